Background: an optimization exercise with open tools, aiming at small area, a short achievable clock period and few clock cycles. Do not read the settings as production practice.
In this exercise RTL edits were held to simulation tests only and were not proved equivalent to the original.
Order is by start time. A run may have started before the one above it ended, and the first run may already hold edits.
Some runs may be left out. An edit can pass the tests and still lose a function that they never use.
Power figures rest on the tool's default switching activity, not on a simulated workload.

--- flow/config.mk ---
export PLATFORM = sky130hd
export DESIGN_NAME = retransmit_slot_tracker
export DESIGN_NICKNAME = retransmit_slot_tracker
export VERILOG_FILES = /design/flow/design.v
export SDC_FILE = /design/flow/constraint.sdc
export NUM_CORES = 4
export LEC_CHECK = 0
export CAP_MARGIN = 20
export CORE_MARGIN = 2
export CORE_UTILIZATION = 40
export SLEW_MARGIN = 20
--- flow/constraint.sdc ---
create_clock -name core_clock -period 10.0 [get_ports {clk}]
set_input_delay 2.0000 -clock core_clock [delete_from_list [all_inputs] [get_ports {clk}]]
set_output_delay 2.0000 -clock core_clock [all_outputs]
set_load 0.01 [all_outputs]
--- flow/design.v ---
`timescale 1ns / 1ps
package rstk_pkg;
	localparam logic [1:0] CMD_SEND  = 2'd0;
	localparam logic [1:0] CMD_ACK   = 2'd1;
	localparam logic [1:0] CMD_OTHER = 2'd2;
	localparam logic [1:0] CMD_TICK  = 2'd3;
	localparam logic [3:0] KIND_SENT      = 4'd0;
	localparam logic [3:0] KIND_FULL      = 4'd1;
	localparam logic [3:0] KIND_NOT_EST   = 4'd2;
	localparam logic [3:0] KIND_REDUNDANT = 4'd3;
	localparam logic [3:0] KIND_ACKED     = 4'd4;
	localparam logic [3:0] KIND_ACTIVITY  = 4'd5;
	localparam logic [3:0] KIND_RESEND    = 4'd6;
	localparam logic [3:0] KIND_HEARTBEAT = 4'd7;
	localparam logic [3:0] KIND_DEAD      = 4'd8;
	localparam logic [3:0] KIND_SCAN_DONE = 4'd9;
	localparam logic [1:0] REG_IS_SERVER = 2'd0;
	localparam logic [1:0] REG_LINK      = 2'd1;
	localparam logic [1:0] REG_DEAD      = 2'd2;
	localparam logic [1:0] REG_HEARTBEAT = 2'd3;
	localparam logic [31:0] DEAD_RESET      = 32'd3600000;
	localparam logic [31:0] HEARTBEAT_RESET = 32'd240000;
	localparam logic [31:0] RTT_RESET       = 32'd20;
	localparam logic [34:0] RECIP5_MUL      = 35'h6_6666_6667;
	localparam int          RECIP5_SH       = 37;
	localparam int          DIV_W           = 35;
	localparam int          TIME_W          = 48;
	typedef enum logic [1:0] {
		SLOT_ZERO,
		SLOT_IDX,
		SLOT_ACK
	} slot_sel_t;
	typedef struct packed {
		logic      latch;
		logic      idx_from_ptr;
		logic      idx_step;
		logic      alloc;
		logic      mod_start;
		logic      mod_rd;
		logic      sample_cap;
		logic      sum_start;
		logic      ack_fin;
		logic      gap_cap;
		logic      dead_clr;
		logic      scan_init;
		logic      scan_rd;
		logic      scan_wr;
		logic      emit;
		logic [3:0] kind;
		slot_sel_t slot_sel;
		logic      last;
	} rstk_cmd_t;
	typedef struct packed {
		logic [1:0] cmd;
		logic       link;
		logic       full;
		logic       idx_busy;
		logic       ack_busy;
		logic       div_busy;
		logic       dead_hit;
		logic       hb_hit;
		logic       scan_hit;
		logic       idx_last;
		logic       can_emit;
	} rstk_stat_t;
endpackage
`timescale 1ns / 1ps
module rstk_ram #(
	parameter int WIDTH = 48,
	parameter int DEPTH = 32
) (
	input  logic                                  clk,
	input  logic                                  we,
	input  logic [(DEPTH > 1 ? $clog2(DEPTH) : 1)-1:0] waddr,
	input  logic [WIDTH-1:0]                      wdata,
	input  logic                                  re,
	input  logic [(DEPTH > 1 ? $clog2(DEPTH) : 1)-1:0] raddr,
	output logic [WIDTH-1:0]                      rdata
);
	logic [WIDTH-1:0] mem_q [DEPTH];
	logic [WIDTH-1:0] rdata_q;
	always_ff @(posedge clk) begin
		if (we) begin
			mem_q[waddr] <= wdata;
		end
		if (re) begin
			rdata_q <= mem_q[raddr];
		end
	end
	assign rdata = rdata_q;
endmodule
`timescale 1ns / 1ps
module rstk_ctrl
(
	input  logic       clk,
	input  logic       arst_n,
	input  logic       in_valid,
	output logic       in_ready,
	input  rstk_pkg::rstk_stat_t stat,
	output rstk_pkg::rstk_cmd_t  cmd
);
	typedef enum logic [4:0] {
		ST_IDLE, ST_DISP,
		ST_S_CHK, ST_S_SCAN,
		ST_A_MOD, ST_A_MODW, ST_A_CHK, ST_A_SUM, ST_A_DIVW, ST_A_FIN, ST_A_EMIT,
		ST_O_EMIT,
		ST_T_GAP, ST_T_DEC, ST_T_RD, ST_T_CMP, ST_T_END
	} state_t;
	state_t state_q, state_d;
	always_ff @(posedge clk or negedge arst_n) begin
		if (!arst_n) begin
			state_q <= ST_IDLE;
		end else begin
			state_q <= state_d;
		end
	end
	assign in_ready = (state_q == ST_IDLE);
	always_comb begin
		cmd = '0;
		cmd.slot_sel = rstk_pkg::SLOT_ZERO;
		state_d = state_q;
		case (state_q)
			ST_IDLE: begin
				if (in_valid) begin
					cmd.latch = 1'b1;
					state_d = ST_DISP;
				end
			end
			ST_DISP: begin
				case (stat.cmd)
					rstk_pkg::CMD_SEND:  state_d = ST_S_CHK;
					rstk_pkg::CMD_ACK:   state_d = ST_A_MOD;
					rstk_pkg::CMD_OTHER: state_d = ST_O_EMIT;
					default:   state_d = ST_T_GAP;
				endcase
			end
			ST_S_CHK: begin
				if (!stat.link || stat.full) begin
					cmd.kind = stat.link ? rstk_pkg::KIND_FULL : rstk_pkg::KIND_NOT_EST;
					cmd.last = 1'b1;
					if (stat.can_emit) begin
						cmd.emit = 1'b1;
						state_d = ST_IDLE;
					end
				end else begin
					cmd.idx_from_ptr = 1'b1;
					state_d = ST_S_SCAN;
				end
			end
			ST_S_SCAN: begin
				if (stat.idx_busy) begin
					cmd.idx_step = 1'b1;
				end else if (stat.can_emit) begin
					cmd.alloc = 1'b1;
					cmd.emit = 1'b1;
					cmd.kind = rstk_pkg::KIND_SENT;
					cmd.slot_sel = rstk_pkg::SLOT_IDX;
					cmd.last = 1'b1;
					state_d = ST_IDLE;
				end
			end
			ST_A_MOD: begin
				cmd.mod_start = 1'b1;
				state_d = ST_A_MODW;
			end
			ST_A_MODW: begin
				if (!stat.div_busy) begin
					cmd.mod_rd = 1'b1;
					state_d = ST_A_CHK;
				end
			end
			ST_A_CHK: begin
				if (stat.ack_busy) begin
					cmd.sample_cap = 1'b1;
					state_d = ST_A_SUM;
				end else begin
					cmd.kind = rstk_pkg::KIND_REDUNDANT;
					cmd.last = 1'b1;
					if (stat.can_emit) begin
						cmd.emit = 1'b1;
						state_d = ST_IDLE;
					end
				end
			end
			ST_A_SUM: begin
				cmd.sum_start = 1'b1;
				state_d = ST_A_DIVW;
			end
			ST_A_DIVW: begin
				if (!stat.div_busy) begin
					state_d = ST_A_FIN;
				end
			end
			ST_A_FIN: begin
				cmd.ack_fin = 1'b1;
				state_d = ST_A_EMIT;
			end
			ST_A_EMIT: begin
				cmd.kind = rstk_pkg::KIND_ACKED;
				cmd.slot_sel = rstk_pkg::SLOT_ACK;
				cmd.last = 1'b1;
				if (stat.can_emit) begin
					cmd.emit = 1'b1;
					state_d = ST_IDLE;
				end
			end
			ST_O_EMIT: begin
				cmd.kind = rstk_pkg::KIND_ACTIVITY;
				cmd.last = 1'b1;
				if (stat.can_emit) begin
					cmd.emit = 1'b1;
					state_d = ST_IDLE;
				end
			end
			ST_T_GAP: begin
				cmd.gap_cap = 1'b1;
				state_d = ST_T_DEC;
			end
			ST_T_DEC: begin
				if (stat.dead_hit || stat.hb_hit) begin
					cmd.kind = stat.dead_hit ? rstk_pkg::KIND_DEAD :
						(stat.link ? rstk_pkg::KIND_HEARTBEAT : rstk_pkg::KIND_NOT_EST);
					cmd.last = 1'b1;
					if (stat.can_emit) begin
						cmd.emit = 1'b1;
						cmd.dead_clr = stat.dead_hit;
						state_d = ST_IDLE;
					end
				end else begin
					cmd.scan_init = 1'b1;
					state_d = ST_T_RD;
				end
			end
			ST_T_RD: begin
				cmd.scan_rd = 1'b1;
				state_d = ST_T_CMP;
			end
			ST_T_CMP: begin
				cmd.kind = rstk_pkg::KIND_RESEND;
				cmd.slot_sel = rstk_pkg::SLOT_IDX;
				if (!(stat.scan_hit && stat.link) || stat.can_emit) begin
					cmd.scan_wr = stat.scan_hit;
					cmd.emit = stat.scan_hit && stat.link;
					if (stat.idx_last) begin
						state_d = ST_T_END;
					end else begin
						cmd.idx_step = 1'b1;
						state_d = ST_T_RD;
					end
				end
			end
			ST_T_END: begin
				cmd.kind = rstk_pkg::KIND_SCAN_DONE;
				cmd.last = 1'b1;
				if (stat.can_emit) begin
					cmd.emit = 1'b1;
					state_d = ST_IDLE;
				end
			end
			default: state_d = ST_IDLE;
		endcase
	end
endmodule
`timescale 1ns / 1ps
module rstk_dp
#(
	parameter int SLOTS = 32
) (
	input  logic         clk,
	input  logic         arst_n,
	input  logic         cfg_we,
	input  logic [1:0]   cfg_index,
	input  logic [31:0]  cfg_data,
	input  logic [1:0]   command,
	input  logic [15:0]  ack_number,
	input  logic [47:0]  now_ms,
	input  logic         out_ready,
	output logic         out_valid,
	output logic [3:0]   result_kind,
	output logic [4:0]   slot_index,
	output logic [31:0]  smoothed_rtt_ms,
	output logic [31:0]  min_rtt_ms,
	output logic         last_result,
	input  rstk_pkg::rstk_cmd_t    cmd,
	output rstk_pkg::rstk_stat_t   stat
);
	localparam int SW = (SLOTS > 1) ? $clog2(SLOTS) : 1;
	localparam logic [SW-1:0] IDX_LAST = SW'(SLOTS - 1);
	localparam logic [21:0] MOD_MUL = 22'((2**22 + SLOTS - 1) / SLOTS);
	localparam logic [15:0] SLOTS16 = 16'(SLOTS);
	logic              is_server_q, link_q;
	logic [31:0]       dead_q, hb_q;
	logic [SLOTS-1:0]  busy_q;
	logic [SW:0]       cnt_q;
	logic [SW-1:0]     ptr_q, idx_q, ack_slot_q;
	logic [31:0]       rtt_q, rmin_q;
	logic [47:0]       last_act_q;
	logic [1:0]        cmd_q;
	logic [15:0]       ackn_q;
	logic [47:0]       now_q, gap_q;
	logic [31:0]       sample_q;
	logic [32:0]       step_q;
	logic [37:0]       mod_prod;
	logic [15:0]       mod_q_q, mod_rem;
	logic [rstk_pkg::DIV_W-1:0]  div_x_q;
	logic [17:0]       div_mul_b;
	logic [52:0]       div_pp, div_lo_q, div_hi_q;
	logic [69:0]       div_sum;
	logic [31:0]       div_quo_q;
	logic [1:0]        div_cnt_q;
	logic              out_valid_q, last_q;
	logic [3:0]        kind_q;
	logic [4:0]        slot_q;
	logic [31:0]       out_rtt_q, out_min_q;
	logic [47:0]       send_rdata, dl_rdata, dl_wdata, diff;
	logic              dl_we;
	logic [SW-1:0]     raddr;
	logic [SW-1:0]     idx_next;
	assign idx_next = (idx_q == IDX_LAST) ? '0 : idx_q + 1'b1;
	assign raddr    = cmd.mod_rd ? mod_rem[SW-1:0] : idx_q;
	assign dl_we    = cmd.alloc || cmd.scan_wr;
	assign dl_wdata = cmd.alloc ? now_q + 48'(rtt_q) : dl_rdata + 48'(step_q);
	assign diff     = now_q - send_rdata;
	assign mod_prod = 38'(ackn_q) * 38'(MOD_MUL);
	assign mod_rem  = ackn_q - mod_q_q * SLOTS16;
	assign div_mul_b = (div_cnt_q == 2'd3) ? rstk_pkg::RECIP5_MUL[17:0] : {1'b0, rstk_pkg::RECIP5_MUL[34:18]};
	assign div_pp    = 53'(div_x_q) * 53'(div_mul_b);
	assign div_sum   = {div_hi_q[51:0], 18'd0} + 70'(div_lo_q);
	rstk_ram #(.WIDTH(rstk_pkg::TIME_W), .DEPTH(SLOTS)) u_send_ram (
		.clk   (clk),
		.we    (cmd.alloc),
		.waddr (idx_q),
		.wdata (now_q),
		.re    (cmd.mod_rd),
		.raddr (raddr),
		.rdata (send_rdata)
	);
	rstk_ram #(.WIDTH(rstk_pkg::TIME_W), .DEPTH(SLOTS)) u_dl_ram (
		.clk   (clk),
		.we    (dl_we),
		.waddr (idx_q),
		.wdata (dl_wdata),
		.re    (cmd.scan_rd),
		.raddr (raddr),
		.rdata (dl_rdata)
	);
	always_ff @(posedge clk or negedge arst_n) begin
		if (!arst_n) begin
			is_server_q <= 1'b1;
			link_q      <= 1'b0;
			dead_q      <= rstk_pkg::DEAD_RESET;
			hb_q        <= rstk_pkg::HEARTBEAT_RESET;
			busy_q      <= '0;
			cnt_q       <= '0;
			ptr_q       <= '0;
			rtt_q       <= rstk_pkg::RTT_RESET;
			rmin_q      <= rstk_pkg::RTT_RESET;
			last_act_q  <= '0;
			div_cnt_q   <= '0;
			out_valid_q <= 1'b0;
		end else begin
			if (cfg_we) begin
				case (cfg_index)
					rstk_pkg::REG_IS_SERVER: is_server_q <= cfg_data[0];
					rstk_pkg::REG_LINK:      link_q      <= cfg_data[0];
					rstk_pkg::REG_DEAD:      dead_q      <= cfg_data;
					rstk_pkg::REG_HEARTBEAT: hb_q        <= cfg_data;
					default:       is_server_q <= is_server_q;
				endcase
			end
			if (cmd.latch && (command == rstk_pkg::CMD_ACK || command == rstk_pkg::CMD_OTHER)) begin
				last_act_q <= now_ms;
			end
			if (cmd.alloc) begin
				busy_q[idx_q] <= 1'b1;
				cnt_q         <= cnt_q + 1'b1;
				ptr_q         <= idx_next;
			end
			if (cmd.ack_fin) begin
				rtt_q <= div_quo_q;
				if (div_quo_q < rmin_q) begin
					rmin_q <= div_quo_q;
				end
				busy_q[ack_slot_q] <= 1'b0;
				if (cnt_q != '0) begin
					cnt_q <= cnt_q - 1'b1;
				end
			end
			if (cmd.dead_clr) begin
				busy_q <= '0;
				cnt_q  <= '0;
			end
			if (cmd.sum_start) begin
				div_cnt_q <= 2'd3;
			end else if (div_cnt_q != '0) begin
				div_cnt_q <= div_cnt_q - 1'b1;
			end
			if (cmd.emit) begin
				out_valid_q <= 1'b1;
			end else if (out_ready) begin
				out_valid_q <= 1'b0;
			end
		end
	end
	always_ff @(posedge clk) begin
		if (cmd.latch) begin
			cmd_q  <= command;
			ackn_q <= ack_number;
			now_q  <= now_ms;
		end
		if (cmd.idx_from_ptr) begin
			idx_q <= ptr_q;
		end else if (cmd.scan_init) begin
			idx_q <= '0;
		end else if (cmd.idx_step) begin
			idx_q <= idx_next;
		end
		if (cmd.scan_init) begin
			step_q <= 33'(rtt_q) + 33'(rtt_q >> 1);
		end
		if (cmd.gap_cap) begin
			gap_q <= (now_q > last_act_q) ? now_q - last_act_q : '0;
		end
		if (cmd.mod_start) begin
			mod_q_q <= mod_prod[37:22];
		end
		if (cmd.mod_rd) begin
			ack_slot_q <= mod_rem[SW-1:0];
		end
		if (cmd.sample_cap) begin
			if (now_q <= send_rdata) begin
				sample_q <= 32'd1;
			end else if (diff[47:32] != '0) begin
				sample_q <= '1;
			end else begin
				sample_q <= diff[31:0];
			end
		end
		if (cmd.sum_start) begin
			div_x_q <= rstk_pkg::DIV_W'({rtt_q, 2'b00}) + rstk_pkg::DIV_W'(sample_q);
		end
		if (div_cnt_q == 2'd3) begin
			div_lo_q <= div_pp;
		end
		if (div_cnt_q == 2'd2) begin
			div_hi_q <= div_pp;
		end
		if (div_cnt_q == 2'd1) begin
			div_quo_q <= div_sum[rstk_pkg::RECIP5_SH+31:rstk_pkg::RECIP5_SH];
		end
		if (cmd.emit) begin
			kind_q    <= cmd.kind;
			last_q    <= cmd.last;
			out_rtt_q <= rtt_q;
			out_min_q <= rmin_q;
			case (cmd.slot_sel)
				rstk_pkg::SLOT_IDX: slot_q <= 5'(idx_q);
				rstk_pkg::SLOT_ACK: slot_q <= 5'(ack_slot_q);
				default:  slot_q <= '0;
			endcase
		end
	end
	assign stat.cmd      = cmd_q;
	assign stat.link     = link_q;
	assign stat.full     = (cnt_q >= (SW+1)'(SLOTS));
	assign stat.idx_busy = busy_q[idx_q];
	assign stat.ack_busy = busy_q[ack_slot_q];
	assign stat.div_busy = (div_cnt_q != '0);
	assign stat.dead_hit = is_server_q && (gap_q >= 48'(dead_q));
	assign stat.hb_hit   = is_server_q && (gap_q > 48'(hb_q));
	assign stat.scan_hit = busy_q[idx_q] && (dl_rdata <= now_q);
	assign stat.idx_last = (idx_q == IDX_LAST);
	assign stat.can_emit = !out_valid_q || out_ready;
	assign out_valid       = out_valid_q;
	assign result_kind     = kind_q;
	assign slot_index      = slot_q;
	assign smoothed_rtt_ms = out_rtt_q;
	assign min_rtt_ms      = out_min_q;
	assign last_result     = last_q;
endmodule
`timescale 1ns / 1ps
module retransmit_slot_tracker
#(
	parameter int SLOTS = 32
) (
	input  logic        clk,
	input  logic        arst_n,
	input  logic        cfg_we,
	input  logic [1:0]  cfg_index,
	input  logic [31:0] cfg_data,
	input  logic        in_valid,
	output logic        in_ready,
	input  logic [1:0]  command,
	input  logic [15:0] ack_number,
	input  logic [47:0] now_ms,
	output logic        out_valid,
	input  logic        out_ready,
	output logic [3:0]  result_kind,
	output logic [4:0]  slot_index,
	output logic [31:0] smoothed_rtt_ms,
	output logic [31:0] min_rtt_ms,
	output logic        last_result
);
	rstk_pkg::rstk_cmd_t  cmd;
	rstk_pkg::rstk_stat_t stat;
	rstk_ctrl u_ctrl (
		.clk      (clk),
		.arst_n   (arst_n),
		.in_valid (in_valid),
		.in_ready (in_ready),
		.stat     (stat),
		.cmd      (cmd)
	);
	rstk_dp #(.SLOTS(SLOTS)) u_dp (
		.clk             (clk),
		.arst_n          (arst_n),
		.cfg_we          (cfg_we),
		.cfg_index       (cfg_index),
		.cfg_data        (cfg_data),
		.command         (command),
		.ack_number      (ack_number),
		.now_ms          (now_ms),
		.out_ready       (out_ready),
		.out_valid       (out_valid),
		.result_kind     (result_kind),
		.slot_index      (slot_index),
		.smoothed_rtt_ms (smoothed_rtt_ms),
		.min_rtt_ms      (min_rtt_ms),
		.last_result     (last_result),
		.cmd             (cmd),
		.stat            (stat)
	);
endmodule
--- flow/run.sh ---
#!/bin/bash
# synth_recipe.tcl (not shown) runs the flow's synth.tcl, then flattens the netlist and writes it again
# the make line also repeats each setting of config.mk as NAME=value (left out here)
make -C /OpenROAD-flow-scripts/flow DESIGN_CONFIG=/design/flow/config.mk WORK_HOME=/design/flow/orfs CLKGATE_MAP_FILE= SYNTH_SCRIPT=/design/flow/synth_recipe.tcl finish
==> impl.org, run 1 <==
** Cells and area
- Layout net count :: 13,000
- Share of cells above drive strength 1 :: 16.6%
- Area growth syn-to-layout :: 13.2%

** Global route
- Antenna violations before repair :: 29
- Number of global-route vias before repair :: 105,000
- Global-route wire length before repair :: 753 mm
- Overall overflow remaining after global route :: 0
- Maximum number of pins on one net before global-route repair :: 150
- Total global routing track utilization :: 23.0%

** Synthesis
- Cell type with the largest total area after synthesis :: sky130_fd_sc_hd__edfxtp_1
- Most common cell in the netlist :: sky130_fd_sc_hd__edfxtp_1
- In the synthesized netlist the async set-or-reset flop fraction comes to 6.02%.
- Most used flip-flop cell after synthesis :: sky130_fd_sc_hd__edfxtp_1
- Ranking of synthesized cells by instance count :: sky130_fd_sc_hd__edfxtp_1 (3,573), sky130_fd_sc_hd__nand2_1 (1,196), sky130_fd_sc_hd__mux4_2 (788), sky130_fd_sc_hd__inv_1 (768), sky130_fd_sc_hd__nand3_1 (661)
- Yosys printed 3 warnings.
- A synthesized cell averages 15.4 sq um.
- The synthesized netlist occupies a cell area of 177,000 sq um.
- After synthesis, the netlist uses 86 different library cells.
- Portion of the post-synthesis area used by sequential elements :: 63.8%
- The number of nets in the synthesized netlist is 12,600.
- Area fraction of the dominant cell type after synthesis :: 60.5%
- Largest cells by area after synthesis :: sky130_fd_sc_hd__edfxtp_1 (61%), sky130_fd_sc_hd__mux4_2 (10%), sky130_fd_sc_hd__ha_1 (4.3%), sky130_fd_sc_hd__fa_1 (4.3%), sky130_fd_sc_hd__dfrtp_1 (2.9%)
- The synthesized design contains 3,573 enable-type register cells.
- The cell count after synthesis came out at 11,500.
- In this run, synthesis produced a sequential element count of 3,802.

** CTS
- Buffers inserted during clock tree synthesis total 393.
- Once the clock tree was built, the setup fixing pass inserted 0 buffers.
- TritonCTS built the clock tree.
- Clock transition at path regs :: 60 ps
- Clk sink count :: 3,802
- Hold repair after CTS inserted 0 buffers.
- Longest Clk Path Bufs :: 4
- Worst skew pair latency :: 1000 ps
- The number of gates resized after CTS was 0.
- Number of levels the H-tree was split into :: 5
- The tree is rooted in a sky130_fd_sc_hd__clkbuf_16.

** Hold path
- Destination of the worst hold path :: u_dp.div_x_q[1]
- In this run the most critical hold path is launched from u_dp.sample_q[1].
- Instance count along the most critical hold path :: 0
- In this run the worst hold path is classified as reg2reg.

** STA
- Worst setup skew after layout :: 105 ps
- In this run the tightest slew margin relative to its limit is 22.3%.
- Worst-margin pin slew :: 1170 ps
- Dividing the final minimum period by the clock period gives 89.4%.
- Setup violations remaining at the end of the flow were counted as 0.
- Sum Neg Setup Slack :: 0 ps
- The max-slew violation count is 0.
- Setup repair after global routing left no endpoint under its margin.
- Maximum clock frequency :: 112 MHz
- Final hold viol count :: 0
- The worst path needs 8940 ps of the cycle, external delays included.

** Route
- Total via count after detailed routing :: 104,000
- Met1 Wirelength :: 218 mm
- DRC violations left :: 0
- After detailed routing, the number of vias per cell comes to 5.73.
- Topmost layer with routed signal wires :: met5
- Iteration-0 DRC count of the detailed router :: 12,100
- After detailed routing, the average wire length per cell comes to 29.0 um.
- Total iterations of the first detailed-routing run :: 6
- Wire segments on met2 add up to 250 mm in the final route.
- Final wirelength :: 525 mm
- The routed design uses 37.1 mm of met3 wire.
- Post-route antenna net violation count :: 0

** Setup path
- Worst R2R Start :: u_dp.div_cnt_q[0]
- Highest fanout seen on the critical path :: 51
- The worst setup path is captured at a flop.
- Endpoint of the worst register-to-register path :: u_dp.div_lo_q[52]
- STA classifies the critical path startpoint as a flop.
- Arrival time at the worst endpoint :: 9630 ps
- Setup slack on the worst reg-to-reg path comes out at 1060 ps.
- Type of the setup path with the least slack :: reg2reg
- Data on the critical path is required at its endpoint by 10,690 ps.
- Measured in cells, the most critical reg-to-reg path has a length of 26.

** Floorplanning
- Starting Density :: 40.2%
- Pin placement for this block handled 181 I/O pins.
- The die is 670 um wide.
- Chip height :: 670 um
- Standard cell core area :: 441,000 sq um
- Total number of placement rows :: 244
- The floorplan step defined a die boundary enclosing 449,000 sq um.

** Status
- Outcome :: timing/DRC/antenna clean

** Place
- Routability-driven placement finished with a final weighted congestion of 0.899.
- Buffers placed on the I/O ports in this run total 169.
- DP HPWL :: 332 mm

** Flow run
- Across the run, the number of max-cap violations was 0.
==> sequential cells by signal, indices dropped and copies added, names as in the netlist, 6 cells and up <==
| register | cells |
|---|---|
| u_dp.u_send_ram.mem_q | 1536 |
| u_dp.busy_q | 32 |
| u_dp.step_q | 33 |
| u_dp.out_min_q | 32 |
| u_dp.cnt_q | 6 |
| u_dp.div_hi_q | 51 |
| u_dp.div_quo_q | 32 |
| u_dp.last_act_q | 48 |
| u_dp.rtt_q | 32 |
| u_dp.out_rtt_q | 32 |
| u_dp.u_dl_ram.mem_q | 1536 |
| u_dp.hb_q | 32 |
| u_dp.sample_q | 32 |
| u_dp.u_dl_ram.rdata_q | 48 |
| u_dp.gap_q | 48 |
| u_dp.div_lo_q | 35 |
| u_dp.div_x_q | 35 |
| u_dp.u_send_ram.rdata_q | 48 |
| u_dp.now_q | 48 |
| u_dp.rmin_q | 32 |
| u_dp.dead_q | 32 |
==> critical path, stage by stage (launching register included) <==
cell and delay, ps:
sky130_fd_sc_hd__dfrtp_1 510, sky130_fd_sc_hd__ha_4 600, sky130_fd_sc_hd__inv_1 660, sky130_fd_sc_hd__nand2_1 240, sky130_fd_sc_hd__nand2_1 100, sky130_fd_sc_hd__ha_1 360
sky130_fd_sc_hd__inv_1 80, sky130_fd_sc_hd__fa_1 480, sky130_fd_sc_hd__inv_1 50, sky130_fd_sc_hd__fa_1 530, sky130_fd_sc_hd__fa_1 450, sky130_fd_sc_hd__fa_1 520
sky130_fd_sc_hd__inv_1 60, sky130_fd_sc_hd__fa_1 480, sky130_fd_sc_hd__inv_1 50, sky130_fd_sc_hd__ha_1 340, sky130_fd_sc_hd__nand2_1 110, sky130_fd_sc_hd__nor2_1 50
sky130_fd_sc_hd__a2111oi_0 580, sky130_fd_sc_hd__o211a_1 340, sky130_fd_sc_hd__o21bai_1 200, sky130_fd_sc_hd__a21o_1 260, sky130_fd_sc_hd__o311ai_1 480, sky130_fd_sc_hd__nor4b_1 410
sky130_fd_sc_hd__o31ai_1 210, sky130_fd_sc_hd__a221oi_1 380, sky130_fd_sc_hd__xnor2_1 110
==> final cells by class <==
| type | instances | area (sq um) |
|---|---|---|
| well taps | 5904 | 7390 |
| clock inverters | 243 | 2450 |
| multi-input cells | 6466 | 60500 |
| inverters | 768 | 2880 |
| repair buffers | 454 | 4250 |
| clock buffers | 475 | 10200 |
| fillers | 38400 | 241000 |
| diodes | 10 | 25.0 |
| flip-flops and latches | 3802 | 113000 |
==> layer usage <==
layer	track usage [%]	vias up
met3	2.82	807
met2	37.6	4402
met5	0	-
met1	31.9	54400
li1	-	44300
met4	7.99	2
==> through the flow <==
| stage | hold slack [ps] | area [sq um] | worst slack, ps | cells | util [%] |
|---|---|---|---|---|---|
| 2_1_floorplan | 400 | 177000 | 1900 | 11500 | - |
| 4_1_cts | 438 | 201000 | 1050 | 18100 | 45.5 |
| 5_1_grt | 466 | 201000 | 618 | 18100 | 45.5 |
| 6_report | 449 | 201000 | 1060 | 18100 | 45.5 |
| 3_3_place_gp | 448 | 188000 | 1210 | 17400 | 42.5 |
| 3_5_place_dp | 458 | 188000 | 1080 | 17400 | 42.6 |
==> worst max-delay path by stage <==
| stage | slack, ps | from | cells after the start | to |
|---|---|---|---|---|
| finish | 1060 | u_dp.div_cnt_q[0] | 26 | u_dp.div_lo_q[52] |
| CTS | 1050 | u_dp.div_cnt_q[0] | 26 | u_dp.div_lo_q[52] |
| global placement | 1210 | u_dp.div_cnt_q[0] | 25 | u_dp.div_lo_q[52] |
| global route | 620 | u_dp.div_cnt_q[0] | 23 | u_dp.div_lo_q[52] |
| floorplan | 1900 | u_dp.div_cnt_q[0] | 26 | u_dp.div_lo_q[52] |
| detailed placement | 1080 | u_dp.div_cnt_q[0] | 23 | u_dp.div_lo_q[52] |
==> layout by cell type (no fill, tap or decap), types with 65 or more instances in the layout <==
cell type                         Yosys  routed
sky130_fd_sc_hd__a21o_1             233     233
sky130_fd_sc_hd__a21oi_1            408     389
sky130_fd_sc_hd__buf_4                0     250
sky130_fd_sc_hd__clkbuf_1           339      74
sky130_fd_sc_hd__clkbuf_16            0     394
sky130_fd_sc_hd__clkdlybuf4s50_1      0     168
sky130_fd_sc_hd__clkinv_1             0      80
sky130_fd_sc_hd__clkinv_2             0      75
sky130_fd_sc_hd__dfrtp_1            206     206
sky130_fd_sc_hd__edfxtp_1          3573    3573
sky130_fd_sc_hd__fa_1               380     380
sky130_fd_sc_hd__ha_1               609     606
sky130_fd_sc_hd__inv_1              768     768
sky130_fd_sc_hd__mux2_2             180     177
sky130_fd_sc_hd__mux4_2             788     788
sky130_fd_sc_hd__nand2_1           1196    1193
sky130_fd_sc_hd__nand2b_1            82      82
sky130_fd_sc_hd__nand3_1            661     661
sky130_fd_sc_hd__nand4_1             71      71
sky130_fd_sc_hd__nor2_1             430     365
sky130_fd_sc_hd__nor2_4               0      66
sky130_fd_sc_hd__nor2b_1             92      92
sky130_fd_sc_hd__nor3_1             111     107
sky130_fd_sc_hd__o21a_1              65      65
sky130_fd_sc_hd__o21ai_0            240     228
sky130_fd_sc_hd__o21bai_1            76      76
sky130_fd_sc_hd__xnor2_1            221     221
sky130_fd_sc_hd__xor2_1             126     126
==> logic make-up (layout without fill, tap and decap cells) <==
logic type / after synthesis / after routing / synth area share [%]
other cells: 0 / 10 / 0
fa+ha+maj: 989 / 989 / 8.59
compound gates: 1294 / 1294 / 4.68
buf+inv: 1254 / 1940 / 2.72
flops: 3802 / 3802 / 63.8
xor+xnor: 347 / 347 / 1.71
mux: 995 / 995 / 11.3
simple gates: 2841 / 2841 / 7.24
Testbench counts, summed over its fixed seeds: cycles 55,725.
Power of run 1 is not shown: default switching activity piles up to over one toggle a cycle in this logic, so the estimate is an artifact.
==> run 2: changes to the inputs <==
==> flow/design.v (replaced) <==
`timescale 1ns / 1ps
package rstk_pkg;
	localparam logic [1:0] CMD_SEND  = 2'd0;
	localparam logic [1:0] CMD_ACK   = 2'd1;
	localparam logic [1:0] CMD_OTHER = 2'd2;
	localparam logic [1:0] CMD_TICK  = 2'd3;
	localparam logic [3:0] KIND_SENT      = 4'd0;
	localparam logic [3:0] KIND_FULL      = 4'd1;
	localparam logic [3:0] KIND_NOT_EST   = 4'd2;
	localparam logic [3:0] KIND_REDUNDANT = 4'd3;
	localparam logic [3:0] KIND_ACKED     = 4'd4;
	localparam logic [3:0] KIND_ACTIVITY  = 4'd5;
	localparam logic [3:0] KIND_RESEND    = 4'd6;
	localparam logic [3:0] KIND_HEARTBEAT = 4'd7;
	localparam logic [3:0] KIND_DEAD      = 4'd8;
	localparam logic [3:0] KIND_SCAN_DONE = 4'd9;
	localparam logic [1:0] REG_IS_SERVER = 2'd0;
	localparam logic [1:0] REG_LINK      = 2'd1;
	localparam logic [1:0] REG_DEAD      = 2'd2;
	localparam logic [1:0] REG_HEARTBEAT = 2'd3;
	localparam logic [31:0] DEAD_RESET      = 32'd3600000;
	localparam logic [31:0] HEARTBEAT_RESET = 32'd240000;
	localparam logic [31:0] RTT_RESET       = 32'd20;
	localparam logic [34:0] RECIP5_MUL      = 35'h6_6666_6667;
	localparam int          RECIP5_SH       = 37;
	localparam int          DIV_W           = 35;
	localparam int          TIME_W          = 48;
	typedef enum logic [1:0] {
		SLOT_ZERO,
		SLOT_IDX,
		SLOT_ACK
	} slot_sel_t;
	typedef struct packed {
		logic      latch;
		logic      idx_from_ptr;
		logic      idx_step;
		logic      alloc;
		logic      mod_start;
		logic      mod_rd;
		logic      sample_cap;
		logic      sum_start;
		logic      ack_fin;
		logic      gap_cap;
		logic      dead_clr;
		logic      scan_init;
		logic      scan_rd;
		logic      scan_wr;
		logic      emit;
		logic [3:0] kind;
		slot_sel_t slot_sel;
		logic      last;
	} rstk_cmd_t;
	typedef struct packed {
		logic [1:0] cmd;
		logic       link;
		logic       full;
		logic       idx_busy;
		logic       ack_busy;
		logic       div_busy;
		logic       dead_hit;
		logic       hb_hit;
		logic       scan_hit;
		logic       idx_last;
		logic       can_emit;
	} rstk_stat_t;
endpackage
`timescale 1ns / 1ps
module retransmit_slot_tracker
#(
	parameter int SLOTS = 32
) (
	input  logic        clk,
	input  logic        arst_n,
	input  logic        cfg_we,
	input  logic [1:0]  cfg_index,
	input  logic [31:0] cfg_data,
	input  logic        in_valid,
	output logic        in_ready,
	input  logic [1:0]  command,
	input  logic [15:0] ack_number,
	input  logic [47:0] now_ms,
	output logic        out_valid,
	input  logic        out_ready,
	output logic [3:0]  result_kind,
	output logic [4:0]  slot_index,
	output logic [31:0] smoothed_rtt_ms,
	output logic [31:0] min_rtt_ms,
	output logic        last_result
);
	localparam int N = 32;
	function automatic logic [64:0] padd(input logic [63:0] a, input logic [63:0] b, input logic cin);
		logic [63:0] g, p, gg, pp;
		logic [64:0] c;
		g = a & b;
		p = a ^ b;
		gg = g;
		pp = p;
		for (int l = 0; l < 6; l++) begin
			for (int i = 0; i < 64; i++) begin
				if (((i >> l) & 1) == 1) begin
					gg[i] = gg[i] | (pp[i] & gg[((i >> l) << l) - 1]);
					pp[i] = pp[i] & pp[((i >> l) << l) - 1];
				end
			end
		end
		c[0] = cin;
		for (int i = 0; i < 64; i++) c[i + 1] = gg[i] | (pp[i] & cin);
		padd = {c[64], p ^ c[63:0]};
	endfunction
	function automatic logic [31:0] lowbit(input logic [31:0] x);
		logic [31:0] po;
		po = x;
		for (int d = 1; d < 32; d = d * 2) po = po | (po << d);
		lowbit = x & ~(po << 1);
	endfunction
	function automatic logic [64:0] pcarry(input logic [63:0] a, input logic [63:0] b);
		logic [63:0] gg, pp;
		gg = a & b;
		pp = a | b;
		for (int l = 0; l < 6; l++) begin
			for (int i = 0; i < 64; i++) begin
				if (((i >> l) & 1) == 1) begin
					gg[i] = gg[i] | (pp[i] & gg[((i >> l) << l) - 1]);
					pp[i] = pp[i] & pp[((i >> l) << l) - 1];
				end
			end
		end
		pcarry = {gg, 1'b0};
	endfunction
	function automatic logic le64(input logic [63:0] a, input logic [63:0] b);
		logic [63:0] g, p;
		g = b & ~a;
		p = b | ~a;
		for (int l = 0; l < 6; l++) begin
			for (int i = 0; i < 32; i++) begin
				if (i < (32 >> l)) begin
					g[i] = g[2*i + 1] | (p[2*i + 1] & g[2*i]);
					p[i] = p[2*i + 1] & p[2*i];
				end
			end
		end
		le64 = g[0] | p[0];
	endfunction
	function automatic logic [2:0] m5(input logic [3:0] v);
		case (v)
			4'd0: m5 = 3'd0;
			4'd1: m5 = 3'd1;
			4'd2: m5 = 3'd2;
			4'd3: m5 = 3'd3;
			4'd4: m5 = 3'd4;
			4'd5: m5 = 3'd0;
			4'd6: m5 = 3'd1;
			4'd7: m5 = 3'd2;
			4'd8: m5 = 3'd3;
			4'd9: m5 = 3'd4;
			4'd10: m5 = 3'd0;
			4'd11: m5 = 3'd1;
			4'd12: m5 = 3'd2;
			4'd13: m5 = 3'd3;
			4'd14: m5 = 3'd4;
			4'd15: m5 = 3'd0;
			default: m5 = 3'd0;
		endcase
	endfunction
	function automatic logic [2:0] a5(input logic [5:0] v);
		case (v)
			6'd0: a5 = 3'd0;
			6'd1: a5 = 3'd1;
			6'd2: a5 = 3'd2;
			6'd3: a5 = 3'd3;
			6'd4: a5 = 3'd4;
			6'd5: a5 = 3'd0;
			6'd6: a5 = 3'd0;
			6'd7: a5 = 3'd0;
			6'd8: a5 = 3'd1;
			6'd9: a5 = 3'd2;
			6'd10: a5 = 3'd3;
			6'd11: a5 = 3'd4;
			6'd12: a5 = 3'd0;
			6'd13: a5 = 3'd0;
			6'd14: a5 = 3'd0;
			6'd15: a5 = 3'd0;
			6'd16: a5 = 3'd2;
			6'd17: a5 = 3'd3;
			6'd18: a5 = 3'd4;
			6'd19: a5 = 3'd0;
			6'd20: a5 = 3'd1;
			6'd21: a5 = 3'd0;
			6'd22: a5 = 3'd0;
			6'd23: a5 = 3'd0;
			6'd24: a5 = 3'd3;
			6'd25: a5 = 3'd4;
			6'd26: a5 = 3'd0;
			6'd27: a5 = 3'd1;
			6'd28: a5 = 3'd2;
			6'd29: a5 = 3'd0;
			6'd30: a5 = 3'd0;
			6'd31: a5 = 3'd0;
			6'd32: a5 = 3'd4;
			6'd33: a5 = 3'd0;
			6'd34: a5 = 3'd1;
			6'd35: a5 = 3'd2;
			6'd36: a5 = 3'd3;
			6'd37: a5 = 3'd0;
			6'd38: a5 = 3'd0;
			6'd39: a5 = 3'd0;
			6'd40: a5 = 3'd0;
			6'd41: a5 = 3'd0;
			6'd42: a5 = 3'd0;
			6'd43: a5 = 3'd0;
			6'd44: a5 = 3'd0;
			6'd45: a5 = 3'd0;
			6'd46: a5 = 3'd0;
			6'd47: a5 = 3'd0;
			6'd48: a5 = 3'd0;
			6'd49: a5 = 3'd0;
			6'd50: a5 = 3'd0;
			6'd51: a5 = 3'd0;
			6'd52: a5 = 3'd0;
			6'd53: a5 = 3'd0;
			6'd54: a5 = 3'd0;
			6'd55: a5 = 3'd0;
			6'd56: a5 = 3'd0;
			6'd57: a5 = 3'd0;
			6'd58: a5 = 3'd0;
			6'd59: a5 = 3'd0;
			6'd60: a5 = 3'd0;
			6'd61: a5 = 3'd0;
			6'd62: a5 = 3'd0;
			6'd63: a5 = 3'd0;
			default: a5 = 3'd0;
		endcase
	endfunction
	function automatic logic [3:0] q5(input logic [6:0] v);
		case (v)
			7'd0: q5 = 4'd0;
			7'd1: q5 = 4'd0;
			7'd2: q5 = 4'd0;
			7'd3: q5 = 4'd0;
			7'd4: q5 = 4'd0;
			7'd5: q5 = 4'd1;
			7'd6: q5 = 4'd1;
			7'd7: q5 = 4'd1;
			7'd8: q5 = 4'd1;
			7'd9: q5 = 4'd1;
			7'd10: q5 = 4'd2;
			7'd11: q5 = 4'd2;
			7'd12: q5 = 4'd2;
			7'd13: q5 = 4'd2;
			7'd14: q5 = 4'd2;
			7'd15: q5 = 4'd3;
			7'd16: q5 = 4'd3;
			7'd17: q5 = 4'd3;
			7'd18: q5 = 4'd3;
			7'd19: q5 = 4'd3;
			7'd20: q5 = 4'd4;
			7'd21: q5 = 4'd4;
			7'd22: q5 = 4'd4;
			7'd23: q5 = 4'd4;
			7'd24: q5 = 4'd4;
			7'd25: q5 = 4'd5;
			7'd26: q5 = 4'd5;
			7'd27: q5 = 4'd5;
			7'd28: q5 = 4'd5;
			7'd29: q5 = 4'd5;
			7'd30: q5 = 4'd6;
			7'd31: q5 = 4'd6;
			7'd32: q5 = 4'd6;
			7'd33: q5 = 4'd6;
			7'd34: q5 = 4'd6;
			7'd35: q5 = 4'd7;
			7'd36: q5 = 4'd7;
			7'd37: q5 = 4'd7;
			7'd38: q5 = 4'd7;
			7'd39: q5 = 4'd7;
			7'd40: q5 = 4'd8;
			7'd41: q5 = 4'd8;
			7'd42: q5 = 4'd8;
			7'd43: q5 = 4'd8;
			7'd44: q5 = 4'd8;
			7'd45: q5 = 4'd9;
			7'd46: q5 = 4'd9;
			7'd47: q5 = 4'd9;
			7'd48: q5 = 4'd9;
			7'd49: q5 = 4'd9;
			7'd50: q5 = 4'd10;
			7'd51: q5 = 4'd10;
			7'd52: q5 = 4'd10;
			7'd53: q5 = 4'd10;
			7'd54: q5 = 4'd10;
			7'd55: q5 = 4'd11;
			7'd56: q5 = 4'd11;
			7'd57: q5 = 4'd11;
			7'd58: q5 = 4'd11;
			7'd59: q5 = 4'd11;
			7'd60: q5 = 4'd12;
			7'd61: q5 = 4'd12;
			7'd62: q5 = 4'd12;
			7'd63: q5 = 4'd12;
			7'd64: q5 = 4'd12;
			7'd65: q5 = 4'd13;
			7'd66: q5 = 4'd13;
			7'd67: q5 = 4'd13;
			7'd68: q5 = 4'd13;
			7'd69: q5 = 4'd13;
			7'd70: q5 = 4'd14;
			7'd71: q5 = 4'd14;
			7'd72: q5 = 4'd14;
			7'd73: q5 = 4'd14;
			7'd74: q5 = 4'd14;
			7'd75: q5 = 4'd15;
			7'd76: q5 = 4'd15;
			7'd77: q5 = 4'd15;
			7'd78: q5 = 4'd15;
			7'd79: q5 = 4'd15;
			7'd80: q5 = 4'd0;
			7'd81: q5 = 4'd0;
			7'd82: q5 = 4'd0;
			7'd83: q5 = 4'd0;
			7'd84: q5 = 4'd0;
			7'd85: q5 = 4'd0;
			7'd86: q5 = 4'd0;
			7'd87: q5 = 4'd0;
			7'd88: q5 = 4'd0;
			7'd89: q5 = 4'd0;
			7'd90: q5 = 4'd0;
			7'd91: q5 = 4'd0;
			7'd92: q5 = 4'd0;
			7'd93: q5 = 4'd0;
			7'd94: q5 = 4'd0;
			7'd95: q5 = 4'd0;
			7'd96: q5 = 4'd0;
			7'd97: q5 = 4'd0;
			7'd98: q5 = 4'd0;
			7'd99: q5 = 4'd0;
			7'd100: q5 = 4'd0;
			7'd101: q5 = 4'd0;
			7'd102: q5 = 4'd0;
			7'd103: q5 = 4'd0;
			7'd104: q5 = 4'd0;
			7'd105: q5 = 4'd0;
			7'd106: q5 = 4'd0;
			7'd107: q5 = 4'd0;
			7'd108: q5 = 4'd0;
			7'd109: q5 = 4'd0;
			7'd110: q5 = 4'd0;
			7'd111: q5 = 4'd0;
			7'd112: q5 = 4'd0;
			7'd113: q5 = 4'd0;
			7'd114: q5 = 4'd0;
			7'd115: q5 = 4'd0;
			7'd116: q5 = 4'd0;
			7'd117: q5 = 4'd0;
			7'd118: q5 = 4'd0;
			7'd119: q5 = 4'd0;
			7'd120: q5 = 4'd0;
			7'd121: q5 = 4'd0;
			7'd122: q5 = 4'd0;
			7'd123: q5 = 4'd0;
			7'd124: q5 = 4'd0;
			7'd125: q5 = 4'd0;
			7'd126: q5 = 4'd0;
			7'd127: q5 = 4'd0;
			default: q5 = 4'd0;
		endcase
	endfunction
	function automatic logic [31:0] div5s(input logic [35:0] a, input logic [35:0] b);
		logic [64:0] c;
		logic [35:0] x, q;
		logic [26:0] m;
		logic [29:0] r;
		c = pcarry(64'(a), 64'(b));
		x = a ^ b ^ c[35:0];
		for (int j = 0; j < 9; j++) m[3*j +: 3] = a5({m5(a[4*j +: 4]), m5(b[4*j +: 4])});
		for (int k = 1; k < 9; k = k * 2) begin
			for (int j = 0; j < 9; j++) begin
				if (j + k < 9) m[3*j +: 3] = a5({m[3*j +: 3], m[3*(j + k) +: 3]});
			end
		end
		r[29:27] = 3'd0;
		for (int j = 1; j < 9; j++) r[3*j +: 3] = a5({m[3*j +: 3], 2'b00, c[4*j]});
		r[2:0] = 3'd0;
		for (int j = 0; j < 9; j++) q[4*j +: 4] = q5({r[3*(j + 1) +: 3], x[4*j +: 4]});
		div5s = q[31:0];
	endfunction
	function automatic logic [31:0] sample(input logic [64:0] d);
		if (!d[48] || (d[47:0] == '0)) sample = 32'd1;
		else if (d[47:32] != '0) sample = 32'hFFFF_FFFF;
		else sample = d[31:0];
	endfunction
	logic              is_server_q, link_q;
	logic [31:0]       dead_q, hb_q;
	logic [N-1:0]      busy_q;
	logic [47:0]       sent_q [N];
	logic [47:0]       due_q [N];
	logic [4:0]        ptr_q;
	logic [31:0]       rtt_q, rmin_q;
	logic [47:0]       last_act_q;
	logic              v1_q;
	logic [1:0]        c1_q;
	logic [4:0]        a1_q;
	logic [N-1:0]      a1oh_q;
	logic [47:0]       t1_q;
	logic              v2_q;
	logic [1:0]        c2_q;
	logic [4:0]        a2_q;
	logic [N-1:0]      a2oh_q;
	logic [47:0]       t2_q;
	logic [31:0]       s2_q;
	logic              dead2_q, hb2_q;
	logic [N-1:0]      h2_q;
	logic              vr_q, lr_q;
	logic [3:0]        kr_q;
	logic [4:0]        sr_q;
	logic              vo_q, lo_q;
	logic [3:0]        ko_q;
	logic [4:0]        so_q;
	logic [31:0]       rtto_q, mino_q;
	logic ocan, rcan, go2, done2, emit2, mv12, take;
	assign ocan  = !vo_q || out_ready;
	assign rcan  = !vr_q || ocan;
	assign mv12  = v1_q && (!v2_q || done2);
	assign in_ready = !v1_q || !v2_q || done2;
	assign take  = in_valid && in_ready;
	logic          full, would_alloc, ack_hit, tick_scan, tick_hit;
	logic [N-1:0]  free_v, free_hi, w_oh, hv, p_oh, ptr_mask;
	logic [4:0]    w_idx, p_idx;
	logic [47:0]   due_rd, due_wd;
	logic [3:0]    kind2;
	logic [4:0]    slot2;
	logic          last2;
	assign full   = &busy_q;
	assign free_v = ~busy_q;
	always_comb begin
		for (int i = 0; i < N; i++) ptr_mask[i] = (5'(i) >= ptr_q);
	end
	assign free_hi = free_v & ptr_mask;
	assign w_oh = (free_hi != '0) ? lowbit(free_hi) : lowbit(free_v);
	always_comb begin
		w_idx = '0;
		for (int i = 0; i < N; i++) if (w_oh[i]) w_idx = w_idx | 5'(i);
	end
	assign would_alloc = v2_q && (c2_q == rstk_pkg::CMD_SEND) && link_q && !full;
	assign ack_hit     = (busy_q & a2oh_q) != '0;
	assign tick_scan   = (c2_q == rstk_pkg::CMD_TICK) && !dead2_q && !hb2_q;
	assign hv          = h2_q & busy_q;
	assign tick_hit    = tick_scan && (hv != '0);
	assign p_oh        = lowbit(hv);
	always_comb begin
		p_idx = '0;
		for (int i = 0; i < N; i++) if (p_oh[i]) p_idx = p_idx | 5'(i);
	end
	always_comb begin
		due_rd = '0;
		for (int i = 0; i < N; i++) due_rd = due_rd | (due_q[i] & {48{p_oh[i]}});
	end
	logic              wb_v_q;
	logic [N-1:0]      wb_oh_q, fwd_oh;
	logic [47:0]       rd_q;
	logic [64:0] send_sum, tick_sum;
	logic [47:0] send_due, tick_due, cs_s, cs_c, rtt48, half48;
	assign rtt48    = 48'(rtt_q);
	assign half48   = 48'(rtt_q[31:1]);
	assign cs_s     = rd_q ^ rtt48 ^ half48;
	assign cs_c     = ((rd_q & rtt48) | (rd_q & half48) | (rtt48 & half48)) << 1;
	assign tick_sum = padd(64'(cs_s), 64'(cs_c), 1'b0);
	assign tick_due = tick_sum[47:0];
	assign send_sum = padd(64'(t2_q), 64'(rtt_q), 1'b0);
	assign send_due = send_sum[47:0];
	assign due_wd   = wb_v_q ? tick_due : send_due;
	assign fwd_oh   = (wb_v_q ? wb_oh_q : '0) | (would_alloc ? w_oh : '0);
	always_comb begin
		kind2 = rstk_pkg::KIND_ACTIVITY;
		slot2 = '0;
		last2 = 1'b1;
		emit2 = go2;
		done2 = go2;
		case (c2_q)
			rstk_pkg::CMD_SEND: begin
				if (!link_q) kind2 = rstk_pkg::KIND_NOT_EST;
				else if (full) kind2 = rstk_pkg::KIND_FULL;
				else begin
					kind2 = rstk_pkg::KIND_SENT;
					slot2 = w_idx;
				end
			end
			rstk_pkg::CMD_ACK: begin
				if (ack_hit) begin
					kind2 = rstk_pkg::KIND_ACKED;
					slot2 = a2_q;
				end else begin
					kind2 = rstk_pkg::KIND_REDUNDANT;
				end
			end
			rstk_pkg::CMD_OTHER: kind2 = rstk_pkg::KIND_ACTIVITY;
			default: begin
				if (dead2_q) kind2 = rstk_pkg::KIND_DEAD;
				else if (hb2_q) kind2 = link_q ? rstk_pkg::KIND_HEARTBEAT : rstk_pkg::KIND_NOT_EST;
				else if (tick_hit) begin
					kind2 = rstk_pkg::KIND_RESEND;
					slot2 = p_idx;
					last2 = 1'b0;
					emit2 = go2 && link_q;
					done2 = 1'b0;
				end else begin
					kind2 = rstk_pkg::KIND_SCAN_DONE;
				end
			end
		endcase
	end
	assign go2 = v2_q && rcan;
	logic [47:0]  sent_rd;
	logic         fwd_ack;
	logic [31:0]  s1;
	logic [47:0]  gap;
	logic         dead1, hb1;
	logic [N-1:0] a1_oh, h1;
	always_comb begin
		a1_oh = a1oh_q;
		sent_rd = '0;
		for (int i = 0; i < N; i++) sent_rd = sent_rd | (sent_q[i] & {48{a1_oh[i]}});
	end
	assign fwd_ack = would_alloc && ((w_oh & a1_oh) != '0);
	logic [47:0] sent_n, t2_n, last_n;
	logic [64:0] sub_a, sub_b, sub_g;
	assign sent_n = ~sent_rd;
	assign t2_n   = ~t2_q;
	assign last_n = ~last_act_q;
	assign sub_a  = padd(64'(t1_q), 64'(sent_n), 1'b1);
	assign sub_b  = padd(64'(t1_q), 64'(t2_n), 1'b1);
	assign s1     = fwd_ack ? sample(sub_b) : sample(sub_a);
	logic g_gt;
	assign sub_g = padd(64'(t1_q), 64'(last_n), 1'b1);
	assign g_gt  = sub_g[48] && (sub_g[47:0] != '0);
	assign gap   = g_gt ? sub_g[47:0] : '0;
	assign dead1 = is_server_q && ((gap[47:32] != '0) || le64(64'(dead_q), 64'(gap[31:0])));
	assign hb1   = is_server_q && ((gap[47:32] != '0) || !le64(64'(gap[31:0]), 64'(hb_q)));
	logic fwd_due;
	assign fwd_due = le64(64'(due_wd), 64'(t1_q));
	always_comb begin
		for (int i = 0; i < N; i++) begin
			h1[i] = fwd_oh[i] ? fwd_due : le64(64'(due_q[i]), 64'(t1_q));
		end
	end
	logic [31:0]  new_min;
	assign new_min = le64(64'(rmin_q), 64'(rtt_q)) ? rmin_q : rtt_q;
	logic [N-1:0] busy_d;
	logic [31:0]  rtt_new;
	assign rtt_new = div5s(36'({rtt_q, 2'b00}), 36'(s2_q));
	always_comb begin
		busy_d = busy_q;
		if (go2) begin
			case (c2_q)
				rstk_pkg::CMD_SEND: if (would_alloc) busy_d = busy_q | w_oh;
				rstk_pkg::CMD_ACK:  busy_d = busy_q & ~a2oh_q;
				rstk_pkg::CMD_TICK: if (dead2_q) busy_d = '0;
				default: ;
			endcase
		end
	end
	always_ff @(posedge clk or negedge arst_n) begin
		if (!arst_n) begin
			is_server_q <= 1'b1;
			link_q      <= 1'b0;
			dead_q      <= rstk_pkg::DEAD_RESET;
			hb_q        <= rstk_pkg::HEARTBEAT_RESET;
			busy_q      <= '0;
			ptr_q       <= '0;
			rtt_q       <= rstk_pkg::RTT_RESET;
			rmin_q      <= rstk_pkg::RTT_RESET;
			last_act_q  <= '0;
			v1_q        <= 1'b0;
			v2_q        <= 1'b0;
			vr_q        <= 1'b0;
			vo_q        <= 1'b0;
			wb_v_q      <= 1'b0;
		end else begin
			wb_v_q <= go2 && tick_hit;
			if (cfg_we) begin
				case (cfg_index)
					rstk_pkg::REG_IS_SERVER: is_server_q <= cfg_data[0];
					rstk_pkg::REG_LINK:      link_q      <= cfg_data[0];
					rstk_pkg::REG_DEAD:      dead_q      <= cfg_data;
					default:                 hb_q        <= cfg_data;
				endcase
			end
			if (take && (command == rstk_pkg::CMD_ACK || command == rstk_pkg::CMD_OTHER)) begin
				last_act_q <= now_ms;
			end
			if (take) v1_q <= 1'b1;
			else if (mv12) v1_q <= 1'b0;
			if (mv12) v2_q <= 1'b1;
			else if (done2) v2_q <= 1'b0;
			busy_q <= busy_d;
			if (go2 && would_alloc) ptr_q <= w_idx + 5'd1;
			if (go2 && (c2_q == rstk_pkg::CMD_ACK) && ack_hit) rtt_q <= rtt_new;
			if (emit2) vr_q <= 1'b1;
			else if (ocan) vr_q <= 1'b0;
			if (ocan) begin
				vo_q <= vr_q;
				if (vr_q) rmin_q <= new_min;
			end
		end
	end
	always_ff @(posedge clk) begin
		if (take) begin
			c1_q <= command;
			a1_q <= ack_number[4:0];
			for (int i = 0; i < N; i++) a1oh_q[i] <= (ack_number[4:0] == 5'(i));
			t1_q <= now_ms;
		end
		if (mv12) begin
			c2_q    <= c1_q;
			a2_q    <= a1_q;
			a2oh_q  <= a1oh_q;
			t2_q    <= t1_q;
			s2_q    <= s1;
			dead2_q <= dead1;
			hb2_q   <= hb1;
			h2_q    <= h1;
		end else if (go2 && tick_hit) begin
			h2_q <= h2_q & ~p_oh;
		end
		for (int i = 0; i < N; i++) begin
			if (go2 && would_alloc && w_oh[i]) sent_q[i] <= t2_q;
			if ((go2 && would_alloc && w_oh[i]) || (wb_v_q && wb_oh_q[i])) due_q[i] <= due_wd;
		end
		wb_oh_q <= p_oh;
		rd_q    <= due_rd;
		if (emit2) begin
			kr_q <= kind2;
			sr_q <= slot2;
			lr_q <= last2;
		end
		if (ocan && vr_q) begin
			ko_q   <= kr_q;
			so_q   <= sr_q;
			lo_q   <= lr_q;
			rtto_q <= rtt_q;
			mino_q <= new_min;
		end
	end
	assign out_valid       = vo_q;
	assign result_kind     = ko_q;
	assign slot_index      = so_q;
	assign smoothed_rtt_ms = rtto_q;
	assign min_rtt_ms      = mino_q;
	assign last_result     = lo_q;
endmodule
==> impl.org, run 2 <==
** Status
- The flow ran to the end and the layout has no timing, DRC or antenna violations.

** Synthesis
- Largest cells by area after synthesis :: sky130_fd_sc_hd__edfxtp_1 (56%), sky130_fd_sc_hd__maj3_1 (3.1%), sky130_fd_sc_hd__a22oi_1 (2.9%), sky130_fd_sc_hd__ha_1 (2.8%), sky130_fd_sc_hd__dfrtp_1 (2.7%)
- Counting every net in the synthesized netlist gives 15,100.
- In this run the cell area of the synthesized design comes to 181,000 sq um.
- Warnings, synthesis :: 3
- The cell count after synthesis came out at 14,500.
- Mean Syn Cell Area :: 12.5 sq um
- Summed over its instances, the top area cell type makes up 56.3% of the synthesized netlist area.
- Yosys instantiated no cell more often than sky130_fd_sc_hd__edfxtp_1.
- Counting flops and latches in the post-synthesis netlist gives 3,717.
- Portion of the post-synthesis area used by sequential elements :: 60.5%
- Most used flip-flop cell after synthesis :: sky130_fd_sc_hd__edfxtp_1
- Counting flops with a built-in enable in the synthesized netlist gives 3,396.
- Ranking of synthesized cells by instance count :: sky130_fd_sc_hd__edfxtp_1 (3,396), sky130_fd_sc_hd__nand2_1 (1,011), sky130_fd_sc_hd__inv_1 (781), sky130_fd_sc_hd__a22oi_1 (690), sky130_fd_sc_hd__clkbuf_1 (663)
- sky130_fd_sc_hd__edfxtp_1 takes more of the synthesized area than any other cell.
- Share of async-settable or async-resettable flops after synthesis :: 5.92%
- The synthesized netlist contains 102 unique library cells.

** STA
- Final hold viol count :: 0
- Setup violations remaining at the end of the flow were counted as 0.
- Sum Neg Setup Slack :: 0 ps
- Worst setup skew after layout :: 98.1 ps
- Slew HR :: 12.8%
- Slew Limit Fails :: 0
- Setup repair after global routing left no endpoint under its margin.
- Worst-margin pin slew :: 1300 ps
- Clock period minus worst slack :: 9800 ps
- In the finished design, the share of the clock period the worst path needs comes to 98.0%.
- Maximum clock frequency :: 102 MHz

** Route
- Detailed-route vias per instance :: 6.39
- Post-route antenna net violation count :: 0
- The routed design has 658 mm of wire.
- Total iterations of the first detailed-routing run :: 10
- After detailed routing, the average wire length per cell comes to 31.2 um.
- The routed layout has 135,000 vias.
- DRC violations left :: 0
- For this block, the initial DRC count from the detailed router was 18,800.

** CTS
- The tree is rooted in a sky130_fd_sc_hd__clkbuf_16.
- Setup fix buffers added after clock tree synthesis :: 0
- Longest Clk Path Bufs :: 4
- In this run the number of H-tree levels came out at 5.
- Worst skew pair latency :: 1020 ps
- Post-CTS repair changed the size of 0 cells.
- Buffers inserted to repair hold after CTS numbered 0.
- Clock tree from TritonCTS :: built
- Clock tree synthesis found a total of 3,717 sinks.
- CTS Buf Count :: 396
- Clock transition at path regs :: 60 ps

** Place
- DP HPWL :: 447 mm
- Number of buffers inserted by port buffering :: 169
- Placer Congestion :: 0.966
- The number of placed instances, taps included, is 20,400.

** Cells and area
- Commonest non-fill, non-tap cells in the layout :: sky130_fd_sc_hd__edfxtp_1 (3,396), sky130_fd_sc_hd__nand2_1 (992), sky130_fd_sc_hd__inv_1 (739)
- The area growth from synthesis to layout is 13.4%.
- Number of filler cells placed in the layout :: 40,600
- Cells fill 45.5% of the core in the end.
- For this run, the post-layout net count is 15,400.
- Biggest registers after layout :: due_q: 1536 flops, sent_q: 1536 flops
- Post-route insts no fill :: 21,100
- In the final layout, the share of cells above drive strength 1 is 10.7%.
- Most frequent standard cell in the layout excluding fill and tap cells :: sky130_fd_sc_hd__edfxtp_1

** Global route
- For met3 alone, demand over resource in global routing was 5.88%.
- Routing usage on met1 :: 37.1%
- Number of global-route vias before repair :: 128,000
- Total global routing track utilization :: 27.5%
- Antenna violations before repair :: 30
- Routing layer with the top usage in global route :: met2
- Maximum number of pins on one net before global-route repair :: 98
- Global-route wire length before repair :: 926 mm
- Global routing consumed, on the met2 layer, 42.9% of the routing resources.
- Overall overflow remaining after global route :: 0

** Setup path
- At the worst endpoint, the arrival time is 7800 ps.
- Sort of element at the start of the critical path :: flop
- Type of the setup path with the least slack :: reg2out
- The critical path ends at in_ready.
- The most critical setup path has its startpoint at busy_q[1].
- Minimum setup slack among reg-to-reg paths :: 430 ps
- Of all nets on the critical path, the largest fanout is 12.
- The worst register-to-register path begins at a1oh_q[31].
- Setup crit end kind :: output port
- STA puts the critical path data required time at 8000 ps.
- Slowest cell on crit path :: sky130_fd_sc_hd__dfrtp_1
- The signal on the critical path passes through a222oi_1, nand4_1, nor2_1, nand3_1, nor3_1, nand4_1, a21oi_1, nand2_1, a21oi_1, nand2_1, a21oi_1, nand2_1, a21oi_1, or4_1, nand2_1, nand3_1, clkdlybuf4s50_1.
- Slowest Stage Delay on Critical Path :: 710 ps
- For the worst flop-to-flop path, the logic depth is 31.

** Hold path
- Kind of path behind the tightest hold check :: reg2reg
- Hold path start :: sr_q[1]

** Floorplanning
- For this design the top-level I/O count stands at 181.
- In this run the horizontal extent of the chip is 677 um.
- Starting Density :: 40.1%
- The die is 677 um tall.
- The total area inside the core boundary comes to 452,000 sq um.
- The die covers 458,000 sq um.
- Total number of placement rows :: 247

** Power and ir drop
- VDD sags by at most 0.000732 V.
- Power per standard cell area :: 317 nW/um^2
- Pleak :: 70.8 nW

** Flow run
- Number of maximum-capacitance violations :: 0
-- run 2: report_power, final --
part | internal [mW] | switching (mW)
logic | 10.4 | 19.2
registers | 19.7 | 0.806
clock network | 8.64 | 6.41
total | 38.7 | 26.4
-- run 2: layout make-up --
type                            count  area, sq um  area share (%)
Clock inverter                    220         2570            1.25
Timing Repair Buffer              693         5990            2.92
Clock buffer                      500        10500            5.13
Sequential cell                  3717       110000            53.4
Inverter                          809         3060            1.49
Antenna cell                       14         35.0          0.0171
Tap cell                         5976         7480            3.64
Multi-Input combinational cell   9184        66000            32.2
-- run 2: cells by family after synthesis --
family,share of synthesized area [%]
xor gates and xnor gates,1.09
adders and majority gates,6.84
muxes,1.82
AOI/OAI and AO/OA,17.8
buffers and inverters,3.40
and+or+nand+nor,8.55
DFF,60.5
-- run 2: worst min path at each step --
stage | to | cells after the start
2_1_floorplan | a2_q[0] | 0
3_3_place_gp | a2_q[3] | 0
3_5_place_dp | c2_q[1] | 0
4_1_cts | a2_q[3] | 0
5_1_grt | so_q[1] | 0
6_report | so_q[1] | 0
-- run 2: metrics by stage --
stage / cell area (sq um) / total power, mW / setup slack [ps] / hold WS, ps
final: 205000 / 65.1 / 200 / 414
after floorplan: 181000 / 41.3 / 1830 / 400
after global routing: 205000 / 68.7 / 36.7 / 424
after global placement: 192000 / 49.3 / 654 / 402
after detailed placement: 192000 / 49.6 / 583 / 405
after CTS: 205000 / 64.6 / 489 / 416
-- run 2: routing by layer --
layer / up-vias / share of wire [%] / wire length, um
li1: 58200 / - / -
met1: 68400 / 40 / 262000
met2: 7111 / 45 / 294000
met3: 1201 / 10 / 67100
met4: 14 / 5.1 / 33800
met5: - / 0.014 / 95
-- run 2: worst max-delay path, delay by kind of cell, from the launching register on --
family	cells	cell delay, ps
simple gates	11	3260
compound gates	5	2190
buf+inv	1	600
flops	1	710
Testbench counts for the RTL of run 2, summed over its fixed seeds: cycles 4,153.
==> run 3: changes to the inputs <==
--- a/flow/config.mk
+++ b/flow/config.mk
@@ -7,5 +7,6 @@
 export LEC_CHECK = 0
 export CAP_MARGIN = 20
 export CORE_MARGIN = 2
-export CORE_UTILIZATION = 40
+export CORE_UTILIZATION = 50
+export SETUP_SLACK_MARGIN = 4
 export SLEW_MARGIN = 20
==> impl.org, run 3 <==
** Status
- The run finished with no timing, DRC or antenna violations.

** Synthesis
- The share of the Yosys chip area taken by registers is 60.5%.
- Summed over all instances, the cell type with the most area after synthesis is sky130_fd_sc_hd__edfxtp_1.
- By area the synthesized netlist is led by sky130_fd_sc_hd__edfxtp_1 (56%), sky130_fd_sc_hd__maj3_1 (3.1%), sky130_fd_sc_hd__a22oi_1 (2.9%), sky130_fd_sc_hd__ha_1 (2.8%), sky130_fd_sc_hd__dfrtp_1 (2.7%).
- In the synthesized netlist the async set-or-reset flop fraction comes to 5.92%.
- Summing the areas of all and, or, nand and nor instances in the mapped netlist gives 8.55% of the synthesized area.
- Most common cell in the netlist :: sky130_fd_sc_hd__edfxtp_1
- After synthesis, the mean cell area works out to 12.5 sq um.
- Total standard cell area after synthesis :: 181,000 sq um
- Distinct cell type count of the synthesized netlist :: 102
- The most used flip-flop cell after synthesis is sky130_fd_sc_hd__edfxtp_1.
- Share of synthesized cell area in full adder, half adder and majority cells :: 6.84%
- After synthesis the netlist holds a flip-flop and latch count of 3,717.
- Share of the synthesized area in compound gates (AO/OA/AOI/OAI) :: 17.8%
- Share of synthesized area spent on multiplexers :: 1.82%
- Cells after Synth :: 14,500
- Net count after synthesis :: 15,100
- Main combinational cell family by area after synthesis :: compound AO/OA/AOI/OAI gates
- Warnings, synthesis :: 3
- Share of the synthesized netlist area taken by xor and xnor gates :: 1.09%
- Ranking of synthesized cells by instance count :: sky130_fd_sc_hd__edfxtp_1 (3,396), sky130_fd_sc_hd__nand2_1 (1,011), sky130_fd_sc_hd__inv_1 (781), sky130_fd_sc_hd__a22oi_1 (690), sky130_fd_sc_hd__clkbuf_1 (663)
- Counting flops with a built-in enable in the synthesized netlist gives 3,396.
- The top cell type by area accounts for 56.3% of the synthesized area.

** Place
- The wire-length estimate of the detail-placed layout is 460 mm.
- At the end of routability-driven placement, the weighted congestion stood at 1.01.
- Port buffering added 169 buffers.

** STA
- Slew HR :: 14.2%
- For the pin with the worst max-slew slack, the measured transition is 1250 ps.
- Hold timing on the final database bottoms out at a slack of 420 ps.
- Count of endpoints failing setup in the final report :: 0
- Maximum clock frequency :: 137 MHz
- Setup repair after global routing could not meet its margin everywhere.
- Final hold viol count :: 0
- Ratio of final minimum period to clock period :: 73.0%
- Worst setup skew after layout :: 112 ps
- Slew Limit Fails :: 0
- For the final routed database, the setup TNS stands at 0 ps.
- Clock period minus worst slack :: 7300 ps

** Route
- Detailed-route vias per instance :: 6.94
- Final wirelength :: 702 mm
- The first routing iteration left 21,100 violations.
- Detail-routed net length per standard cell :: 34.2 um
- In this run the remaining antenna-violating nets after routing total 0.
- For this run, design rule violations remaining after detail routing come to 0.
- The detailed router placed 142,000 vias in this run.
- Total iterations of the first detailed-routing run :: 10

** Setup path
- The worst setup path is launched from a flop.
- Launching element of the worst setup path :: rtt_q[4]
- Of all nets on the critical path, the largest fanout is 6.
- The largest individual stage delay along the critical path comes from the cell sky130_fd_sc_hd__dfstp_4.
- Setup crit end kind :: flop
- The setup path with the least slack is of type reg2reg.
- Arrival time at the worst endpoint :: 7980 ps
- WP data required :: 10,680 ps
- Minimum setup slack among reg-to-reg paths :: 2700 ps
- Worst R2R Start :: rtt_q[4]
- The worst register-to-register path ends at h2_q[12].
- Counting cells, the worst reg-to-reg path comes to 31.
- In this design, the stage delay of the slowest critical-path cell is 670 ps.

** CTS
- Clk sink count :: 3,717
- Clock transition at path regs :: 60 ps
- Clock tree synthesis selected as its root buffer the cell sky130_fd_sc_hd__clkbuf_16.
- Longest Clk Path Bufs :: 4
- Number of levels the H-tree was split into :: 5
- Clock tree from TritonCTS :: built
- Count of hold buffers inserted by post-cts repair :: 0
- In this run, CTS created clock tree buffers numbering 395.
- Worst skew pair latency :: 1040 ps

** Hold path
- In this run the most critical hold path is launched from sr_q[1].
- Kind of path behind the tightest hold check :: reg2reg
- The worst hold path was traced through 0 stages.
- Destination of the worst hold path :: so_q[1]

** Floorplanning
- The initial utilization of the core area, before any placement, comes to 50.3%.
- Standard cell core area :: 360,000 sq um
- Chip height :: 606 um
- 181 I/O pins were placed.
- The die covers 367,000 sq um.
- Chip Width :: 606 um
- Total number of placement rows :: 220

** Cells and area
- Number of filler cells placed in the layout :: 27,900
- The library cell used most frequently in the layout, excluding fill and tap cells, is sky130_fd_sc_hd__edfxtp_1.
- In the layout the commonest cells are sky130_fd_sc_hd__edfxtp_1 (3,396), sky130_fd_sc_hd__nand2_1 (960), sky130_fd_sc_hd__buf_4 (846).
- In the final layout, the registers with the most flip-flops are due_q: 1536 flops, sent_q: 1536 flops.
- Area of the multi-input gates :: 71,300 sq um
- Cells with a size suffix above 1 make up 19.1% of the layout.
- The sequential cells in the finished layout cover a total of 110,000 sq um.
- For this run, the post-layout net count is 15,900.
- Area growth syn-to-layout :: 18.6%

** Global route
- Antenna violations before repair :: 36
- Overall overflow remaining after global route :: 0
- Global-route wire length before repair :: 980 mm
- The number of global-route vias before repair came to 136,000.
- Total global routing track utilization :: 37.1%
- Maximum number of pins on one net before global-route repair :: 130

** Flow run
- Number of maximum-capacitance violations :: 0
-- run 3: cell counts after synthesis --
Identical to the previous run, type by type.
-- run 3: cell type report --
class                           count  area share (%)
Tap cell                         4773            2.78
Clock inverter                    228            1.08
Sequential cell                  3717            51.1
Timing Repair inverter              4          0.0122
Inverter                          809            1.55
Timing Repair Buffer             1244            5.38
Multi-Input combinational cell   9197            33.2
Clock buffer                      500            4.90
Antenna cell                       23          0.0268
-- run 3: routing by layer --
| metal | up-vias | GRT usage [%] | routed length (um) | part of all wire (%) |
|---|---|---|---|---|
| met5 | - | 0 | 143 | 0.020 |
| met4 | 20 | 20.9 | 48600 | 6.9 |
| met3 | 1959 | 7.89 | 78500 | 11 |
| met2 | 9351 | 57.7 | 313000 | 45 |
| met1 | 71600 | 48.4 | 261000 | 37 |
| li1 | 59400 | - | - | - |
-- run 3: worst max-delay path by stage --
stage | depth (start not counted) | endpoint
CTS | 17 | in_ready
detailed placement | 31 | h2_q[2]
global route | 33 | h2_q[4]
global placement | 31 | h2_q[2]
floorplan | 12 | due_q[28][0]
finish | 31 | h2_q[12]
-- run 3: logic make-up after synthesis --
| kind of cell | Yosys count |
|---|---|
| compound gates | 4401 |
| xor+xnor | 226 |
| fa+ha+maj | 1080 |
| buf+inv | 1629 |
| flops | 3717 |
| mux | 294 |
| simple gates | 3183 |
-- run 3: worst max-delay path: cells and delay by family (launching register included) --
family	cells	cell delay [ps]
AO/OA/AOI/OAI	14	2630
adder cells (fa/ha/maj)	5	1840
buffers and inverters	6	890
flip-flops	1	670
AND/OR/NAND/NOR	6	960
-- run 3: timing repair --
action | CTS | global route
endpoints found under the hold margin | 0 | 0
pin swaps | 307 | 173
endpoints found under the setup margin | 2090 | 1932
setup buffers | 439 | 133
gates cloned | 30 | 4
resized for setup | 864 | 416
-- run 3: metrics by stage --
step | worst slack, ps | util (%) | cells | cell area [sq um]
finish | 2700 | 59.7 | 20500 | 215000
global route | 2470 | 59.7 | 20500 | 215000
CTS | 2760 | 58.8 | 20300 | 212000
detailed placement | 1310 | 53.0 | 19100 | 191000
global placement | 1220 | 53.0 | 19100 | 191000
floorplan | 3170 | - | 14500 | 182000
Power of run 3 is not shown: the default activity estimate is doubtful for this run.
==> run 4: changes to the inputs <==
--- a/flow/design.v
+++ b/flow/design.v
@@ -408,20 +408,27 @@
 	logic [47:0]       t2_q;
 	logic [31:0]       s2_q;
 	logic              dead2_q, hb2_q;
-	logic [N-1:0]      h2_q;
+	logic [N-1:0]      h2_q;      
+	logic              h2_nz_q;   
 	logic              vr_q, lr_q;
 	logic [3:0]        kr_q;
 	logic [4:0]        sr_q;
+	logic              wb_v_q;
+	logic [N-1:0]      wb_oh_q;
+	logic [47:0]       rd_q;
 	logic              vo_q, lo_q;
 	logic [3:0]        ko_q;
 	logic [4:0]        so_q;
 	logic [31:0]       rtto_q, mino_q;
-	logic ocan, rcan, go2, done2, emit2, mv12, take;
-	assign ocan  = !vo_q || out_ready;
-	assign rcan  = !vr_q || ocan;
-	assign mv12  = v1_q && (!v2_q || done2);
-	assign in_ready = !v1_q || !v2_q || done2;
-	assign take  = in_valid && in_ready;
+	logic ocan, go2, done2, emit2, mv12, take, s1_hold, emit_ok;
+	logic [1:0] fc_q;
+	logic       fh_q;
+	logic [41:0] fe_q [2];
+	assign emit_ok  = (fc_q == 2'd0) || ((fc_q == 2'd1) && !vr_q);
+	assign s1_hold  = wb_v_q && (c1_q == rstk_pkg::CMD_TICK);
+	assign mv12     = v1_q && (!v2_q || done2) && !s1_hold;
+	assign in_ready = !v1_q || ((!v2_q || done2) && !s1_hold);
+	assign take     = in_valid && in_ready;
 	logic          full, would_alloc, ack_hit, tick_scan, tick_hit;
 	logic [N-1:0]  free_v, free_hi, w_oh, hv, p_oh, ptr_mask;
 	logic [4:0]    w_idx, p_idx;
@@ -443,8 +450,8 @@
 	assign would_alloc = v2_q && (c2_q == rstk_pkg::CMD_SEND) && link_q && !full;
 	assign ack_hit     = (busy_q & a2oh_q) != '0;
 	assign tick_scan   = (c2_q == rstk_pkg::CMD_TICK) && !dead2_q && !hb2_q;
-	assign hv          = h2_q & busy_q;
-	assign tick_hit    = tick_scan && (hv != '0);
+	assign hv          = h2_q;
+	assign tick_hit    = tick_scan && h2_nz_q;
 	assign p_oh        = lowbit(hv);
 	always_comb begin
 		p_idx = '0;
@@ -454,9 +461,7 @@
 		due_rd = '0;
 		for (int i = 0; i < N; i++) due_rd = due_rd | (due_q[i] & {48{p_oh[i]}});
 	end
-	logic              wb_v_q;
-	logic [N-1:0]      wb_oh_q, fwd_oh;
-	logic [47:0]       rd_q;
+	logic [N-1:0]      fwd_oh;
 	logic [64:0] send_sum, tick_sum;
 	logic [47:0] send_due, tick_due, cs_s, cs_c, rtt48, half48;
 	assign rtt48    = 48'(rtt_q);
@@ -468,7 +473,19 @@
 	assign send_sum = padd(64'(t2_q), 64'(rtt_q), 1'b0);
 	assign send_due = send_sum[47:0];
 	assign due_wd   = wb_v_q ? tick_due : send_due;
-	assign fwd_oh   = (wb_v_q ? wb_oh_q : '0) | (would_alloc ? w_oh : '0);
+	assign fwd_oh   = would_alloc ? w_oh : '0;
+	logic [49:0] fa_a, fa_b, fa_c, fa_s, fa_y;
+	logic [64:0] fa_e;
+	logic        fwd_send;
+	logic [49:0] fa_m;
+	assign fa_a     = {2'b00, t1_q};
+	assign fa_b     = ~{2'b00, t2_q};
+	assign fa_c     = ~{18'd0, rtt_q};
+	assign fa_s     = fa_a ^ fa_b ^ fa_c;
+	assign fa_m     = (fa_a & fa_b) | (fa_a & fa_c) | (fa_b & fa_c);
+	assign fa_y     = {fa_m[48:0], 1'b1};
+	assign fa_e     = padd(64'(fa_s), 64'(fa_y), 1'b1);
+	assign fwd_send = send_sum[48] ? (fa_e[49:48] != 2'b10) : !fa_e[49];
 	always_comb begin
 		kind2 = rstk_pkg::KIND_ACTIVITY;
 		slot2 = '0;
@@ -508,7 +525,7 @@
 			end
 		endcase
 	end
-	assign go2 = v2_q && rcan;
+	assign go2 = v2_q && emit_ok;
 	logic [47:0]  sent_rd;
 	logic         fwd_ack;
 	logic [31:0]  s1;
@@ -535,15 +552,23 @@
 	assign gap   = g_gt ? sub_g[47:0] : '0;
 	assign dead1 = is_server_q && ((gap[47:32] != '0) || le64(64'(dead_q), 64'(gap[31:0])));
 	assign hb1   = is_server_q && ((gap[47:32] != '0) || !le64(64'(gap[31:0]), 64'(hb_q)));
-	logic fwd_due;
-	assign fwd_due = le64(64'(due_wd), 64'(t1_q));
 	always_comb begin
 		for (int i = 0; i < N; i++) begin
-			h1[i] = fwd_oh[i] ? fwd_due : le64(64'(due_q[i]), 64'(t1_q));
+			h1[i] = fwd_oh[i] ? fwd_send : le64(64'(due_q[i]), 64'(t1_q));
 		end
 	end
-	logic [31:0]  new_min;
-	assign new_min = le64(64'(rmin_q), 64'(rtt_q)) ? rmin_q : rtt_q;
+	logic        from_f, oload, r_to_out, r_to_f;
+	logic [41:0] osrc;
+	logic [31:0] new_min;
+	logic        f_tail;
+	assign ocan     = !vo_q || out_ready;
+	assign from_f   = fc_q != 2'd0;
+	assign oload    = ocan && (from_f || vr_q);
+	assign r_to_out = ocan && !from_f && vr_q;
+	assign r_to_f   = vr_q && !r_to_out;
+	assign osrc     = from_f ? fe_q[fh_q] : {kr_q, sr_q, lr_q, rtt_q};
+	assign new_min  = le64(64'(rmin_q), 64'(osrc[31:0])) ? rmin_q : osrc[31:0];
+	assign f_tail   = fh_q ^ fc_q[0];
 	logic [N-1:0] busy_d;
 	logic [31:0]  rtt_new;
 	assign rtt_new = div5s(36'({rtt_q, 2'b00}), 36'(s2_q));
@@ -574,6 +599,8 @@
 			vr_q        <= 1'b0;
 			vo_q        <= 1'b0;
 			wb_v_q      <= 1'b0;
+			fc_q        <= 2'd0;
+			fh_q        <= 1'b0;
 		end else begin
 			wb_v_q <= go2 && tick_hit;
 			if (cfg_we) begin
@@ -594,12 +621,11 @@
 			busy_q <= busy_d;
 			if (go2 && would_alloc) ptr_q <= w_idx + 5'd1;
 			if (go2 && (c2_q == rstk_pkg::CMD_ACK) && ack_hit) rtt_q <= rtt_new;
-			if (emit2) vr_q <= 1'b1;
-			else if (ocan) vr_q <= 1'b0;
-			if (ocan) begin
-				vo_q <= vr_q;
-				if (vr_q) rmin_q <= new_min;
-			end
+			vr_q <= emit2;
+			if (ocan) vo_q <= from_f || vr_q;
+			if (oload) rmin_q <= new_min;
+			fh_q <= fh_q ^ (ocan && from_f);
+			fc_q <= fc_q + {1'b0, r_to_f} - {1'b0, ocan && from_f};
 		end
 	end
 	always_ff @(posedge clk) begin
@@ -617,9 +643,11 @@
 			s2_q    <= s1;
 			dead2_q <= dead1;
 			hb2_q   <= hb1;
-			h2_q    <= h1;
+			h2_q    <= h1 & busy_d;
+			h2_nz_q <= (h1 & busy_d) != '0;
 		end else if (go2 && tick_hit) begin
-			h2_q <= h2_q & ~p_oh;
+			h2_q    <= h2_q & ~p_oh;
+			h2_nz_q <= (h2_q & ~p_oh) != '0;
 		end
 		for (int i = 0; i < N; i++) begin
 			if (go2 && would_alloc && w_oh[i]) sent_q[i] <= t2_q;
@@ -632,11 +660,9 @@
 			sr_q <= slot2;
 			lr_q <= last2;
 		end
-		if (ocan && vr_q) begin
-			ko_q   <= kr_q;
-			so_q   <= sr_q;
-			lo_q   <= lr_q;
-			rtto_q <= rtt_q;
+		if (r_to_f) fe_q[f_tail] <= {kr_q, sr_q, lr_q, rtt_q};
+		if (oload) begin
+			{ko_q, so_q, lo_q, rtto_q} <= osrc;
 			mino_q <= new_min;
 		end
 	end
--- a/flow/config.mk
+++ b/flow/config.mk
@@ -7,6 +7,6 @@
 export LEC_CHECK = 0
 export CAP_MARGIN = 20
 export CORE_MARGIN = 2
-export CORE_UTILIZATION = 50
-export SETUP_SLACK_MARGIN = 4
+export CORE_UTILIZATION = 60
+export SETUP_SLACK_MARGIN = 5
 export SLEW_MARGIN = 20
==> impl.org, run 4 <==
** Setup path
- Setup crit end kind :: flop
- The worst setup path is launched from a flop.
- Arrival time at the worst endpoint :: 7490 ps
- WP data required :: 10,820 ps
- Most used cell along the critical path :: sky130_fd_sc_hd__buf_4
- The setup path with the least slack is of type reg2reg.
- Along the worst path, the maximum fanout reaches 6.
- Among all stages on the critical path, the largest delay is contributed by sky130_fd_sc_hd__edfxtp_1.
- In this design, the stage delay of the slowest critical-path cell is 610 ps.

** Place
- After legalization and detailed placement, the total HPWL measured 462 mm.
- Number of buffers inserted by port buffering :: 169
- The congestion estimate from routability-driven global placement came to 1.01.
- Including well taps, the total number of placed cells is 19,100.

** Synthesis
- Counting every net in the synthesized netlist gives 15,800.
- Portion of the post-synthesis area used by sequential elements :: 59.4%
- Cell type with the largest total area after synthesis :: sky130_fd_sc_hd__edfxtp_1
- By instance count, the leading cell after synthesis is sky130_fd_sc_hd__edfxtp_1.
- Flop and latch count out of synthesis :: 3,805
- In the synthesized netlist the async set-or-reset flop fraction comes to 5.86%.
- Largest cells by area after synthesis :: sky130_fd_sc_hd__edfxtp_1 (55%), sky130_fd_sc_hd__maj3_1 (3.6%), sky130_fd_sc_hd__ha_1 (3.4%), sky130_fd_sc_hd__a22oi_1 (3.0%), sky130_fd_sc_hd__dfrtp_1 (2.7%)
- Ranking of synthesized cells by instance count :: sky130_fd_sc_hd__edfxtp_1 (3,481), sky130_fd_sc_hd__nand2_1 (1,009), sky130_fd_sc_hd__a22oi_1 (758), sky130_fd_sc_hd__inv_1 (673), sky130_fd_sc_hd__nor2_1 (672)
- The cell area that synthesis handed to floorplanning was 189,000 sq um.
- Counting flops with a built-in enable in the synthesized netlist gives 3,481.
- Mean Syn Cell Area :: 12.5 sq um
- The share of synthesized area in the top cell type comes to 55.4%.
- Warnings, synthesis :: 3
- In the synthesized netlist, the number of instances is 15,100.
- In the synthesized netlist the dominant register cell turns out to be sky130_fd_sc_hd__edfxtp_1.
- In this run, distinct cell masters in the synthesized netlist total 136.

** Floorplanning
- Standard cell core area :: 312,000 sq um
- In this run the core area contains 205 standard-cell rows.
- Measured along the y axis, the die boundary spans 565 um.
- DIE AREA :: 319,000 sq um
- During I/O placement, the number of pins put on the boundary was 181.
- Starting Density :: 60.4%
- Chip Width :: 565 um

** Route
- Detail-routed net length per standard cell :: 35.7 um
- Post-route antenna net violation count :: 0
- Dividing the detail-routed via count by the number of cells gives 7.40.
- The routed design has 743 mm of wire.
- Before antenna repair, the detailed router went through 13 iterations.
- The final route contains 154,000 vias.
- The first routing iteration left 27,100 violations.
- DRC violations left :: 0

** Cells and area
- Most frequent standard cell in the layout excluding fill and tap cells :: sky130_fd_sc_hd__edfxtp_1
- Of the cells placed in the final design, the portion with a size suffix greater than 1 is 22.4%.
- The largest registers in the layout are due_q: 1536 flops, sent_q: 1536 flops, fe_q: 84 flops.
- In the layout the commonest cells are sky130_fd_sc_hd__edfxtp_1 (3,481), sky130_fd_sc_hd__nand2_1 (932), sky130_fd_sc_hd__buf_4 (889).
- Layout net count :: 17,000
- Post-route insts no fill :: 20,800
- Area growth syn-to-layout :: 21.5%

** Global route
- Entering global routing, the biggest net connects 87 pins.
- In the global route stage, met3 resource usage came out at 11.1%.
- Antenna violations before repair :: 31
- The layer flagged by global routing as most heavily used is met2.
- Overall overflow remaining after global route :: 0
- The first global-routing pass estimated 1020 mm of wire.
- The number of global-route vias before repair is 145,000.
- For this run, global-route usage on met1 was measured as 57.2%.
- Met2 track demand over resource :: 66.7%
- Total global routing track utilization :: 44.1%

** Flow run
- Number of maximum-capacitance violations :: 0

** STA
- Slew Limit Fails :: 0
- The smallest clock period supported by the final layout is computed as 6670 ps.
- Ratio of final minimum period to clock period :: 66.7%
- Final hold viol count :: 0
- Based on the critical path, the design can be clocked at up to 150 MHz.
- Count of endpoints failing setup in the final report :: 0
- Worst-margin pin slew :: 1310 ps
- Clock skew on the completed layout was measured at 146 ps.
- Sum Neg Setup Slack :: 0 ps
- Unrepaired setup endpoints after global routing :: yes
- Slew HR :: 11.9%

** CTS
- Cell chosen for the clock root :: sky130_fd_sc_hd__clkbuf_16
- Clk sink count :: 3,805
- TritonCTS built the clock tree.
- Longest Clk Path Bufs :: 4
- Counting the buffers created by CTS gives 389.
- Number of levels the H-tree was split into :: 5
- Clock-pin slew was measured on the worst setup and hold paths at 70 ps.
- Worst skew pair latency :: 1030 ps

** Status
- The flow ran to the end and the layout has no timing, DRC or antenna violations.

** Hold path
- The path class of the tightest hold or removal check is reg2reg.
==> run 4: cell type report <==
cell class | count | area [sq um]
flip-flops and latches | 3805 | 112000
fillers | 19700 | 82900
multi-input cells | 9817 | 79500
repair buffers | 1574 | 16500
clock buffers | 500 | 10400
well taps | 4140 | 5180
inverters | 713 | 2980
clock inverters | 220 | 2530
diodes | 17 | 42.5
repair inverters | 2 | 21.3
==> run 4: metrics by stage <==
| stage | setup slack, ps | util [%] | area [sq um] | hold slack (ps) |
|---|---|---|---|---|
| final | 3330 | 73.5 | 229000 | 454 |
| after global routing | 3210 | 73.4 | 229000 | 466 |
| after CTS | 3540 | 71.5 | 223000 | 457 |
| after detailed placement | 2170 | 63.2 | 197000 | 412 |
| after global placement | 2300 | 63.2 | 197000 | 453 |
| after floorplan | 4130 | - | 190000 | 400 |
==> run 4: kinds of logic (layout without fill, tap and decap cells) <==
logic type	after synthesis	after routing	share of synthesized area, %
AOI/OAI and AO/OA	4387	4405	17.2
DFF	3805	3805	59.4
and+or+nand+nor	3573	3585	9.44
buffers and inverters	1555	3009	3.17
adders and majority gates	1272	1272	7.83
muxes	334	334	1.94
xor gates and xnor gates	221	221	1.03
other	0	17	0
==> run 4: repair_timing <==
item                       in CTS  in global routing
pin swaps                     556                516
resized for setup            1511                736
cloned                         66                 27
hold endpoints to repair        0                  0
hold buffers                    0                  0
setup buffers                 610                284
setup endpoints to repair    3380               2680
==> run 4: worst paths after layout <==
path,startpoint,endpoint,slack (ps),depth (start not counted)
worst max-delay path,a1oh_q[15],flop,3330,32
worst min-delay path,a1_q[0],a2_q[0],450,0
worst max register to register,a1oh_q[15],flop,3330,32
worst min register to register,a1_q[0],a2_q[0],450,0
max in group asynchronous,arst_n,rtt_q[10],7260,2
min in group asynchronous,arst_n,rtt_q[29],1090,1
==> run 4: layer usage <==
metal  part of all wire (%)  routed length, um
met5                  0.015                110
met4                    8.3              61700
met3                     14             107000
met2                     43             321000
met1                     34             253000
==> run 4: worst max-delay path: cells and delay by family, from the launching register on <==
family / cells / cell delay, ps
AO/OA/AOI/OAI: 15 / 2890
adder cells (fa/ha/maj): 1 / 280
buffers and inverters: 9 / 1360
flip-flops: 1 / 610
multiplexers: 1 / 300
AND/OR/NAND/NOR: 6 / 980
Testbench counts for the RTL of run 4, summed over its fixed seeds: cycles 4,191.
Power of run 4 is not shown: the default activity estimate is doubtful for this run.

## re-timing with driven ports
The results above use ideal ports. As a check the final layouts listed here were re-extracted and re-timed, cells and wires unchanged.
Step 1 (the two cells are an assumption about what drives the block):
set clk [get_ports {clk}]
set_driving_cell -lib_cell sky130_fd_sc_hd__clkbuf_16 $clk
set_driving_cell -lib_cell sky130_fd_sc_hd__buf_2 [delete_from_list [all_inputs] $clk]
Step 2 moves the port delays by t, midway between the first and last clock arrival at a register: inputs arrive t later, outputs are due t later. That takes back most of the time a late clock gives input paths.
a / b / c = no drivers / after step 1 / after step 2; a / b = the first two.
run | t, ns | setup WS [ns] | worst register clock-pin slew, ns
run 1 | 1.054 | 1.059 / 1.059 / 1.059 | 0.07 / 0.07
run 2 | 1.092 | 0.200 / 0.084 / 0.433 | 0.08 / 0.08
run 3 | 1.083 | 2.703 / 2.703 / 2.703 | 0.07 / 0.07
run 4 | 1.060 | 3.331 / 3.331 / 3.331 | 0.08 / 0.08
After both steps setup and hold are still met in every run listed.
